Background: an optimization exercise with open tools, aiming at small area and a short achievable clock period. Do not read the settings as production practice. At most, simulation tests tie the RTL to the original design; equivalence was not proved. Order is by start time. A run may have started before the one above it ended, and the first run may already hold edits. Not every run is shown, and edits may drop behaviour that the tests do not exercise. For run 2, only the layout was checked, not whether the RTL still works. No activity file was given, so power comes from the tool's default toggle rates.

===== constraint.sdc =====
create_clock -name core_clock -period 3.7 [get_ports {clk}]
set_input_delay 0.7400 -clock core_clock [delete_from_list [all_inputs] [get_ports {clk}]]
set_output_delay 0.7400 -clock core_clock [all_outputs]
set_load 0.01 [all_outputs]

===== config.mk =====
export PLATFORM = sky130hd
export DESIGN_NAME = sync_fifo
export DESIGN_NICKNAME = sync_fifo
export VERILOG_FILES = /design/flow/design.v
export SDC_FILE = /design/flow/constraint.sdc
export NUM_CORES = 4
export LEC_CHECK = 0
export CAP_MARGIN = 20
export CORE_MARGIN = 2
export CORE_UTILIZATION = 40
export SLEW_MARGIN = 20

===== design.v =====
module sync_fifo_mem #(
    parameter int ADDR_WIDTH = 8,
    parameter int DATA_WIDTH = 8,
    parameter int DEPTH      = 256
) (
    input  logic                  clk,
    input  logic                  rst,
    input  logic                  we,
    input  logic [ADDR_WIDTH-1:0] waddr,
    input  logic [DATA_WIDTH-1:0] wdata,
    input  logic                  re,
    input  logic [ADDR_WIDTH-1:0] raddr,
    output logic [DATA_WIDTH-1:0] rdata
);
    logic [DATA_WIDTH-1:0] mem [DEPTH];
    logic [DATA_WIDTH-1:0] rdata_q;
    always_ff @(posedge clk) begin
        if (we) begin
            mem[waddr] <= wdata;
        end
    end
    always_ff @(posedge clk) begin
        if (rst) begin
            rdata_q <= '0;
        end else if (re) begin
            rdata_q <= mem[raddr];
        end
    end
    assign rdata = rdata_q;
endmodule
module sync_fifo #(
    parameter int ADDR_WIDTH = 8,
    parameter int DATA_WIDTH = 8
) (
    input  logic                  clk,
    input  logic                  rst,
    input  logic [DATA_WIDTH-1:0] w_data,
    input  logic                  w_push,
    output logic                  w_full,
    input  logic                  r_pop,
    output logic [DATA_WIDTH-1:0] r_data,
    output logic                  r_empty,
    output logic [ADDR_WIDTH:0]   count,
    output logic                  overflow,
    output logic                  underflow
);
    localparam int PTR_WIDTH = ADDR_WIDTH + 1;
    localparam int DEPTH     = 1 << ADDR_WIDTH;
    logic [PTR_WIDTH-1:0] wptr_q, wptr_d;
    logic [PTR_WIDTH-1:0] rptr_q, rptr_d;
    logic                 overflow_q, overflow_d;
    logic                 underflow_q, underflow_d;
    logic                 push_ok, pop_ok;
    assign r_empty = (wptr_q == rptr_q);
    assign w_full  = (wptr_q[ADDR_WIDTH-1:0] == rptr_q[ADDR_WIDTH-1:0]) &&
                     (wptr_q[ADDR_WIDTH] != rptr_q[ADDR_WIDTH]);
    assign count   = wptr_q - rptr_q;
    always_comb begin
        push_ok     = w_push & ~w_full;
        pop_ok      = r_pop & ~r_empty;
        wptr_d      = wptr_q + PTR_WIDTH'(push_ok);
        rptr_d      = rptr_q + PTR_WIDTH'(pop_ok);
        overflow_d  = w_push & w_full;
        underflow_d = r_pop & r_empty;
    end
    always_ff @(posedge clk) begin
        if (rst) begin
            wptr_q      <= '0;
            rptr_q      <= '0;
            overflow_q  <= 1'b0;
            underflow_q <= 1'b0;
        end else begin
            wptr_q      <= wptr_d;
            rptr_q      <= rptr_d;
            overflow_q  <= overflow_d;
            underflow_q <= underflow_d;
        end
    end
    assign overflow  = overflow_q;
    assign underflow = underflow_q;
    sync_fifo_mem #(
        .ADDR_WIDTH(ADDR_WIDTH),
        .DATA_WIDTH(DATA_WIDTH),
        .DEPTH     (DEPTH)
    ) u_mem (
        .clk  (clk),
        .rst  (rst),
        .we   (push_ok & ~rst),
        .waddr(wptr_q[ADDR_WIDTH-1:0]),
        .wdata(w_data),
        .re   (pop_ok),
        .raddr(rptr_q[ADDR_WIDTH-1:0]),
        .rdata(r_data)
    );
endmodule

===== run.sh =====
#!/bin/bash
# synth_recipe.tcl (not shown) runs the flow's synth.tcl, then flattens the netlist and writes it again
# the make line also repeats each setting of config.mk as NAME=value (left out here)
make -C /OpenROAD-flow-scripts/flow DESIGN_CONFIG=/design/flow/config.mk WORK_HOME=/design/flow/orfs CLKGATE_MAP_FILE= SYNTH_SCRIPT=/design/flow/synth_recipe.tcl finish

==> results.sh, run 1 <==
export IMPL_start_kind="flop"
export IMPL_grt_ovfl_total=0
export IMPL_hold_start="w_data[6]"
export IMPL_vias=41400
export IMPL_drt_wirelength_per_cell_um=30.1
export IMPL_fmax_mhz=281
export IMPL_fp_row_count=165
export IMPL_netlist_area_sq_um=80900
export IMPL_fin_crit_sh_pct=96.1
export IMPL_status="complete, no violations"
export IMPL_ys_seq_area_share_pct=76.7
export IMPL_crit_chain="inv_1, ha_1, nor2b_1, o21ai_1, a21boi_2, buf_4, nor2_1, clkdlybuf4s50_1"
export IMPL_core_region_area_sq_um=202000
export IMPL_tightest_slew_ps=1060
export IMPL_synth_largest_area_cell="edfxtp_1"
export IMPL_setup_viol=0
export IMPL_hp_class="in2reg"
export IMPL_dp_cells=6853
export IMPL_start_util_pct=40.1
export IMPL_r2r_slack_ps=220
export IMPL_worstRegToRegCells=11
export IMPL_yosysWarnings=2
export IMPL_cp_num_buf_inv=3
export IMPL_synth_edf_count=2048
export IMPL_peakVddDrop_mv=0.457
export IMPL_drt_iter0_drc=4635
export IMPL_wirelength_mm=218
export IMPL_critPathArrivalTime_ps=2810
export IMPL_synth_xor_area_share_pct=0.216
export IMPL_layout_drive_gt1_share_pct=29.2
export IMPL_die_y_um=454
export IMPL_die_area_sq_um=206000
export IMPL_startpoint="rptr_q[1]$_SDFF_PP0_"
export IMPL_fin_util_pct=46.7
export IMPL_gp_congestion=0.870
export IMPL_slowest_stage="clkdlybuf4s50_1"
export IMPL_synthSimpleGateAreaFrac_pct=2.87
export IMPL_report_final_hold_viol_count=0
export IMPL_synth_mux_area_share_pct=15.9
export IMPL_grt_util_all_layers_pct=21.2
export IMPL_dpl_worst_slack_ps=261
export IMPL_maxSlewViolCount=0
export IMPL_clkLatencyLatePin_ps=860
export IMPL_first_pass_iters=5
export IMPL_grt_pass1_wl_mm=312
export IMPL_port_buffers=32
export IMPL_crit_family="buffers and inverters"
export IMPL_layout_min_cycle_time_ps=3550
export IMPL_ys_top_cells_by_area="edfxtp_1, mux4_2, mux2i_1"
export IMPL_syn_area_per_cell_sq_um=20.9
export IMPL_power_leakage_nw=29.6
export IMPL_synthAdderAreaFrac_pct=0.210
export IMPL_cts_reportedPaths_clkPinSlew_ps=60
export IMPL_yosysUniqueCellTypes=64
export IMPL_n_fill_cell=16600
export IMPL_slew_headroom_pct=29.5
export IMPL_clockBufferDepth=3
export IMPL_holdPathEnd="u_mem.mem[249][6]$_DFFE_PP_"
export IMPL_clock_sinks=2076
export IMPL_place_hpwl_mm=138
export IMPL_cts_tree="done"
export IMPL_vias_per_cell=5.73
export IMPL_async_flop_share_pct=0
export IMPL_synth_seq_cells=2076
export IMPL_htreeDepth=4
export IMPL_worst_setup_path_type="reg2out"
export IMPL_whs_path_depth=1
export IMPL_cap_violations=0
export IMPL_area_growth_pct=16.3
export IMPL_slowest_delay_ps=570
export IMPL_power_density_nw_per_um2=544
export IMPL_layout_nets=4414
export IMPL_die_x_um=454
export IMPL_syn_inst=3866
export IMPL_grt_start_max_net_pins=120
export IMPL_ios=33
export IMPL_synth_top_area_share_pct=76.0
export IMPL_synth_compound_area_share_pct=2.44
export IMPL_r2r_end="u_mem.rdata_q[6]$_SDFFE_PP0P_"
export IMPL_drc=0
export IMPL_fin_cells=7227
export IMPL_antenna_left=0
export IMPL_cts_root_buffer="clkbuf_16"
export IMPL_mostFrequentLayoutCell="edfxtp_1"
export IMPL_mostFrequentLayoutCells="edfxtp_1, mux4_2, buf_4, nor2_1, clkbuf_16"
export IMPL_crit_required_ps=2960
export IMPL_setup_ws_ps=146
export IMPL_grt_pass1_vias=41600
export IMPL_worst_setup_path_end_kind="output pin"
export IMPL_synth_comb_area_leader="multiplexers"
export IMPL_cts_made_buffers=202
export IMPL_p_total_w=0.0513
export IMPL_synth_main_ff_cell="edfxtp_1"
export IMPL_fin_skew_ps=65.7
export IMPL_antenna_found_initial=6
export IMPL_path_max_fanout=3
export IMPL_r2r_start="rptr_q[0]$_SDFF_PP0_"
-- kinds of logic after synthesis --
group | after synthesis
DFF | 2076
adders and majority gates | 13
xor gates and xnor gates | 20
buffers and inverters | 241
muxes | 668
and+or+nand+nor | 556
AOI/OAI and AO/OA | 292
-- worst max-delay path by stage --
| stage | to | slack (ps) | cells after the start |
|---|---|---|---|
| 3_5_place_dp | u_mem.rdata_q[7]$_SDFFE_PP0P_ | 260 | 12 |
| 5_1_grt | count[7] | -3 | 11 |
| 6_report | count[3] | 150 | 8 |
| 4_1_cts | count[8] | 5 | 11 |
| 3_3_place_gp | u_mem.rdata_q[6]$_SDFFE_PP0P_ | -90 | 9 |
| 2_1_floorplan | u_mem.mem[160][0]$_DFFE_PP_ | 20 | 13 |
-- Yosys cell counts, drive strengths merged, types with 11 or more instances --
cell type,n
edfxtp,2048
mux4,494
nor2,304
mux2i,171
nand2,135
buf,131
clkbuf,95
o21ai,58
a21oi,55
nand3,39
a22oi,32
dfxtp,28
o221ai,24
a221oi,21
a211oi,19
a31oi,18
o22ai,18
nor2b,15
inv,14
nor3,14
nand4,13
ha,12
and3,11
xnor2,11
-- flip-flops by register name (all words and copies together) (netlist names) --
register and count:
overflow_q 1, rptr_q 9, u_mem.mem 2048, u_mem.rdata_q 8, underflow_q 1, wptr_q 9
-- layer usage --
layer	global-route usage, %	wire length, um	vias up
met3	3.71	16300	324
met2	34.4	106000	1748
met5	0	13	-
li1	-	-	17100
met1	29.2	88300	22300
met4	6.58	6890	2
-- power by group --
part / internal [W] / switching (W) / total (W) / leakage [nW]
sequential: 0.0259 / 0.0000373 / 0.0259 / 18.6
combinational: 0.00274 / 0.00304 / 0.00578 / 7.93
clock: 0.0107 / 0.00885 / 0.0196 / 3.03
total: 0.0393 / 0.0119 / 0.0513 / 29.6
-- per-stage QoR --
| step | hold WS [ps] | setup TNS (ps) | cell area [sq um] |
|---|---|---|---|
| floorplan | 470 | 0 | 80900 |
| global placement | 476 | -94.1 | 87800 |
| detailed placement | 490 | 0 | 87800 |
| CTS | 441 | 0 | 94100 |
| global route | 470 | -3.16 | 94100 |
| finish | 488 | 0 | 94100 |
-- what timing repair did --
item | 4_1_cts | 5_1_grt
setup buffers | 2 | 2
hold buffers | 0 | 0
pin swaps | 2 | 4
gates resized for setup | 18 | 7
endpoints found under the setup margin | 5 | 6
-- area by class of cell --
type | instances | area [sq um] | share of cell area [%]
Multi-Input combinational cell | 1549 | 17600 | 18.7
Sequential cell | 2076 | 62100 | 65.9
Antenna cell | 2 | 5.00 | 0.00532
Tap cell | 2672 | 3340 | 3.55
Inverter | 15 | 63.8 | 0.0678
Clock inverter | 106 | 967 | 1.03
Clock buffer | 262 | 5310 | 5.64
Timing Repair Buffer | 545 | 4770 | 5.06
==> run 2, diff against run 1 <==
==> design.v (replaced) <==
module sync_fifo_mem #(
    parameter int ADDR_WIDTH = 8,
    parameter int DATA_WIDTH = 8,
    parameter int DEPTH      = 256
) (
    input  logic                  clk,
    input  logic                  shift,
    input  logic                  we,
    input  logic [ADDR_WIDTH-1:0] waddr,
    input  logic [DATA_WIDTH-1:0] wdata,
    output logic [DATA_WIDTH-1:0] a0,
    output logic [DATA_WIDTH-1:0] a1
);
    logic [DATA_WIDTH-1:0] mem [DEPTH];
    for (genvar i = 0; i < DEPTH; i++) begin : g_entry
        logic ld, sh, hd;
        logic [DATA_WIDTH-1:0] up;
        if (i == DEPTH-1) begin : g_top
            assign up = '0;
        end else begin : g_mid
            assign up = mem[i+1];
        end
        assign ld = we & (waddr == ADDR_WIDTH'(i));
        assign sh = shift & ~ld;
        assign hd = ~shift & ~ld;
        always_ff @(posedge clk) begin
            mem[i] <= ({DATA_WIDTH{ld}} & wdata) |
                      ({DATA_WIDTH{sh}} & up) |
                      ({DATA_WIDTH{hd}} & mem[i]);
        end
    end
    assign a0 = mem[0];
    assign a1 = mem[1];
endmodule
module sync_fifo #(
    parameter int ADDR_WIDTH = 8,
    parameter int DATA_WIDTH = 8
) (
    input  logic                  clk,
    input  logic                  rst,
    input  logic [DATA_WIDTH-1:0] w_data,
    input  logic                  w_push,
    output logic                  w_full,
    input  logic                  r_pop,
    output logic [DATA_WIDTH-1:0] r_data,
    output logic                  r_empty,
    output logic [ADDR_WIDTH:0]   count,
    output logic                  overflow,
    output logic                  underflow
);
    localparam int DEPTH = 1 << ADDR_WIDTH;
    logic [ADDR_WIDTH:0]   cnt_q;
    logic                  empty_q;
    logic                  overflow_q, underflow_q;
    logic [DATA_WIDTH-1:0] rdata_q;
    logic                  st_shift_q;    
    logic                  st_write_q;    
    logic [ADDR_WIDTH-1:0] st_pos_q;
    logic [DATA_WIDTH-1:0] st_data_q;
    logic                  st_head_q;     
    logic [DATA_WIDTH-1:0] a0, a1;        
    logic                  push_ok, pop_ok;
    logic [ADDR_WIDTH:0]   cnt_inc, cnt_dec;
    logic                  cnt_is1;
    logic [DATA_WIDTH-1:0] head;
    assign push_ok = w_push & ~cnt_q[ADDR_WIDTH];
    assign pop_ok  = r_pop & ~empty_q;
    assign cnt_inc = cnt_q + 1'b1;
    assign cnt_dec = cnt_q - 1'b1;
    assign cnt_is1 = (cnt_q == (ADDR_WIDTH+1)'(1));
    assign head = st_head_q ? st_data_q : (st_shift_q ? a1 : a0);
    always_ff @(posedge clk) begin
        if (rst) begin
            cnt_q       <= '0;
            empty_q     <= 1'b1;
            overflow_q  <= 1'b0;
            underflow_q <= 1'b0;
            rdata_q     <= '0;
            st_shift_q  <= 1'b0;
            st_write_q  <= 1'b0;
            st_head_q   <= 1'b0;
        end else begin
            if (push_ok & ~pop_ok)      cnt_q <= cnt_inc;
            else if (pop_ok & ~push_ok) cnt_q <= cnt_dec;
            empty_q     <= (empty_q & ~push_ok) | (cnt_is1 & pop_ok & ~push_ok);
            overflow_q  <= w_push & cnt_q[ADDR_WIDTH];
            underflow_q <= r_pop & empty_q;
            if (pop_ok) rdata_q <= head;
            st_shift_q  <= pop_ok;
            st_write_q  <= push_ok;
            st_head_q   <= push_ok & (empty_q | (cnt_is1 & pop_ok));
        end
    end
    always_ff @(posedge clk) begin
        st_data_q <= w_data;
        st_pos_q  <= pop_ok ? cnt_dec[ADDR_WIDTH-1:0] : cnt_q[ADDR_WIDTH-1:0];
    end
    sync_fifo_mem #(
        .ADDR_WIDTH(ADDR_WIDTH),
        .DATA_WIDTH(DATA_WIDTH),
        .DEPTH     (DEPTH)
    ) u_mem (
        .clk  (clk),
        .shift(st_shift_q),
        .we   (st_write_q),
        .waddr(st_pos_q),
        .wdata(st_data_q),
        .a0   (a0),
        .a1   (a1)
    );
    assign count     = cnt_q;
    assign w_full    = cnt_q[ADDR_WIDTH];
    assign r_empty   = empty_q;
    assign overflow  = overflow_q;
    assign underflow = underflow_q;
    assign r_data    = rdata_q;
endmodule
--- a/config.mk
+++ b/config.mk
@@ -5,7 +5,8 @@
 export SDC_FILE = /design/flow/constraint.sdc
 export NUM_CORES = 4
 export LEC_CHECK = 0
+export ABC_AREA = 1
 export CAP_MARGIN = 20
 export CORE_MARGIN = 2
-export CORE_UTILIZATION = 40
+export CORE_UTILIZATION = 55
 export SLEW_MARGIN = 20
==> results.sh, run 2 <==
export IMPL_slew_headroom_pct=27.1
export IMPL_cts_root_buffer="clkbuf_16"
export IMPL_clock_sinks=2087
export IMPL_synth_seq_cells=2087
export IMPL_fin_area_sq_um=91000
export IMPL_drt_wirelength_per_cell_um=16.7
export IMPL_max_flop_register="u_mem.mem"
export IMPL_tightest_slew_ps=1090
export IMPL_wl_met2_mm=104
export IMPL_cts_made_buffers=212
export IMPL_multi_input_area_sq_um=38000
export IMPL_syn_inst=11600
export IMPL_ys_top_cells_by_area="dfxtp_1, nand2_1, nand3_1"
export IMPL_cts_tree="done"
export IMPL_reg_largest_list="u_mem.mem (2048), cnt_q (9)"
export IMPL_hp_class="in2reg"
export IMPL_power_frac_clock_pct=41.0
export IMPL_grt_util_all_layers_pct=29.8
export IMPL_synthMostInstantiatedCell="nand2_1"
export IMPL_rsz0062_at_grt="no"
export IMPL_maxSlewViolCount=0
export IMPL_comb_power_share_pct=8.4
export IMPL_crit_required_ps=4390
export IMPL_mostFrequentLayoutCell="nand2_1"
export IMPL_layout_nets=11600
export IMPL_path_max_fanout=11
export IMPL_synth_edf_count=0
export IMPL_synth_largest_area_cell="dfxtp_1"
export IMPL_wirelength_mm=229
export IMPL_setup_viol=0
export IMPL_yosysUniqueCellTypes=28
export IMPL_cts_hold_buf=0
export IMPL_die_y_um=389
export IMPL_area_growth_pct=11.9
export IMPL_fin_crit_sh_pct=81.4
export IMPL_port_buffers=32
export IMPL_cts_resized_gates=0
export IMPL_async_flop_share_pct=0
export IMPL_drt_met1_wl_mm=107
export IMPL_p_int_w=0.0392
export IMPL_largest_reg_flops=2048
export IMPL_grt_pass1_vias=69100
export IMPL_power_density_nw_per_um2=579
export IMPL_final_seq_area_sq_um=41800
export IMPL_cts_reportedPaths_clkPinSlew_ps=60
export IMPL_syn_area_per_cell_sq_um=7.00
export IMPL_synthTopCellsByCount="nand2_1, dfxtp_1, nand3_1"
export IMPL_start_util_pct=55.2
export IMPL_worst_setup_path_type="reg2reg"
export IMPL_p_total_w=0.0527
export IMPL_die_area_sq_um=151000
export IMPL_mostFrequentLayoutCells="nand2_1, dfxtp_1, nand3_1, nor2_1, nor2_2"
export IMPL_yosysWarnings=3
export IMPL_die_x_um=389
export IMPL_grt_start_max_net_pins=97
export IMPL_clkLatencyLatePin_ps=820
export IMPL_netSwitchingPower_w=0.0135
export IMPL_drc=0
export IMPL_fp_row_count=141
export IMPL_drt_iter0_drc=5581
export IMPL_place_hpwl_mm=148
export IMPL_ios=33
export IMPL_p_sw_share_pct=25.6
export IMPL_first_pass_iters=6
export IMPL_gp_congestion=0.863
export IMPL_htreeDepth=4
export IMPL_n_fill_cell=13700
export IMPL_clockBufferDepth=3
export IMPL_layout_drive_gt1_share_pct=6.07
export IMPL_antenna_left=0
export IMPL_synth_top_area_share_pct=51.4
export IMPL_ys_seq_area_share_pct=51.4
export IMPL_start_kind="flop"
export IMPL_grt_ovfl_total=0
export IMPL_power_leakage_nw=38.3
export IMPL_grt_pass1_wl_mm=369
export IMPL_worst_setup_path_end_kind="flop"
export IMPL_critPathArrivalTime_ps=3700
export IMPL_layout_min_cycle_time_ps=3010
export IMPL_vias_per_cell=5.36
export IMPL_status="complete, no violations"
export IMPL_fin_skew_ps=24.2
export IMPL_core_region_area_sq_um=147000
export IMPL_netlist_area_sq_um=81300
export IMPL_cap_violations=0
export IMPL_worst_hold_slack_ps=358
export IMPL_synth_main_ff_cell="dfxtp_1"
export IMPL_antenna_cells=0
export IMPL_p_seq_share_pct=50.5
export IMPL_antenna_found_initial=2
export IMPL_report_final_hold_viol_count=0
export IMPL_fmax_mhz=332
export IMPL_cts_setup_buffers=0
export IMPL_final_setup_tns_ps=0
export IMPL_place_area_sq_um=84000
export IMPL_wl_met3_mm=12.9
export IMPL_vias=73600
export IMPL_peakVddDrop_mv=0.513
export IMPL_dr_max_layer_used="met4"
==> run 2: cell count changes in the layout (fill, tap and decap cells not counted), moves of 235 or more <==
| cell | previous run | this run |
|---|---|---|
| nand3_1 | 34 | 2032 |
| dfxtp_1 | 22 | 2078 |
| buf_4 | 466 | 47 |
| nand2_1 | 124 | 6172 |
| edfxtp_1 | 2048 | 0 |
| nor2_1 | 302 | 537 |
| mux4_2 | 494 | 0 |
==> run 2: cells by family after synthesis <==
| group | synth area share, % |
|---|---|
| compound gates | 0.700 |
| fa+ha+maj | 0.0615 |
| xor+xnor | 0.0323 |
| simple gates | 45.9 |
| buf+inv | 1.96 |
| flops | 51.4 |
==> run 2: path summary, 6_finish.rpt <==
kind / start / endpoint / slack, ps / depth (start not counted)
setup / recovery: st_pos_q[6]$_DFF_P_ / u_mem.mem[81][3]$_DFF_P_ / 690 / 7
hold / removal: w_data[7] / st_data_q[7]$_DFF_P_ / 360 / 1
setup reg to reg: st_pos_q[6]$_DFF_P_ / u_mem.mem[81][3]$_DFF_P_ / 690 / 7
hold reg to reg: u_mem.mem[181][4]$_DFF_P_ / u_mem.mem[180][4]$_DFF_P_ / 450 / 2
==> run 2: worst max-delay path, cell delays in order, from the launching register on <==
cell     delay (ps)
dfxtp_1         560
inv_1           100
nor2_2          300
nand2_1         700
nor2_2          740
nor2_1          270
nand2_1         120
nand3_1          80
==> run 2: area by class of cell <==
class | instances | area share, %
Inverter | 64 | 0.272
Timing Repair Buffer | 122 | 1.68
Clock buffer | 327 | 6.98
Sequential cell | 2087 | 45.9
Clock inverter | 63 | 0.778
Multi-Input combinational cell | 9135 | 41.7
Tap cell | 1930 | 2.65
==> run 2: metal layers <==
layer,vias up,global-route usage [%]
met5,-,0
met1,34200,41.4
met2,1849,48.7
li1,37200,-
met3,369,3.88
met4,0,8.16
==> run 2: through the flow <==
stage	cells	setup slack, ps	util [%]
global placement	13300	747	57.0
detailed placement	13300	652	57.0
finish	13700	688	61.8
CTS	13700	662	61.8
floorplan	11600	1640	-
global route	13700	530	61.8
==> run 2: power groups by stage <==
stage	clock [W]	combinational (W)	sequential, W
6_report	0.0216	0.00446	0.0266
5_1_grt	0.0228	0.00508	0.0269
4_1_cts	0.0219	0.00447	0.0266
3_5_place_dp	0	0.00445	0.0270
3_3_place_gp	0	0.00430	0.0270
2_1_floorplan	0	0.00329	0.0264
==> run 3, diff against run 2 <==
--- a/design.v
+++ b/design.v
@@ -5,6 +5,7 @@
 ) (
     input  logic                  clk,
     input  logic                  shift,
+    input  logic                  hold,
     input  logic                  we,
     input  logic [ADDR_WIDTH-1:0] waddr,
     input  logic [DATA_WIDTH-1:0] wdata,
@@ -13,7 +14,7 @@
 );
     logic [DATA_WIDTH-1:0] mem [DEPTH];
     for (genvar i = 0; i < DEPTH; i++) begin : g_entry
-        logic ld, sh, hd;
+        logic                  ld;
         logic [DATA_WIDTH-1:0] up;
         if (i == DEPTH-1) begin : g_top
             assign up = '0;
@@ -21,12 +22,10 @@
             assign up = mem[i+1];
         end
         assign ld = we & (waddr == ADDR_WIDTH'(i));
-        assign sh = shift & ~ld;
-        assign hd = ~shift & ~ld;
         always_ff @(posedge clk) begin
-            mem[i] <= ({DATA_WIDTH{ld}} & wdata) |
-                      ({DATA_WIDTH{sh}} & up) |
-                      ({DATA_WIDTH{hd}} & mem[i]);
+            mem[i] <= ({DATA_WIDTH{shift}} & up) |
+                      ({DATA_WIDTH{hold}}  & mem[i]) |
+                      ({DATA_WIDTH{ld}}    & wdata);
         end
     end
     assign a0 = mem[0];
@@ -54,6 +53,7 @@
     logic                  overflow_q, underflow_q;
     logic [DATA_WIDTH-1:0] rdata_q;
     logic                  st_shift_q;    
+    logic                  st_hold_q;     
     logic                  st_write_q;    
     logic [ADDR_WIDTH-1:0] st_pos_q;
     logic [DATA_WIDTH-1:0] st_data_q;
@@ -77,6 +77,7 @@
             underflow_q <= 1'b0;
             rdata_q     <= '0;
             st_shift_q  <= 1'b0;
+            st_hold_q   <= 1'b0;
             st_write_q  <= 1'b0;
             st_head_q   <= 1'b0;
         end else begin
@@ -87,6 +88,7 @@
             underflow_q <= r_pop & empty_q;
             if (pop_ok) rdata_q <= head;
             st_shift_q  <= pop_ok;
+            st_hold_q   <= ~pop_ok;
             st_write_q  <= push_ok;
             st_head_q   <= push_ok & (empty_q | (cnt_is1 & pop_ok));
         end
@@ -102,6 +104,7 @@
     ) u_mem (
         .clk  (clk),
         .shift(st_shift_q),
+        .hold (st_hold_q),
         .we   (st_write_q),
         .waddr(st_pos_q),
         .wdata(st_data_q),
--- a/config.mk
+++ b/config.mk
@@ -5,7 +5,6 @@
 export SDC_FILE = /design/flow/constraint.sdc
 export NUM_CORES = 4
 export LEC_CHECK = 0
-export ABC_AREA = 1
 export CAP_MARGIN = 20
 export CORE_MARGIN = 2
 export CORE_UTILIZATION = 55
==> results.sh, run 3 <==
export IMPL_status="complete, no violations"
export IMPL_tightest_slew_ps=1250
export IMPL_syn_inst=7362
export IMPL_drt_iter0_drc=5269
export IMPL_crit_chain="clkdlybuf4s50_1"
export IMPL_critPathArrivalTime_ps=2150
export IMPL_path_max_fanout=14
export IMPL_fp_row_count=132
export IMPL_maxSlewViolCount=0
export IMPL_power_leakage_nw=25.8
export IMPL_fin_crit_sh_pct=78.1
export IMPL_crit_family="flip-flops"
export IMPL_drc=0
export IMPL_dpl_worst_slack_ps=710
export IMPL_grt_ovfl_total=0
export IMPL_place_hpwl_mm=102
export IMPL_cts_reportedPaths_clkPinSlew_ps=60
export IMPL_worst_setup_path_end_kind="output pin"
export IMPL_wirelength_mm=196
export IMPL_start_util_pct=55.6
export IMPL_grt_util_all_layers_pct=28.0
export IMPL_crit_required_ps=2960
export IMPL_cts_setup_buffers=0
export IMPL_start_kind="flop"
export IMPL_clock_sinks=2088
export IMPL_antenna_found_initial=4
export IMPL_cp_num_buf_inv=1
export IMPL_yosysWarnings=3
export IMPL_first_pass_iters=6
export IMPL_rsz0062_at_grt="no"
export IMPL_mostFrequentLayoutCell="dfxtp_1"
export IMPL_fin_cells=8872
export IMPL_synth_largest_area_cell="dfxtp_1"
export IMPL_slew_headroom_pct=16.7
export IMPL_die_area_sq_um=134000
export IMPL_cts_tree="done"
export IMPL_async_flop_share_pct=0
export IMPL_mostFrequentLayoutCells="dfxtp_1, o21ai_0, a22oi_1, clkbuf_16, nand2_1"
export IMPL_setup_ws_ps=809
export IMPL_max_flop_register="u_mem.mem"
export IMPL_fin_skew_ps=22.0
export IMPL_synth_edf_count=0
export IMPL_synthMostInstantiatedCell="dfxtp_1"
export IMPL_port_buffers=32
export IMPL_antenna_left=0
export IMPL_fmax_mhz=346
export IMPL_hp_class="in2reg"
export IMPL_netlist_area_sq_um=72200
export IMPL_cts_hold_buf=0
export IMPL_yosysUniqueCellTypes=39
export IMPL_cap_violations=0
export IMPL_worst_setup_path_type="reg2out"
export IMPL_ys_top_cells_by_area="dfxtp_1, a22oi_1, o21ai_0"
export IMPL_die_y_um=366
export IMPL_cts_made_buffers=205
export IMPL_cts_root_buffer="clkbuf_16"
export IMPL_htreeDepth=4
export IMPL_ys_seq_area_share_pct=57.9
export IMPL_grt_pass1_vias=51000
export IMPL_clockBufferDepth=3
export IMPL_layout_min_cycle_time_ps=2890
export IMPL_gp_congestion=0.770
export IMPL_ios=33
export IMPL_peakVddDrop_mv=0.480
export IMPL_final_setup_tns_ps=0
export IMPL_synthTopCellsByCount="dfxtp_1, o21ai_0, a22oi_1"
export IMPL_setup_viol=0
export IMPL_grt_pass1_wl_mm=303
export IMPL_cts_resized_gates=0
export IMPL_grt_start_max_net_pins=175
export IMPL_dp_cells=8504
export IMPL_drt_wirelength_per_cell_um=22.1
export IMPL_synth_top_area_share_pct=57.9
export IMPL_synth_main_ff_cell="dfxtp_1"
export IMPL_synth_seq_cells=2088
export IMPL_slowest_delay_ps=690
export IMPL_area_growth_pct=11.7
export IMPL_power_density_nw_per_um2=586
export IMPL_reg_largest_list="u_mem.mem (2048), cnt_q (9)"
export IMPL_clkLatencyLatePin_ps=810
export IMPL_die_x_um=366
export IMPL_report_final_hold_viol_count=0
export IMPL_vias_per_cell=6.43
export IMPL_core_region_area_sq_um=130000
export IMPL_vias=57000
export IMPL_layout_nets=6985
export IMPL_largest_reg_flops=2048
export IMPL_layout_drive_gt1_share_pct=7.45
export IMPL_slowest_stage="dfxtp_1"
export IMPL_syn_area_per_cell_sq_um=9.81
==> run 3: metal layers <==
layer | up-vias | track usage [%] | routed length [um]
met1 | 28400 | 39.8 | 91600
li1 | 27100 | - | -
met3 | 247 | 3.21 | 8650
met5 | - | 0 | 0
met2 | 1301 | 45.4 | 92200
met4 | 0 | 6.98 | 3730
==> run 3: stage by stage <==
step / area, sq um / hold slack [ps] / utilization (%) / power, W
after CTS: 80700 / 327 / 62.1 / 0.0476
after detailed placement: 74000 / 448 / 56.9 / 0.0272
after floorplan: 72200 / 429 / - / 0.0255
final: 80700 / 377 / 62.1 / 0.0473
after global routing: 80700 / 346 / 62.1 / 0.0488
after global placement: 74000 / 440 / 56.9 / 0.0272
==> run 3: logic make-up after synthesis <==
kind of cell	synth area share, %
AOI/OAI and AO/OA	35.7
xor gates and xnor gates	0.133
adders and majority gates	0.0693
buffers and inverters	4.31
DFF	57.9
muxes	0.158
and+or+nand+nor	1.79
==> run 3: cell type report <==
type | count | area [sq um]
clock buffer | 332 | 6300
multi-input combinational | 4446 | 27500
fill | 11000 | 49300
clock inverter | 35 | 379
inverter | 5 | 18.8
sequential | 2088 | 41800
timing repair buffer | 223 | 2500
antenna | 1 | 2.50
tap | 1742 | 2180
==> run 3: final timing paths <==
| kind | from | slack (ps) | endpoint | cells past startpoint |
|---|---|---|---|---|
| worst max register to register | st_pos_q[4]$_DFF_P_ | 1180 | u_mem.mem[29][7]$_DFF_P_ | 4 |
| worst min register to register | u_mem.mem[255][0]$_DFF_P_ | 470 | u_mem.mem[255][0]$_DFF_P_ | 2 |
| worst max-delay path | cnt_q[3]$_SDFFE_PP0P_ | 810 | count[3] | 1 |
| worst min-delay path | w_data[2] | 380 | st_data_q[2]$_DFF_P_ | 1 |
==> run 3: where the power goes <==
part	leakage [nW]	internal, W	switching (W)
Clock	3.29	0.0120	0.00850
Sequential	16.8	0.0227	0.000375
Combinational	5.66	0.000806	0.00286
Total	25.8	0.0356	0.0117
==> run 4, diff against run 3 <==
--- a/config.mk
+++ b/config.mk
@@ -8,4 +8,6 @@
 export CAP_MARGIN = 20
 export CORE_MARGIN = 2
 export CORE_UTILIZATION = 55
+export SETUP_SLACK_MARGIN = 1.9
 export SLEW_MARGIN = 20
+export TNS_END_PERCENT = 5
==> results.sh, run 4 <==
export IMPL_status="complete, no violations"
export IMPL_slowest_stage="dfxtp_4"
export IMPL_fin_crit_sh_pct=55.2
export IMPL_gp_congestion=0.780
export IMPL_crit_family="flip-flops"
export IMPL_cp_num_buf_inv=1
export IMPL_use_met3_pct=3.71
export IMPL_wirelength_mm=208
export IMPL_vias_per_cell=6.46
export IMPL_antenna_cells=0
export IMPL_core_region_area_sq_um=130000
export IMPL_fin_skew_ps=24.3
export IMPL_die_x_um=366
export IMPL_layout_min_cycle_time_ps=2040
export IMPL_fp_row_count=132
export IMPL_synth_main_ff_cell="dfxtp_1"
export IMPL_p_int_w=0.0360
export IMPL_grt_start_max_net_pins=196
export IMPL_cts_root_buffer="clkbuf_16"
export IMPL_dp_cells=8479
export IMPL_rsz0062_at_grt="yes"
export IMPL_drt_iter0_drc=6337
export IMPL_cap_violations=0
export IMPL_drt_wirelength_per_cell_um=23.3
export IMPL_grt_pass1_wl_mm=311
export IMPL_worst_setup_path_type="reg2out"
export IMPL_area_growth_pct=13.7
export IMPL_critPathArrivalTime_ps=1300
export IMPL_power_frac_clock_pct=43.0
export IMPL_n_fill_cell=11000
export IMPL_cts_reportedPaths_clkPinSlew_ps=60
export IMPL_crit_required_ps=2960
export IMPL_crit_cells=1
export IMPL_mostFrequentLayoutCell="dfxtp_1"
export IMPL_hold_start="w_data[1]"
export IMPL_grt_pass1_vias=51300
export IMPL_synth_edf_count=0
export IMPL_syn_area_per_cell_sq_um=9.81
export IMPL_setup_viol=0
export IMPL_synth_largest_area_cell="dfxtp_1"
export IMPL_whs_path_depth=1
export IMPL_worst_hold_slack_ps=357
export IMPL_mostFrequentLayoutCells="dfxtp_1, a22oi_1, o21ai_0, clkbuf_16, nand2_1"
export IMPL_max_flop_register="u_mem.mem"
export IMPL_crit_chain="buf_2"
export IMPL_final_setup_tns_ps=0
export IMPL_netSwitchingPower_w=0.0124
export IMPL_power_density_nw_per_um2=589
export IMPL_die_y_um=366
export IMPL_netlist_area_sq_um=72200
export IMPL_antenna_found_initial=8
export IMPL_layout_drive_gt1_share_pct=9.72
export IMPL_r2r_slack_ps=1680
export IMPL_gr_usage_met1_pct=41.3
export IMPL_port_buffers=32
export IMPL_synthMostInstantiatedCell="dfxtp_1"
export IMPL_p_sw_share_pct=25.6
export IMPL_maxSlewViolCount=0
export IMPL_slew_headroom_pct=42.5
export IMPL_worst_setup_path_end_kind="output pin"
export IMPL_ys_top_cells_by_area="dfxtp_1, a22oi_1, o21ai_0"
export IMPL_synth_top_area_share_pct=57.9
export IMPL_grt_ovfl_total=0
export IMPL_startpoint="cnt_q[3]$_SDFFE_PP0P_"
export IMPL_power_leakage_nw=26.3
export IMPL_antenna_left=0
export IMPL_clkLatencyLatePin_ps=830
export IMPL_r2r_start="st_pos_q[2]$_DFF_P_"
export IMPL_ios=33
export IMPL_tightest_slew_ps=863
export IMPL_grt_util_all_layers_pct=29.1
export IMPL_top_usage_layer="met2"
export IMPL_path_max_fanout=2
export IMPL_hp_class="in2reg"
export IMPL_clock_sinks=2088
export IMPL_synth_seq_cells=2088
export IMPL_layout_nets=7041
export IMPL_htreeDepth=4
export IMPL_first_pass_iters=6
export IMPL_peakVddDrop_mv=0.455
export IMPL_worstRegToRegCells=4
export IMPL_syn_inst=7362
export IMPL_comb_power_share_pct=9.4
export IMPL_die_area_sq_um=134000
export IMPL_fmax_mhz=490
export IMPL_yosysWarnings=3
export IMPL_ys_seq_area_share_pct=57.9
export IMPL_crit_end="count[3]"
export IMPL_start_kind="flop"
export IMPL_vias=57700
export IMPL_synthTopCellsByCount="dfxtp_1, o21ai_0, a22oi_1"
export IMPL_start_util_pct=55.6
export IMPL_clockBufferDepth=3
export IMPL_cts_tree="done"
export IMPL_met2_usage_pct=46.8
export IMPL_p_seq_share_pct=47.7
export IMPL_drc=0
export IMPL_report_final_hold_viol_count=0
export IMPL_place_hpwl_mm=100
export IMPL_yosysUniqueCellTypes=39
export IMPL_fin_cells=8936
export IMPL_r2r_end="u_mem.mem[35][1]$_DFF_P_"
export IMPL_reg_largest_list="u_mem.mem (2048), cnt_q (9)"
export IMPL_cts_made_buffers=206
export IMPL_largest_reg_flops=2048
export IMPL_slowest_delay_ps=350
export IMPL_async_flop_share_pct=0
-- run 4: cell counts after synthesis --
No cell type changed its count.
-- run 4: worst min path at each step --
stage | to | slack (ps)
2_1_floorplan | u_mem.mem[255][0]$_DFF_P_ | 430
3_3_place_gp | u_mem.mem[255][4]$_DFF_P_ | 440
3_5_place_dp | u_mem.mem[255][1]$_DFF_P_ | 460
4_1_cts | st_data_q[1]$_DFF_P_ | 310
5_1_grt | st_data_q[1]$_DFF_P_ | 330
6_report | st_data_q[1]$_DFF_P_ | 360
-- run 4: layout make-up --
class | instances | area, sq um | share of cell area [%]
clock buffers | 336 | 6370 | 7.76
repair buffers | 265 | 3190 | 3.88
multi-input cells | 4459 | 28000 | 34.1
flip-flops and latches | 2088 | 41900 | 51.0
inverters | 5 | 23.8 | 0.0290
well taps | 1742 | 2180 | 2.66
clock inverters | 41 | 437 | 0.532
-- run 4: routing by layer --
metal / vias to the layer above / wire (um) / part of all wire [%]
li1: 27300 / - / -
met1: 28600 / 95600 / 46
met2: 1550 / 96700 / 46
met3: 280 / 11200 / 5.4
met4: 0 / 4490 / 2.2
met5: - / 0 / 0
-- run 4: per-stage QoR --
step	total power, W	cell area [sq um]	setup WS (ps)	util (%)
detailed placement	0.0272	73800	1000	56.8
global route	0.0498	82100	1610	63.2
floorplan	0.0256	72300	1450	-
global placement	0.0272	73800	966	56.8
finish	0.0483	82100	1660	63.2
CTS	0.0483	81500	1600	62.7
-- run 4: power by group through the flow --
| stage | sequential [W] | clock, W | combinational [W] |
|---|---|---|---|
| finish | 0.0230 | 0.0208 | 0.00452 |
| global route | 0.0230 | 0.0220 | 0.00475 |
| CTS | 0.0230 | 0.0211 | 0.00422 |
| detailed placement | 0.0236 | 0 | 0.00363 |
| global placement | 0.0236 | 0 | 0.00363 |
| floorplan | 0.0234 | 0 | 0.00218 |
-- run 4: cells by family (layout without fill, tap and decap cells) --
kind of cell	Yosys count	in the layout	synth area share, %
AO/OA/AOI/OAI	4121	4121	35.7
XOR/XNOR	11	11	0.133
adder cells (fa/ha/maj)	4	4	0.0693
buffers and inverters	828	647	4.31
flip-flops	2088	2088	57.9
multiplexers	11	11	0.158
AND/OR/NAND/NOR	299	312	1.79
-- run 4: what timing repair did --
item,4_1_cts,5_1_grt
setup endpoints to repair,2082,1732
cloned,10,7
setup buffers,48,15
pin swaps,17,8
hold buffers,0,0
resized for setup,198,98
==> run 5, diff against run 4 <==
--- a/config.mk
+++ b/config.mk
@@ -8,6 +8,6 @@
 export CAP_MARGIN = 20
 export CORE_MARGIN = 2
 export CORE_UTILIZATION = 55
-export SETUP_SLACK_MARGIN = 1.9
+export SETUP_SLACK_MARGIN = 1.5
 export SLEW_MARGIN = 20
 export TNS_END_PERCENT = 5
==> results.sh, run 5 <==
export IMPL_status="complete, no violations"
export IMPL_hold_start="w_data[1]"
export IMPL_largest_reg_flops=2048
export IMPL_fin_crit_sh_pct=60.4
export IMPL_synth_edf_count=0
export IMPL_worst_setup_path_end_kind="flop"
export IMPL_synth_top_area_share_pct=57.9
export IMPL_gp_congestion=0.780
export IMPL_slew_headroom_pct=35.7
export IMPL_die_y_um=366
export IMPL_grt_util_all_layers_pct=28.6
export IMPL_p_int_w=0.0357
export IMPL_cap_violations=0
export IMPL_rsz0062_at_grt="yes"
export IMPL_mostFrequentLayoutCell="dfxtp_1"
export IMPL_r2r_start="st_pos_q[2]$_DFF_P_"
export IMPL_ios=33
export IMPL_drc=0
export IMPL_first_pass_iters=6
export IMPL_layout_drive_gt1_share_pct=8.30
export IMPL_grt_pass1_vias=51100
export IMPL_antenna_left=0
export IMPL_use_met3_pct=3.62
export IMPL_r2r_end="u_mem.mem[195][1]$_DFF_P_"
export IMPL_critPathArrivalTime_ps=2960
export IMPL_top_usage_layer="met2"
export IMPL_start_util_pct=55.6
export IMPL_power_density_nw_per_um2=590
export IMPL_layout_nets=6988
export IMPL_ys_seq_area_share_pct=57.9
export IMPL_yosysUniqueCellTypes=39
export IMPL_clock_sinks=2088
export IMPL_cts_reportedPaths_clkPinSlew_ps=60
export IMPL_wirelength_mm=201
export IMPL_holdPathEnd="st_data_q[1]$_DFF_P_"
export IMPL_vias=57300
export IMPL_fin_cells=8884
export IMPL_area_growth_pct=12.2
export IMPL_antenna_found_initial=4
export IMPL_vias_per_cell=6.45
export IMPL_report_final_hold_viol_count=0
export IMPL_crit_required_ps=4430
export IMPL_whs_path_depth=1
export IMPL_clockBufferDepth=3
export IMPL_max_flop_register="u_mem.mem"
export IMPL_cts_tree="done"
export IMPL_slowest_delay_ps=540
export IMPL_worst_setup_path_type="reg2reg"
export IMPL_maxSlewViolCount=0
export IMPL_dp_cells=8479
export IMPL_synthTopCellsByCount="dfxtp_1, o21ai_0, a22oi_1"
export IMPL_netlist_area_sq_um=72200
export IMPL_port_buffers=32
export IMPL_mostFrequentLayoutCells="dfxtp_1, o21ai_0, a22oi_1, clkbuf_16, nand2_1"
export IMPL_grt_pass1_wl_mm=307
export IMPL_die_x_um=366
export IMPL_hp_class="in2reg"
export IMPL_crit_chain="nor2_1, buf_4, nand3_4, buf_12, o21ai_0"
export IMPL_syn_inst=7362
export IMPL_drt_wirelength_per_cell_um=22.6
export IMPL_cts_hold_buf=0
export IMPL_comb_power_share_pct=8.4
export IMPL_r2r_slack_ps=1470
export IMPL_htreeDepth=4
export IMPL_yosysWarnings=3
export IMPL_synthMostInstantiatedCell="dfxtp_1"
export IMPL_fmax_mhz=448
export IMPL_peakVddDrop_mv=0.426
export IMPL_reg_largest_list="u_mem.mem (2048), cnt_q (9)"
export IMPL_final_setup_tns_ps=0
export IMPL_layout_min_cycle_time_ps=2230
export IMPL_slowest_stage="nand3_4"
export IMPL_cts_made_buffers=206
export IMPL_power_frac_clock_pct=43.4
export IMPL_power_leakage_nw=25.9
export IMPL_p_seq_share_pct=48.2
export IMPL_ys_top_cells_by_area="dfxtp_1, a22oi_1, o21ai_0"
export IMPL_synth_main_ff_cell="dfxtp_1"
export IMPL_worstRegToRegCells=5
export IMPL_fin_skew_ps=26.2
export IMPL_async_flop_share_pct=0
export IMPL_cts_root_buffer="clkbuf_16"
export IMPL_start_kind="flop"
export IMPL_grt_start_max_net_pins=196
export IMPL_tightest_slew_ps=964
export IMPL_fp_row_count=132
export IMPL_synth_seq_cells=2088
export IMPL_drt_iter0_drc=6308
export IMPL_met2_usage_pct=46.1
export IMPL_core_region_area_sq_um=130000
export IMPL_synth_largest_area_cell="dfxtp_1"
export IMPL_grt_ovfl_total=0
export IMPL_p_sw_share_pct=25.4
export IMPL_gr_usage_met1_pct=40.5
export IMPL_clkLatencyLatePin_ps=830
export IMPL_die_area_sq_um=134000
export IMPL_path_max_fanout=50
export IMPL_place_hpwl_mm=100
export IMPL_syn_area_per_cell_sq_um=9.81
export IMPL_setup_viol=0
export IMPL_netSwitchingPower_w=0.0121
## run 5: cell families (layout without fill, tap and decap cells)
group / after synthesis / count (layout) / share of synthesized area (%)
other: 0 / 1 / 0
muxes: 11 / 11 / 0.158
AOI/OAI and AO/OA: 4121 / 4121 / 35.7
buffers and inverters: 828 / 602 / 4.31
xor gates and xnor gates: 11 / 11 / 0.133
DFF: 2088 / 2088 / 57.9
adders and majority gates: 4 / 4 / 0.0693
and+or+nand+nor: 299 / 304 / 1.79
## run 5: worst max path at each step
stage | slack, ps | start | endpoint | cells past startpoint
final | 1470 | st_pos_q[2]$_DFF_P_ | u_mem.mem[195][1]$_DFF_P_ | 5
after global placement | 970 | r_pop | cnt_q[5]$_SDFFE_PP0P_ | 7
after floorplan | 1450 | r_pop | cnt_q[3]$_SDFFE_PP0P_ | 9
after detailed placement | 1000 | r_pop | cnt_q[8]$_SDFFE_PP0P_ | 8
after CTS | 1170 | rdata_q[0]$_SDFFE_PP0P_ | r_data[0] | 1
after global routing | 1390 | st_pos_q[5]$_DFF_P_ | u_mem.mem[51][4]$_DFF_P_ | 5
## run 5: area by class of cell
cell class | count | area [sq um]
fillers | 11100 | 48900
flip-flops and latches | 2088 | 41900
multi-input cells | 4451 | 27700
clock buffers | 336 | 6370
repair buffers | 220 | 2470
well taps | 1742 | 2180
clock inverters | 41 | 437
inverters | 5 | 18.8
diodes | 1 | 2.50
## run 5: repair_timing
item | 4_1_cts | 5_1_grt
setup buffers | 18 | 4
resized for setup | 104 | 13
gates cloned | 5 | 0
pin swaps | 5 | 2
setup endpoints to repair | 1505 | 698
## run 5: power by group through the flow
stage	Clock, W	Combinational, W	Sequential, W
6_report	0.0208	0.00403	0.0231
5_1_grt	0.0220	0.00427	0.0231
4_1_cts	0.0211	0.00392	0.0231
3_5_place_dp	0	0.00363	0.0236
3_3_place_gp	0	0.00363	0.0236
2_1_floorplan	0	0.00218	0.0234
## run 5: critical path, delay by kind of cell, from the launching register on
kind | cells | cell delay (ps)
DFF | 1 | 410
AOI/OAI and AO/OA | 1 | 200
and+or+nand+nor | 2 | 670
buffers and inverters | 2 | 780
## run 5: metal layers
metal	wire length, um	up-vias
li1	-	27100
met1	93600	28600
met2	94400	1255
met3	8760	271
met4	4300	0
met5	0	-
## run 5: stage by stage
step / total power (W) / util, % / setup slack [ps] / hold slack [ps] / cell area [sq um]
after global placement: 0.0272 / 56.8 / 966 / 442 / 73800
after floorplan: 0.0256 / - / 1450 / 429 / 72300
final: 0.0478 / 62.3 / 1470 / 357 / 81000
after CTS: 0.0481 / 62.3 / 1170 / 307 / 80900
after global routing: 0.0494 / 62.3 / 1390 / 327 / 81000
after detailed placement: 0.0272 / 56.8 / 1000 / 456 / 73800
==> run 6, diff against run 5 <==
--- a/config.mk
+++ b/config.mk
@@ -7,7 +7,9 @@
 export LEC_CHECK = 0
 export CAP_MARGIN = 20
 export CORE_MARGIN = 2
-export CORE_UTILIZATION = 55
-export SETUP_SLACK_MARGIN = 1.5
+export CORE_UTILIZATION = 70
+export CTS_CLUSTER_DIAMETER = 100
+export CTS_CLUSTER_SIZE = 30
+export SETUP_SLACK_MARGIN = 1.9
 export SLEW_MARGIN = 20
 export TNS_END_PERCENT = 5
==> results.sh, run 6 <==
export IMPL_dpl_worst_slack_ps=607
export IMPL_worst_setup_path_type="reg2reg"
export IMPL_place_hpwl_mm=98.0
export IMPL_mostFrequentLayoutCells="dfxtp_1, a22oi_1, o21ai_0, buf_4, nand2_1"
export IMPL_rsz0062_at_grt="yes"
export IMPL_synth_compound_area_share_pct=35.7
export IMPL_largest_reg_flops=2048
export IMPL_crit_chain="buf_4, or3_4, or4_4, a21oi_4, mux2_4"
export IMPL_syn_inst=7362
export IMPL_drc=0
export IMPL_synth_largest_area_cell="dfxtp_1"
export IMPL_worst_setup_path_end_kind="flop"
export IMPL_grt_pass1_vias=50900
export IMPL_maxSlewViolCount=0
export IMPL_crit_required_ps=4300
export IMPL_htreeDepth=3
export IMPL_antenna_left=0
export IMPL_cts_tree="done"
export IMPL_die_area_sq_um=106000
export IMPL_ys_top_cells_by_area="dfxtp_1, a22oi_1, o21ai_0"
export IMPL_vias_per_cell=7.03
export IMPL_start_kind="flop"
export IMPL_gp_congestion=0.798
export IMPL_power_leakage_nw=24.1
export IMPL_synth_top_area_share_pct=57.9
export IMPL_antenna_found_initial=4
export IMPL_layout_min_cycle_time_ps=1990
export IMPL_clkLatencyLatePin_ps=710
export IMPL_drt_wirelength_per_cell_um=23.9
export IMPL_synth_xor_area_share_pct=0.133
export IMPL_core_region_area_sq_um=102000
export IMPL_start_util_pct=70.8
export IMPL_synthMostInstantiatedCell="dfxtp_1"
export IMPL_synthSimpleGateAreaFrac_pct=1.79
export IMPL_syn_area_per_cell_sq_um=9.81
export IMPL_fin_skew_ps=29.2
export IMPL_cts_hold_buf=0
export IMPL_tightest_slew_ps=972
export IMPL_ys_seq_area_share_pct=57.9
export IMPL_cts_reportedPaths_clkPinSlew_ps=110
export IMPL_crit_family="simple AND/OR/NAND/NOR gates"
export IMPL_synthTopCellsByCount="dfxtp_1, o21ai_0, a22oi_1"
export IMPL_async_flop_share_pct=0
export IMPL_synth_edf_count=0
export IMPL_grt_ovfl_total=0
export IMPL_layout_nets=6935
export IMPL_cts_root_buffer="clkbuf_16"
export IMPL_p_total_w=0.0384
export IMPL_first_pass_iters=8
export IMPL_hp_class="in2reg"
export IMPL_fmax_mhz=503
export IMPL_fin_crit_sh_pct=53.7
export IMPL_yosysWarnings=3
export IMPL_slowest_delay_ps=450
export IMPL_critPathArrivalTime_ps=2590
export IMPL_max_flop_register="u_mem.mem"
export IMPL_status="complete, no violations"
export IMPL_fin_util_pct=75.7
export IMPL_power_density_nw_per_um2=497
export IMPL_vias=58300
export IMPL_cts_made_buffers=79
export IMPL_clockBufferDepth=3
export IMPL_synth_mux_area_share_pct=0.158
export IMPL_grt_util_all_layers_pct=34.9
export IMPL_cap_violations=0
export IMPL_cp_num_buf_inv=1
export IMPL_layout_drive_gt1_share_pct=7.83
export IMPL_die_x_um=325
export IMPL_yosysUniqueCellTypes=39
export IMPL_grt_start_max_net_pins=206
export IMPL_report_final_hold_viol_count=0
export IMPL_grt_pass1_wl_mm=297
export IMPL_ios=33
export IMPL_drt_iter0_drc=7733
export IMPL_port_buffers=32
export IMPL_mostFrequentLayoutCell="dfxtp_1"
export IMPL_synthAdderAreaFrac_pct=0.0693
export IMPL_path_max_fanout=6
export IMPL_slew_headroom_pct=35.2
export IMPL_fp_row_count=117
export IMPL_peakVddDrop_mv=0.462
export IMPL_clock_sinks=2088
export IMPL_slowest_stage="or4_4"
export IMPL_synth_seq_cells=2088
export IMPL_setup_ws_ps=1710
export IMPL_synth_comb_area_leader="compound AO/OA/AOI/OAI gates"
export IMPL_setup_viol=0
export IMPL_netlist_area_sq_um=72200
export IMPL_final_setup_tns_ps=0
export IMPL_wirelength_mm=198
export IMPL_die_y_um=325
export IMPL_synth_main_ff_cell="dfxtp_1"
export IMPL_reg_largest_list="u_mem.mem (2048), cnt_q (9)"
export IMPL_area_growth_pct=6.94
-- run 6: cell families after synthesis --
group | Yosys count
compound gates | 4121
xor+xnor | 11
fa+ha+maj | 4
buf+inv | 828
flops | 2088
mux | 11
simple gates | 299
-- run 6: repair_timing --
item                        CTS  global route
hold endpoints to repair      0             0
setup endpoints to repair  2085          1965
pin swaps                    23             8
setup buffers                74            23
gates cloned                 21             3
resized for setup           245            86
-- run 6: through the flow --
step                      cell area (sq um)  std cells  hold WS [ps]
after CTS                             76700       8264           429
after global routing                  77200       8290           338
after floorplan                       72300       7362           429
after detailed placement              73100       8085           448
after global placement                73100       8085           440
final                                 77200       8292           334
-- run 6: cell type report --
class	count	area, sq um
sequential	2088	41900
clock inverter	1	16.3
antenna	2	5.00
clock buffer	83	2030
tap	1368	1710
fill	7495	24800
multi-input combinational	4462	28200
inverter	5	23.8
timing repair buffer	283	3360
-- run 6: per-layer routing --
layer	routed length (um)	global-route usage (%)	up-vias	share of wire, %
met5	40	0	-	0.020
met4	7690	13.0	6	3.9
met3	13700	4.45	450	6.9
met2	92700	56.0	2123	47
met1	83800	48.6	28800	42
li1	-	-	26900	-
-- run 6: report_power, final --
| part | switching (W) | total (W) | internal (W) |
|---|---|---|---|
| logic | 0.00343 | 0.00474 | 0.00130 |
| registers | 0.000308 | 0.0230 | 0.0227 |
| clock network | 0.00664 | 0.0106 | 0.00398 |
-- run 6: path summary, 6_finish.rpt --
| path | slack [ps] | depth (start not counted) | end | startpoint |
|---|---|---|---|---|
| setup / recovery | 1710 | 5 | cnt_q[5]$_SDFFE_PP0P_ | cnt_q[1]$_SDFFE_PP0P_ |
| hold / removal | 330 | 2 | underflow_q$_SDFF_PP0_ | r_pop |
| setup reg to reg | 1710 | 5 | cnt_q[5]$_SDFFE_PP0P_ | cnt_q[1]$_SDFFE_PP0P_ |
| hold reg to reg | 460 | 2 | rdata_q[5]$_SDFFE_PP0P_ | rdata_q[5]$_SDFFE_PP0P_ |
==> run 7, diff against run 6 <==
==> design.v (replaced) <==
module sync_fifo_mem #(
    parameter int ADDR_WIDTH = 8,
    parameter int DATA_WIDTH = 8,
    parameter int DEPTH      = 256
) (
    input  logic                  clk,
    input  logic                  shift,
    input  logic                  hold,
    input  logic [(1 << (ADDR_WIDTH - ADDR_WIDTH/2))-1:0] wsel_hi,   
    input  logic [(1 << (ADDR_WIDTH - ADDR_WIDTH/2))-1:0] wsel_lo,   
    input  logic [DATA_WIDTH-1:0] wdata,
    output logic [DATA_WIDTH-1:0] a0,
    output logic [DATA_WIDTH-1:0] a1
);
    logic [DATA_WIDTH-1:0] mem [DEPTH];
    logic [DATA_WIDTH-1:0] wdata_n;
    assign wdata_n = ~wdata;
    for (genvar i = 0; i < DEPTH; i++) begin : g_entry
        logic                  ld_n;
        logic [DATA_WIDTH-1:0] up;
        if (i == DEPTH-1) begin : g_top
            assign up = '0;
        end else begin : g_mid
            assign up = mem[i+1];
        end
        assign ld_n = ~(wsel_hi[i >> (ADDR_WIDTH/2)] & wsel_lo[i % (1 << (ADDR_WIDTH/2))]);
        for (genvar b = 0; b < DATA_WIDTH; b++) begin : g_bit
            sync_fifo_row #(.DATA_WIDTH(1)) u_row (
                .clk    (clk),
                .shift  (shift),
                .hold   (hold),
                .ld_n   (ld_n),
                .wdata_n(wdata_n[b]),
                .up     (up[b]),
                .q      (mem[i][b])
            );
        end
    end
    assign a0 = mem[0];
    assign a1 = mem[1];
endmodule
module sync_fifo_row #(
    parameter int DATA_WIDTH = 8
) (
    input  logic                  clk,
    input  logic                  shift,
    input  logic                  hold,
    input  logic                  ld_n,
    input  logic [DATA_WIDTH-1:0] wdata_n,
    input  logic [DATA_WIDTH-1:0] up,
    output logic [DATA_WIDTH-1:0] q
);
    always_ff @(posedge clk) begin
        q <= ({DATA_WIDTH{shift}} & up) |
             ({DATA_WIDTH{hold}}  & q) |
             ~({DATA_WIDTH{ld_n}} | wdata_n);
    end
endmodule
module sync_fifo #(
    parameter int ADDR_WIDTH = 8,
    parameter int DATA_WIDTH = 8
) (
    input  logic                  clk,
    input  logic                  rst,
    input  logic [DATA_WIDTH-1:0] w_data,
    input  logic                  w_push,
    output logic                  w_full,
    input  logic                  r_pop,
    output logic [DATA_WIDTH-1:0] r_data,
    output logic                  r_empty,
    output logic [ADDR_WIDTH:0]   count,
    output logic                  overflow,
    output logic                  underflow
);
    localparam int DEPTH = 1 << ADDR_WIDTH;
    localparam int LO_W  = ADDR_WIDTH / 2;
    localparam int HI_W  = ADDR_WIDTH - LO_W;
    localparam int LSEL  = 1 << HI_W;      
    logic [ADDR_WIDTH:0]   cnt_q, cnt_n_q;
    logic                  empty_q, nempty_q;
    logic                  overflow_q, underflow_q;
    logic [DATA_WIDTH-1:0] rdata_q;
    logic                  st_shift_q;    
    logic                  st_hold_q;     
    logic [LSEL-1:0]       st_hi_q, st_lo_q;
    logic [DATA_WIDTH-1:0] st_data_q;
    logic                  st_head_q;     
    logic [DATA_WIDTH-1:0] a0, a1;        
    logic                  push_ok, pop_ok;
    logic [ADDR_WIDTH:0]   cnt, cnt_inc, cnt_dec, cnt_d;
    logic                  empty, cnt_is1, empty_d;
    logic [DATA_WIDTH-1:0] head;
    logic [ADDR_WIDTH-1:0] pos;
    assign cnt     = ~cnt_n_q;
    assign empty   = ~nempty_q;
    assign push_ok = w_push & ~cnt[ADDR_WIDTH];
    assign pop_ok  = r_pop & ~empty;
    assign cnt_inc = cnt + 1'b1;
    assign cnt_dec = cnt - 1'b1;
    assign pos     = pop_ok ? cnt_dec[ADDR_WIDTH-1:0] : cnt[ADDR_WIDTH-1:0];
    assign cnt_is1 = (cnt == (ADDR_WIDTH+1)'(1));
    always_comb begin
        if (rst)                    cnt_d = '0;
        else if (push_ok & ~pop_ok) cnt_d = cnt_inc;
        else if (pop_ok & ~push_ok) cnt_d = cnt_dec;
        else                        cnt_d = cnt;
        empty_d = rst | (empty & ~push_ok) | (cnt_is1 & pop_ok & ~push_ok);
    end
    assign head = st_head_q ? st_data_q : (st_shift_q ? a1 : a0);
    always_ff @(posedge clk) begin
        cnt_q    <= cnt_d;
        cnt_n_q  <= ~cnt_d;
        empty_q  <= empty_d;
        nempty_q <= ~empty_d;
    end
    always_ff @(posedge clk) begin
        if (rst) begin
            overflow_q  <= 1'b0;
            underflow_q <= 1'b0;
            rdata_q     <= '0;
            st_shift_q  <= 1'b0;
            st_hold_q   <= 1'b0;
            st_hi_q     <= '0;
            st_head_q   <= 1'b0;
        end else begin
            overflow_q  <= w_push & cnt[ADDR_WIDTH];
            underflow_q <= r_pop & empty;
            if (pop_ok) rdata_q <= head;
            st_shift_q  <= pop_ok;
            st_hold_q   <= ~pop_ok;
            st_hi_q     <= push_ok ? LSEL'(1) << pos[ADDR_WIDTH-1:LO_W] : '0;
            st_head_q   <= push_ok & (empty | (cnt_is1 & pop_ok));
        end
    end
    always_ff @(posedge clk) begin
        st_data_q <= w_data;
        st_lo_q   <= LSEL'(1) << pos[LO_W-1:0];
    end
    sync_fifo_mem #(
        .ADDR_WIDTH(ADDR_WIDTH),
        .DATA_WIDTH(DATA_WIDTH),
        .DEPTH     (DEPTH)
    ) u_mem (
        .clk  (clk),
        .shift(st_shift_q),
        .hold (st_hold_q),
        .wsel_hi(st_hi_q),
        .wsel_lo(st_lo_q),
        .wdata(st_data_q),
        .a0   (a0),
        .a1   (a1)
    );
    assign count     = cnt_q;
    assign w_full    = cnt_q[ADDR_WIDTH];
    assign r_empty   = empty_q;
    assign overflow  = overflow_q;
    assign underflow = underflow_q;
    assign r_data    = rdata_q;
endmodule
--- a/config.mk
+++ b/config.mk
@@ -7,9 +7,10 @@
 export LEC_CHECK = 0
 export CAP_MARGIN = 20
 export CORE_MARGIN = 2
-export CORE_UTILIZATION = 70
+export CORE_UTILIZATION = 80
 export CTS_CLUSTER_DIAMETER = 100
 export CTS_CLUSTER_SIZE = 30
 export SETUP_SLACK_MARGIN = 1.9
 export SLEW_MARGIN = 20
+export SYNTH_HIERARCHICAL = 1
 export TNS_END_PERCENT = 5
==> results.sh, run 7 <==
export IMPL_n_fill_cell=5003
export IMPL_synthTopCellsByCount="dfxtp_1, a22oi_1, o21ai_1"
export IMPL_maxSlewViolCount=0
export IMPL_reg_largest_list="u_mem.g_entry.g_bit.u_row.q (2048), st_hi_q (16), st_lo_q (16)"
export IMPL_slowest_stage="dfxtp_2"
export IMPL_clkLatencyLatePin_ps=700
export IMPL_cap_violations=0
export IMPL_path_max_fanout=16
export IMPL_multi_input_area_sq_um=28000
export IMPL_critPathArrivalTime_ps=2550
export IMPL_layout_nets=6952
export IMPL_slowest_delay_ps=1060
export IMPL_power_density_nw_per_um2=471
export IMPL_power_frac_clock_pct=30.1
export IMPL_crit_chain="nand2_1, o21ai_1"
export IMPL_place_area_sq_um=73500
export IMPL_port_buffers=32
export IMPL_grt_start_max_net_pins=193
export IMPL_clockBufferDepth=3
export IMPL_hp_class="in2reg"
export IMPL_drt_wirelength_per_cell_um=21.9
export IMPL_largest_reg_flops=2048
export IMPL_die_area_sq_um=91500
export IMPL_htreeDepth=3
export IMPL_comb_power_share_pct=4.8
export IMPL_ys_seq_area_share_pct=59.6
export IMPL_status="complete, no violations"
export IMPL_synth_seq_cells=2121
export IMPL_fin_cells=8109
export IMPL_vias=58900
export IMPL_first_pass_iters=10
export IMPL_p_seq_share_pct=65.1
export IMPL_grt_pass1_vias=53500
export IMPL_ios=33
export IMPL_grt_ovfl_total=0
export IMPL_fin_skew_ps=25.4
export IMPL_setup_viol=0
export IMPL_ys_top_cells_by_area="dfxtp_1, a22oi_1, o21ai_1"
export IMPL_report_final_hold_viol_count=0
export IMPL_core_region_area_sq_um=88400
export IMPL_die_y_um=303
export IMPL_rsz0062_at_grt="yes"
export IMPL_fmax_mhz=510
export IMPL_syn_inst=6793
export IMPL_syn_area_per_cell_sq_um=10.5
export IMPL_die_x_um=303
export IMPL_cts_hold_buf=0
export IMPL_drc=0
export IMPL_grt_pass1_wl_mm=281
export IMPL_antenna_cells=0
export IMPL_synth_top_area_share_pct=59.6
export IMPL_max_flop_register="u_mem.g_entry.g_bit.u_row.q"
export IMPL_fin_util_pct=86.0
export IMPL_gp_congestion=0.813
export IMPL_fin_crit_sh_pct=53.0
export IMPL_cts_root_buffer="clkbuf_16"
export IMPL_yosysUniqueCellTypes=54
export IMPL_synth_largest_area_cell="dfxtp_1"
export IMPL_final_setup_tns_ps=0
export IMPL_area_growth_pct=6.66
export IMPL_slew_headroom_pct=26.3
export IMPL_mostFrequentLayoutCell="dfxtp_1"
export IMPL_cts_tree="done"
export IMPL_start_kind="flop"
export IMPL_place_hpwl_mm=101
export IMPL_synth_edf_count=0
export IMPL_grt_util_all_layers_pct=36.8
export IMPL_clock_sinks=2121
export IMPL_dp_cells=8006
export IMPL_netSwitchingPower_w=0.00839
export IMPL_worst_setup_path_end_kind="flop"
export IMPL_worst_setup_path_type="reg2reg"
export IMPL_p_int_w=0.0275
export IMPL_vias_per_cell=7.26
export IMPL_peakVddDrop_mv=0.523
export IMPL_cts_made_buffers=80
export IMPL_p_sw_share_pct=23.4
export IMPL_layout_min_cycle_time_ps=1960
export IMPL_crit_required_ps=4290
export IMPL_wirelength_mm=178
export IMPL_fin_area_sq_um=76000
export IMPL_netlist_area_sq_um=71300
export IMPL_tightest_slew_ps=1110
export IMPL_yosysWarnings=10
export IMPL_async_flop_share_pct=0
export IMPL_antenna_left=0
export IMPL_start_util_pct=80.7
export IMPL_fp_row_count=109
export IMPL_synth_main_ff_cell="dfxtp_1"
export IMPL_drt_iter0_drc=8147
export IMPL_antenna_found_initial=0
export IMPL_cts_reportedPaths_clkPinSlew_ps=110
export IMPL_synthMostInstantiatedCell="dfxtp_1"
export IMPL_layout_drive_gt1_share_pct=4.48
export IMPL_power_leakage_nw=24.0
export IMPL_final_seq_area_sq_um=42500
export IMPL_mostFrequentLayoutCells="dfxtp_1, a22oi_1, o21ai_1, nand2_1, clkbuf_16"
## run 7: changes by cell type in the layout (fill, tap and decap cells not counted), moves of 23 or more
cell and change:
buf_4 -81, dfxtp_2 +23, o21ai_1 +2030, nand2_2 -59, buf_12 -26, o21ai_0 -2025
nand2_1 +142
## run 7: metrics by stage
stage	hold WS, ps	setup WS (ps)	total power, W
2_1_floorplan	450	-7470	0.0247
3_3_place_gp	458	823	0.0254
3_5_place_dp	459	699	0.0254
4_1_cts	455	1760	0.0357
5_1_grt	478	1730	0.0368
6_report	479	1740	0.0358
## run 7: power by group through the flow
stage                     sequential, W  clock, W  combinational, W
after floorplan                  0.0240         0          0.000690
after global placement           0.0238         0           0.00156
after detailed placement         0.0238         0           0.00159
after CTS                        0.0233    0.0108           0.00163
after global routing             0.0233    0.0116           0.00186
final                            0.0233    0.0108           0.00174
## run 7: layout make-up
cell class              count  area share (%)
clock buffers              86            2.80
flip-flops and latches   2121            55.9
well taps                1165            1.92
inverters                  15           0.265
multi-input cells        4577            36.8
repair buffers            142            2.20
clock inverters             3          0.0378
## run 7: cells by family (layout without fill, tap and decap cells)
group | Yosys count | in the layout | synth area share (%)
buf+inv | 102 | 246 | 1.27
fa+ha+maj | 3 | 3 | 0.0527
flops | 2121 | 2121 | 59.6
simple gates | 379 | 379 | 2.28
compound gates | 4172 | 4172 | 36.6
xor+xnor | 4 | 4 | 0.0491
other cells | 1 | 8 | 0.00526
mux | 11 | 11 | 0.156
## run 7: final timing paths
kind | endpoint | from | cells after the start | slack (ps)
setup / recovery | u_mem.g_entry[124].g_bit[7].u_row.q$_DFF_P_ | st_lo_q[12]$_SDFF_PN0_ | 2 | 1740
hold / removal | st_data_q[5]$_DFF_P_ | w_data[5] | 1 | 480
setup reg to reg | u_mem.g_entry[124].g_bit[7].u_row.q$_DFF_P_ | st_lo_q[12]$_SDFF_PN0_ | 2 | 1740
hold reg to reg | rdata_q[5]$_SDFFE_PP0N_ | rdata_q[5]$_SDFFE_PP0N_ | 2 | 480
## run 7: repair_timing
| item | in CTS | in global routing |
|---|---|---|
| setup endpoints to repair | 1698 | 1681 |
| gates cloned | 0 | 1 |
| resized for setup | 141 | 20 |
| setup buffers | 8 | 5 |
## run 7: per-layer routing
| metal | up-vias | wire (um) | GRT usage [%] |
|---|---|---|---|
| met5 | - | 0 | 0 |
| met4 | 0 | 6380 | 14.8 |
| met3 | 403 | 12600 | 4.53 |
| met2 | 2448 | 84000 | 59.1 |
| met1 | 28800 | 74800 | 51.2 |
| li1 | 27300 | - | - |
## run 7: critical path, delay by kind of cell (launching register included)
kind	cells	cell delay, ps
flip-flops	1	1060
AND/OR/NAND/NOR	1	460
AO/OA/AOI/OAI	1	330
==> run 8, diff against run 7 <==
--- a/design.v
+++ b/design.v
@@ -79,7 +79,7 @@
     logic [ADDR_WIDTH:0]   cnt_q, cnt_n_q;
     logic                  empty_q, nempty_q;
     logic                  overflow_q, underflow_q;
-    logic [DATA_WIDTH-1:0] rdata_q;
+    logic [DATA_WIDTH-1:0] rdata_q, rdata_n_q, rdata_d;
     logic                  st_shift_q;    
     logic                  st_hold_q;     
     logic [LSEL-1:0]       st_hi_q, st_lo_q;
@@ -107,7 +107,14 @@
         empty_d = rst | (empty & ~push_ok) | (cnt_is1 & pop_ok & ~push_ok);
     end
     assign head = st_head_q ? st_data_q : (st_shift_q ? a1 : a0);
+    always_comb begin
+        if (rst)         rdata_d = '0;
+        else if (pop_ok) rdata_d = head;
+        else             rdata_d = ~rdata_n_q;
+    end
     always_ff @(posedge clk) begin
+        rdata_q   <= rdata_d;
+        rdata_n_q <= ~rdata_d;
         cnt_q    <= cnt_d;
         cnt_n_q  <= ~cnt_d;
         empty_q  <= empty_d;
@@ -117,7 +124,6 @@
         if (rst) begin
             overflow_q  <= 1'b0;
             underflow_q <= 1'b0;
-            rdata_q     <= '0;
             st_shift_q  <= 1'b0;
             st_hold_q   <= 1'b0;
             st_hi_q     <= '0;
@@ -125,7 +131,6 @@
         end else begin
             overflow_q  <= w_push & cnt[ADDR_WIDTH];
             underflow_q <= r_pop & empty;
-            if (pop_ok) rdata_q <= head;
             st_shift_q  <= pop_ok;
             st_hold_q   <= ~pop_ok;
             st_hi_q     <= push_ok ? LSEL'(1) << pos[ADDR_WIDTH-1:LO_W] : '0;
==> results.sh, run 8 <==
export IMPL_peakVddDrop_mv=0.439
export IMPL_yosysUniqueCellTypes=62
export IMPL_cts_hold_buf=0
export IMPL_tightest_slew_ps=1120
export IMPL_wirelength_mm=183
export IMPL_start_kind="flop"
export IMPL_final_setup_tns_ps=0
export IMPL_fmax_mhz=510
export IMPL_fin_skew_ps=27.2
export IMPL_synth_edf_count=0
export IMPL_drc=0
export IMPL_rsz0062_at_grt="yes"
export IMPL_gp_congestion=0.838
export IMPL_async_flop_share_pct=0
export IMPL_cap_violations=0
export IMPL_ys_top_cells_by_area="dfxtp_1, a22oi_1, o21ai_1"
export IMPL_layout_min_cycle_time_ps=1960
export IMPL_drt_iter0_drc=8518
export IMPL_cts_root_buffer="clkbuf_16"
export IMPL_syn_area_per_cell_sq_um=10.5
export IMPL_ios=33
export IMPL_synth_largest_area_cell="dfxtp_1"
export IMPL_vias_per_cell=7.34
export IMPL_grt_pass1_vias=54200
export IMPL_cts_tree="done"
export IMPL_report_final_hold_viol_count=0
export IMPL_antenna_found_initial=3
export IMPL_power_density_nw_per_um2=470
export IMPL_netlist_area_sq_um=71600
export IMPL_path_max_fanout=16
export IMPL_synth_seq_cells=2129
export IMPL_grt_ovfl_total=0
export IMPL_die_area_sq_um=91900
export IMPL_grt_pass1_wl_mm=285
export IMPL_status="complete, no violations"
export IMPL_cts_reportedPaths_clkPinSlew_ps=110
export IMPL_setup_viol=0
export IMPL_fin_util_pct=86.4
export IMPL_slew_headroom_pct=25.6
export IMPL_synthMostInstantiatedCell="dfxtp_1"
export IMPL_place_hpwl_mm=103
export IMPL_ys_seq_area_share_pct=59.6
export IMPL_port_buffers=32
export IMPL_fin_crit_sh_pct=53.0
export IMPL_largest_reg_flops=2048
export IMPL_drt_wirelength_per_cell_um=22.5
export IMPL_grt_util_all_layers_pct=37.7
export IMPL_mostFrequentLayoutCells="dfxtp_1, o21ai_1, a22oi_1, nand2_1, clkbuf_16"
export IMPL_core_region_area_sq_um=88500
export IMPL_power_leakage_nw=24.2
export IMPL_worst_setup_path_end_kind="flop"
export IMPL_maxSlewViolCount=0
export IMPL_vias=59600
export IMPL_layout_drive_gt1_share_pct=4.59
export IMPL_area_growth_pct=6.86
export IMPL_clock_sinks=2129
export IMPL_antenna_left=0
export IMPL_crit_required_ps=4300
export IMPL_start_util_pct=80.8
export IMPL_grt_start_max_net_pins=191
export IMPL_layout_nets=6958
export IMPL_synth_main_ff_cell="dfxtp_1"
export IMPL_dpl_worst_slack_ps=1070
export IMPL_hp_class="reg2reg"
export IMPL_setup_ws_ps=1740
export IMPL_syn_inst=6795
export IMPL_fp_row_count=109
export IMPL_clockBufferDepth=3
export IMPL_critPathArrivalTime_ps=2560
export IMPL_die_y_um=303
export IMPL_clkLatencyLatePin_ps=700
export IMPL_max_flop_register="u_mem.g_entry.g_bit.u_row.q"
export IMPL_yosysWarnings=10
export IMPL_cts_made_buffers=80
export IMPL_worst_setup_path_type="reg2reg"
export IMPL_mostFrequentLayoutCell="dfxtp_1"
export IMPL_die_x_um=303
export IMPL_synthTopCellsByCount="dfxtp_1, o21ai_1, a22oi_1"
export IMPL_first_pass_iters=13
export IMPL_synth_top_area_share_pct=59.6
export IMPL_htreeDepth=3
export IMPL_reg_largest_list="u_mem.g_entry.g_bit.u_row.q (2048), st_hi_q (16), st_lo_q (16)"
[run 8: metal layers]
metal | part of all wire, % | routed length [um] | vias to the layer above | track usage, %
met1 | 41 | 74200 | 29000 | 51.4
met3 | 8.3 | 15200 | 473 | 5.60
met2 | 47 | 86000 | 2758 | 60.7
li1 | - | - | 27300 | -
met5 | 0.0071 | 13 | - | 0
met4 | 3.9 | 7210 | 2 | 15.3
[run 8: repair_timing]
| item | in CTS | in global routing |
|---|---|---|
| setup endpoints to repair | 1884 | 798 |
| gates resized for setup | 141 | 17 |
| pin swaps | 1 | 2 |
| cloned | 0 | 1 |
| setup buffers | 9 | 6 |
[run 8: worst max-delay path, cell delays in order, from the launching register on]
cell     delay [ps]
dfxtp_2        1090
nand2_1         500
o21ai_1         260
[run 8: layout make-up]
class,count,area [sq um]
inverters,15,178
fillers,4946,12000
well taps,1165,1460
clock buffers,88,2140
clock inverters,2,17.5
diodes,1,2.50
flip-flops and latches,2129,42700
repair inverters,1,8.76
multi-input cells,4568,28100
repair buffers,148,1850
[run 8: kinds of logic after synthesis]
kind of cell    after synthesis  share of synthesized area [%]
compound gates             4158                           36.4
xor+xnor                      5                         0.0717
simple gates                375                           2.29
mux                          19                          0.280
flops                      2129                           59.6
fa+ha+maj                     3                         0.0525
buf+inv                     105                           1.30
other cells                   1                        0.00524
[run 8: path summary, 6_finish.rpt]
kind / startpoint / end / slack, ps / cells after the start
worst max-delay path: st_lo_q[1]$_SDFF_PP0_ / u_mem.g_entry[177].g_bit[1].u_row.q$_DFF_P_ / 1740 / 2
worst min register to register: rdata_n_q[0]$_DFF_P_ / rdata_q[0]$_DFF_P_ / 440 / 1
worst max register to register: st_lo_q[1]$_SDFF_PP0_ / u_mem.g_entry[177].g_bit[1].u_row.q$_DFF_P_ / 1740 / 2
worst min-delay path: rdata_n_q[0]$_DFF_P_ / rdata_q[0]$_DFF_P_ / 440 / 1
[run 8: power breakdown]
part | internal, W | leakage (nW) | switching (W)
Combinational | 0.000354 | 5.97 | 0.00142
Clock | 0.00417 | 1.06 | 0.00660
Sequential | 0.0230 | 17.2 | 0.000399
Total | 0.0275 | 24.2 | 0.00842
[run 8: through the flow]
stage	cells	cell area, sq um	total power [W]	hold slack [ps]
after global routing	8116	76500	0.0369	466
after floorplan	6802	71600	0.0247	419
final	8117	76500	0.0360	440
after global placement	8010	73900	0.0255	426
after detailed placement	8010	73900	0.0256	440
after CTS	8109	76300	0.0358	442
==> run 9, diff against run 8 <==
--- a/design.v
+++ b/design.v
@@ -79,7 +79,7 @@
     logic [ADDR_WIDTH:0]   cnt_q, cnt_n_q;
     logic                  empty_q, nempty_q;
     logic                  overflow_q, underflow_q;
-    logic [DATA_WIDTH-1:0] rdata_q, rdata_n_q, rdata_d;
+    logic [DATA_WIDTH-1:0] rdata_q;
     logic                  st_shift_q;    
     logic                  st_hold_q;     
     logic [LSEL-1:0]       st_hi_q, st_lo_q;
@@ -107,14 +107,7 @@
         empty_d = rst | (empty & ~push_ok) | (cnt_is1 & pop_ok & ~push_ok);
     end
     assign head = st_head_q ? st_data_q : (st_shift_q ? a1 : a0);
-    always_comb begin
-        if (rst)         rdata_d = '0;
-        else if (pop_ok) rdata_d = head;
-        else             rdata_d = ~rdata_n_q;
-    end
     always_ff @(posedge clk) begin
-        rdata_q   <= rdata_d;
-        rdata_n_q <= ~rdata_d;
         cnt_q    <= cnt_d;
         cnt_n_q  <= ~cnt_d;
         empty_q  <= empty_d;
@@ -124,6 +117,7 @@
         if (rst) begin
             overflow_q  <= 1'b0;
             underflow_q <= 1'b0;
+            rdata_q     <= '0;
             st_shift_q  <= 1'b0;
             st_hold_q   <= 1'b0;
             st_hi_q     <= '0;
@@ -131,6 +125,7 @@
         end else begin
             overflow_q  <= w_push & cnt[ADDR_WIDTH];
             underflow_q <= r_pop & empty;
+            if (pop_ok) rdata_q <= head;
             st_shift_q  <= pop_ok;
             st_hold_q   <= ~pop_ok;
             st_hi_q     <= push_ok ? LSEL'(1) << pos[ADDR_WIDTH-1:LO_W] : '0;
--- a/config.mk
+++ b/config.mk
@@ -10,7 +10,7 @@
 export CORE_UTILIZATION = 80
 export CTS_CLUSTER_DIAMETER = 100
 export CTS_CLUSTER_SIZE = 30
-export SETUP_SLACK_MARGIN = 1.9
+export SETUP_SLACK_MARGIN = 1.8
 export SLEW_MARGIN = 20
 export SYNTH_HIERARCHICAL = 1
-export TNS_END_PERCENT = 5
+export TNS_END_PERCENT = 100
==> results.sh, run 9 <==
export IMPL_status="complete, no violations"
export IMPL_synth_largest_area_cell="dfxtp_1"
export IMPL_ios=33
export IMPL_synth_edf_count=0
export IMPL_mostFrequentLayoutCell="dfxtp_1"
export IMPL_die_x_um=303
export IMPL_drt_wirelength_per_cell_um=21.8
export IMPL_cts_made_buffers=80
export IMPL_port_buffers=32
export IMPL_die_y_um=303
export IMPL_slew_headroom_pct=26.1
export IMPL_final_setup_tns_ps=0
export IMPL_place_hpwl_mm=101
export IMPL_critPathArrivalTime_ps=2570
export IMPL_r2r_slack_ps=1730
export IMPL_layout_drive_gt1_share_pct=4.52
export IMPL_maxSlewViolCount=0
export IMPL_gp_congestion=0.813
export IMPL_first_pass_iters=7
export IMPL_tightest_slew_ps=1110
export IMPL_cts_root_buffer="clkbuf_16"
export IMPL_grt_pass1_wl_mm=281
export IMPL_hp_class="in2reg"
export IMPL_grt_util_all_layers_pct=36.9
export IMPL_synth_main_ff_cell="dfxtp_1"
export IMPL_grt_pass1_vias=53500
export IMPL_yosysUniqueCellTypes=54
export IMPL_syn_inst=6793
export IMPL_worst_setup_path_type="reg2reg"
export IMPL_synthMostInstantiatedCell="dfxtp_1"
export IMPL_report_final_hold_viol_count=0
export IMPL_power_density_nw_per_um2=471
export IMPL_power_leakage_nw=24.0
export IMPL_cts_reportedPaths_clkPinSlew_ps=110
export IMPL_worst_hold_slack_ps=481
export IMPL_cap_violations=0
export IMPL_antenna_left=0
export IMPL_vias=58700
export IMPL_netlist_area_sq_um=71300
export IMPL_grt_ovfl_total=0
export IMPL_yosysWarnings=10
export IMPL_path_max_fanout=16
export IMPL_start_util_pct=80.7
export IMPL_worst_setup_path_end_kind="flop"
export IMPL_drc=0
export IMPL_slowest_delay_ps=1060
export IMPL_synth_seq_cells=2121
export IMPL_clockBufferDepth=3
export IMPL_drt_iter0_drc=7975
export IMPL_antenna_found_initial=0
export IMPL_area_growth_pct=6.73
export IMPL_ys_seq_area_share_pct=59.6
export IMPL_layout_nets=6951
export IMPL_setup_viol=0
export IMPL_clkLatencyLatePin_ps=700
export IMPL_crit_required_ps=4300
export IMPL_max_flop_register="u_mem.g_entry.g_bit.u_row.q"
export IMPL_fmax_mhz=508
export IMPL_layout_min_cycle_time_ps=1970
export IMPL_mostFrequentLayoutCells="dfxtp_1, a22oi_1, o21ai_1, nand2_1, clkbuf_16"
export IMPL_cts_tree="done"
export IMPL_fp_row_count=109
export IMPL_synth_top_area_share_pct=59.6
export IMPL_synthTopCellsByCount="dfxtp_1, a22oi_1, o21ai_1"
export IMPL_htreeDepth=3
export IMPL_grt_start_max_net_pins=193
export IMPL_core_region_area_sq_um=88400
export IMPL_ys_top_cells_by_area="dfxtp_1, a22oi_1, o21ai_1"
export IMPL_reg_largest_list="u_mem.g_entry.g_bit.u_row.q (2048), st_hi_q (16), st_lo_q (16)"
export IMPL_peakVddDrop_mv=0.526
export IMPL_cp_num_buf_inv=0
export IMPL_largest_reg_flops=2048
export IMPL_rsz0062_at_grt="yes"
export IMPL_slowest_stage="dfxtp_2"
export IMPL_async_flop_share_pct=0
export IMPL_antenna_cells=0
export IMPL_fin_skew_ps=24.9
export IMPL_wirelength_mm=177
export IMPL_clock_sinks=2121
export IMPL_crit_family="flip-flops"
export IMPL_syn_area_per_cell_sq_um=10.5
export IMPL_crit_chain="nand2_1, o21ai_1"
export IMPL_fin_crit_sh_pct=53.3
export IMPL_start_kind="flop"
export IMPL_die_area_sq_um=91500
export IMPL_vias_per_cell=7.24
run 9: cell types whose count changed after synthesis, moves of 5 or more:
cell and change:
nand2_1 +25, nor2_1 -22, a211oi_1 -19, a21oi_1 +16, o21ai_0 +12, a211o_1 -8
dfxtp_1 -8, nor2b_1 -7, nand3_1 +6, nor3_1 -5
run 9: layout make-up:
cell class	instances	area (sq um)
Sequential cell	2121	42500
Clock buffer	86	2130
Tap cell	1165	1460
Inverter	15	201
Multi-Input combinational cell	4577	28000
Fill cell	4999	12300
Timing Repair Buffer	141	1680
Clock inverter	3	28.8
run 9: cells by family after synthesis:
kind of cell | synth area share, %
other cells | 0.00526
buf+inv | 1.27
flops | 59.6
simple gates | 2.28
compound gates | 36.6
mux | 0.156
fa+ha+maj | 0.0527
xor+xnor | 0.0491
run 9: final timing paths:
kind / startpoint / endpoint / cells past startpoint
max: st_lo_q[7]$_SDFF_PP0_ / u_mem.g_entry[151].g_bit[3].u_row.q$_DFF_P_ / 2
min: w_data[5] / st_data_q[5]$_DFF_P_ / 1
max reg2reg: st_lo_q[7]$_SDFF_PP0_ / u_mem.g_entry[151].g_bit[3].u_row.q$_DFF_P_ / 2
min reg2reg: rdata_q[2]$_SDFFE_PP0N_ / rdata_q[2]$_SDFFE_PP0N_ / 2
run 9: repair_timing:
action                     in CTS  in global routing
resized for setup             132                 40
setup endpoints to repair     661                423
pin swaps                       0                  1
hold buffers                    0                  0
setup buffers                   5                  8
run 9: worst register-to-register path, cell delays in order, from the launching register on:
cell	delay (ps)
dfxtp_2	1060
nand2_1	530
o21ai_1	300
run 9: power by group:
| part | total, W | internal [W] | switching (W) |
|---|---|---|---|
| registers | 0.0233 | 0.0229 | 0.000382 |
| clock network | 0.0108 | 0.00417 | 0.00660 |
| logic | 0.00174 | 0.000351 | 0.00139 |
run 9: layer usage:
layer  vias to the layer above  track usage (%)  share of wire (%)  routed length [um]
met1                     28700             51.1                 42               74500
met3                       372             4.70                7.0               12300
met2                      2392             59.4                 47               83900
li1                      27300                -                  -                   -
met5                         -                0                  0                   0
met4                         0             14.5                3.4                6070
run 9: through the flow:
stage	power (W)	instance area, sq um	utilization (%)	setup WS (ps)	instances
2_1_floorplan	0.0247	71300	-	-7470	6800
3_3_place_gp	0.0254	73500	83.1	823	8006
3_5_place_dp	0.0254	73500	83.1	699	8006
4_1_cts	0.0357	75800	85.7	1750	8100
5_1_grt	0.0368	76100	86.1	1760	8108
6_report	0.0358	76100	86.1	1730	8108
==> run 10, diff against run 9 <==
--- a/config.mk
+++ b/config.mk
@@ -7,7 +7,7 @@
 export LEC_CHECK = 0
 export CAP_MARGIN = 20
 export CORE_MARGIN = 2
-export CORE_UTILIZATION = 80
+export CORE_UTILIZATION = 84
 export CTS_CLUSTER_DIAMETER = 100
 export CTS_CLUSTER_SIZE = 30
 export SETUP_SLACK_MARGIN = 1.8
==> results.sh, run 10 <==
export IMPL_slew_headroom_pct=26.2
export IMPL_hp_class="reg2reg"
export IMPL_layout_drive_gt1_share_pct=4.50
export IMPL_fin_skew_ps=23.1
export IMPL_crit_required_ps=4310
export IMPL_async_flop_share_pct=0
export IMPL_mostFrequentLayoutCells="dfxtp_1, o21ai_1, a22oi_1, nand2_1, clkbuf_16"
export IMPL_first_pass_iters=10
export IMPL_netSwitchingPower_w=0.00845
export IMPL_antenna_found_initial=3
export IMPL_die_y_um=295
export IMPL_report_final_hold_viol_count=0
export IMPL_fmax_mhz=507
export IMPL_status="complete, no violations"
export IMPL_path_max_fanout=16
export IMPL_setup_viol=0
export IMPL_grt_start_max_net_pins=176
export IMPL_die_x_um=295
export IMPL_cp_num_buf_inv=0
export IMPL_peakVddDrop_mv=0.536
export IMPL_drt_wirelength_per_cell_um=23.5
export IMPL_largest_reg_flops=2048
export IMPL_p_seq_share_pct=65.2
export IMPL_grt_util_all_layers_pct=41.6
export IMPL_p_int_w=0.0273
export IMPL_worst_setup_path_end_kind="flop"
export IMPL_synth_largest_area_cell="dfxtp_1"
export IMPL_grt_pass1_vias=57300
export IMPL_ys_seq_area_share_pct=59.6
export IMPL_tightest_slew_ps=1110
export IMPL_layout_min_cycle_time_ps=1970
export IMPL_cts_tree="done"
export IMPL_synthMostInstantiatedCell="dfxtp_1"
export IMPL_synthTopCellsByCount="dfxtp_1, a22oi_1, o21ai_1"
export IMPL_max_flop_register="u_mem.g_entry.g_bit.u_row.q"
export IMPL_power_frac_clock_pct=29.8
export IMPL_core_region_area_sq_um=83800
export IMPL_yosysWarnings=10
export IMPL_synth_seq_cells=2121
export IMPL_mostFrequentLayoutCell="dfxtp_1"
export IMPL_slowest_delay_ps=1070
export IMPL_start_kind="flop"
export IMPL_area_growth_pct=6.78
export IMPL_synth_edf_count=0
export IMPL_worst_hold_slack_ps=477
export IMPL_die_area_sq_um=87200
export IMPL_start_util_pct=85.0
export IMPL_syn_area_per_cell_sq_um=10.5
export IMPL_comb_power_share_pct=5.0
export IMPL_htreeDepth=3
export IMPL_fin_cells=8092
export IMPL_port_buffers=32
export IMPL_cts_reportedPaths_clkPinSlew_ps=120
export IMPL_crit_family="flip-flops"
export IMPL_grt_pass1_wl_mm=299
export IMPL_drt_iter0_drc=9112
export IMPL_power_leakage_nw=24.0
export IMPL_final_setup_tns_ps=0
export IMPL_fp_row_count=106
export IMPL_cts_made_buffers=80
export IMPL_critPathArrivalTime_ps=2580
export IMPL_vias_per_cell=7.59
export IMPL_syn_inst=6793
export IMPL_slowest_stage="dfxtp_2"
export IMPL_crit_chain="nand2_1, o21ai_1"
export IMPL_vias=61400
export IMPL_reg_largest_list="u_mem.g_entry.g_bit.u_row.q (2048), st_hi_q (16), st_lo_q (16)"
export IMPL_rsz0062_at_grt="yes"
export IMPL_synth_top_area_share_pct=59.6
export IMPL_layout_nets=6957
export IMPL_p_sw_share_pct=23.6
export IMPL_fin_crit_sh_pct=53.3
export IMPL_place_hpwl_mm=107
export IMPL_antenna_left=0
export IMPL_netlist_area_sq_um=71300
export IMPL_ios=33
export IMPL_grt_ovfl_total=0
export IMPL_yosysUniqueCellTypes=54
export IMPL_clockBufferDepth=3
export IMPL_worst_setup_path_type="reg2reg"
export IMPL_dp_cells=7985
export IMPL_power_density_nw_per_um2=470
export IMPL_cts_root_buffer="clkbuf_16"
export IMPL_maxSlewViolCount=0
export IMPL_clock_sinks=2121
export IMPL_cts_hold_buf=0
export IMPL_drc=0
export IMPL_gp_congestion=0.823
export IMPL_cap_violations=0
export IMPL_ys_top_cells_by_area="dfxtp_1, a22oi_1, o21ai_1"
export IMPL_clkLatencyLatePin_ps=700
export IMPL_wirelength_mm=190
export IMPL_synth_main_ff_cell="dfxtp_1"
-- run 10: routing by layer --
layer	track usage, %	routed length [um]	share of wire (%)	vias to the layer above
met4	20.3	8450	4.4	0
met3	6.64	17400	9.1	674
met1	54.4	73900	39	29700
met5	0	0	0	-
li1	-	-	-	27300
met2	67.9	90700	48	3687
-- run 10: worst min-delay path: stages, from the launching register on --
cell	delay [ps]
dfxtp_2	350
nand2_1	50
a21oi_1	50
-- run 10: cell families (layout without fill, tap and decap cells) --
logic type | Yosys count | after routing | synth area share [%]
xor+xnor | 4 | 4 | 0.0491
simple gates | 379 | 379 | 2.28
flops | 2121 | 2121 | 59.6
fa+ha+maj | 3 | 3 | 0.0527
mux | 11 | 11 | 0.156
compound gates | 4172 | 4172 | 36.6
buf+inv | 102 | 250 | 1.27
other cells | 1 | 18 | 0.00526
-- run 10: metrics by stage --
step                      total power, W  util (%)  instance area (sq um)  setup WS [ps]
after floorplan                   0.0247         -                  71300          -7470
after global routing              0.0366      90.8                  76100           1710
final                             0.0358      90.8                  76100           1730
after detailed placement          0.0255      87.9                  73700            951
after CTS                         0.0356      90.5                  75900           1770
after global placement            0.0254      87.9                  73700           1010
-- run 10: power by group through the flow --
stage / Sequential (W) / Combinational [W] / Clock [W]
after floorplan: 0.0240 / 0.000690 / 0
after global placement: 0.0238 / 0.00160 / 0
after detailed placement: 0.0238 / 0.00164 / 0
after CTS: 0.0233 / 0.00168 / 0.0106
after global routing: 0.0233 / 0.00188 / 0.0114
final: 0.0233 / 0.00177 / 0.0107
-- run 10: final timing paths --
check                                                 to                     from  slack (ps)  cells past startpoint
max          u_mem.g_entry[229].g_bit[2].u_row.q$_DFF_P_    st_lo_q[5]$_SDFF_PP0_        1730                      2
min                              rdata_q[1]$_SDFFE_PP0N_  rdata_q[1]$_SDFFE_PP0N_         480                      2
min reg2reg                      rdata_q[1]$_SDFFE_PP0N_  rdata_q[1]$_SDFFE_PP0N_         480                      2
max reg2reg  u_mem.g_entry[229].g_bit[2].u_row.q$_DFF_P_    st_lo_q[5]$_SDFF_PP0_        1730                      2
-- run 10: area by class of cell --
class	instances	area, sq um
fill	3722	7710
multi-input combinational	4577	28000
tap	1134	1420
clock inverter	4	42.5
timing repair buffer	147	1830
clock buffer	84	2060
sequential	2121	42500
inverter	15	159
antenna	10	25.0
-- run 10: timing repair --
item | CTS | global route
setup buffers | 5 | 4
setup endpoints to repair | 874 | 393
gates resized for setup | 130 | 39
pin swaps | 0 | 2

what the ideal ports hide:
Ports are ideal in the flow. The routed layouts listed here were re-timed in OpenROAD.
Step 1 sets driving cells, clkbuf_16 on the clock port and buf_2 on the other inputs (assumed; they add their load-dependent delay and slew).
Step 2 times the ports against the registers' clock, not the clock port: input delays grow and output delays shrink by t, the midpoint of the rising clock arrivals with the driver on.
Three values: ideal ports, drivers, drivers and shift; two values: the first two.
run	t (ns)	setup WS [ns]	pins driven straight from the clock port
run 1	0.912	0.146 / 0.067 / 0.224	1
run 2	0.891	0.688 / 0.688 / 0.688	1
run 3	0.882	0.809 / 0.726 / 0.690	1
run 4	0.899	1.658 / 1.573 / 0.919	1
run 5	0.899	1.466 / 1.466 / 0.918	1
run 6	0.775	1.714 / 1.661 / 1.063	1
run 7	0.758	1.740 / 1.706 / 1.195	1
run 8	0.760	1.738 / 1.670 / 1.215	1
run 9	0.758	1.730 / 1.708 / 1.208	1
run 10	0.758	1.729 / 1.703 / 1.155	1
After both steps every run listed still meets setup and hold. The setup slack of run 4, which loses most, moves by -0.085 ns with the drivers and by -0.739 ns with both steps.
